Background: an optimization exercise with open tools, aiming at small area. Do not read the settings as production practice. The RTL was checked by simulation tests, not by an equivalence proof against the original design. Order is by start time. A run may have started before the one above it ended, and the first run may already hold edits. Some runs may be left out. An edit can pass the tests and still lose a function that they never use.

==> flow/run.sh <==
#!/bin/bash
# synth_recipe.tcl (not shown) runs the flow's synth.tcl, then flattens the netlist and writes it again
# the make line also repeats each setting of config.mk as NAME=value (left out here)
make -C /OpenROAD-flow-scripts/flow DESIGN_CONFIG=/design/flow/config.mk WORK_HOME=/design/flow/orfs CLKGATE_MAP_FILE= SYNTH_SCRIPT=/design/flow/synth_recipe.tcl finish
==> flow/config.mk <==
export PLATFORM = sky130hd
export DESIGN_NAME = fm_stereo_top
export DESIGN_NICKNAME = fm_stereo_top
export VERILOG_FILES = /design/flow/design.v
export SDC_FILE = /design/flow/constraint.sdc
export NUM_CORES = 4
export LEC_CHECK = 0
export CAP_MARGIN = 20
export CORE_MARGIN = 2
export CORE_UTILIZATION = 40
export SLEW_MARGIN = 20
==> flow/constraint.sdc <==
create_clock -name core_clock -period 9.0 [get_ports {clock}]
set_input_delay 1.8000 -clock core_clock [delete_from_list [all_inputs] [get_ports {clock}]]
set_output_delay 1.8000 -clock core_clock [all_outputs]
set_load 0.01 [all_outputs]
==> flow/design.v <==
`default_nettype none
package fm_pkg;
    typedef logic signed [32-1:0] sample_t;
    typedef struct packed {
        sample_t first;
        sample_t second;
    } stereo_pair_t;
    function automatic sample_t dequantise(input sample_t a, input sample_t b);
        logic signed [32-1:0] prod;
        prod = a * b;
        dequantise = prod >>> 10;
    endfunction
endpackage
`default_nettype wire
`default_nettype none
module sample_fifo #(
    parameter int WIDTH = 32,
    parameter int DEPTH = 16
) (
    input  wire logic             clock,
    input  wire logic             i_arst_n,
    input  wire logic             i_wr,
    input  wire logic [WIDTH-1:0] i_din,
    output logic                  o_full,
    input  wire logic             i_rd,
    output logic [WIDTH-1:0]      o_dout,
    output logic                  o_empty
);
    localparam int AW = $clog2(DEPTH);
    logic [WIDTH-1:0] mem [DEPTH];
    logic [AW:0] wr_ptr;
    logic [AW:0] rd_ptr;
    logic        do_wr;
    logic        do_rd;
    assign do_wr = i_wr && !o_full;
    assign do_rd = i_rd && !o_empty;
    always_ff @(posedge clock or negedge i_arst_n) begin
        if (!i_arst_n) begin
            wr_ptr <= '0;
            rd_ptr <= '0;
        end else begin
            if (do_wr) begin
                wr_ptr <= wr_ptr + 1'b1;
            end
            if (do_rd) begin
                rd_ptr <= rd_ptr + 1'b1;
            end
        end
    end
    always_ff @(posedge clock) begin
        if (do_wr) begin
            mem[wr_ptr[AW-1:0]] <= i_din;
        end
    end
    assign o_empty = (wr_ptr == rd_ptr);
    assign o_full  = (wr_ptr[AW] != rd_ptr[AW]) &&
                     (wr_ptr[AW-1:0] == rd_ptr[AW-1:0]);
    assign o_dout = mem[rd_ptr[AW-1:0]];
endmodule
`default_nettype wire
`default_nettype none
module stereo_matrix (
    input  wire logic                 clock,
    input  wire logic                 i_arst_n,
    input  wire fm_pkg::stereo_pair_t i_in_pair,
    input  wire logic                 i_in_empty,
    output logic                      o_in_rd,
    output fm_pkg::stereo_pair_t      o_out_pair,
    output logic                      o_out_wr,
    input  wire logic                 i_out_full
);
    logic valid_q;
    logic drain;
    assign drain = valid_q && !i_out_full;
    assign o_in_rd = !i_in_empty && (!valid_q || drain);
    always_ff @(posedge clock or negedge i_arst_n) begin
        if (!i_arst_n) begin
            valid_q <= 1'b0;
        end else if (o_in_rd) begin
            valid_q <= 1'b1;
        end else if (drain) begin
            valid_q <= 1'b0;
        end
    end
    always_ff @(posedge clock) begin
        if (o_in_rd) begin
            o_out_pair.first  <= i_in_pair.first + i_in_pair.second;
            o_out_pair.second <= i_in_pair.first - i_in_pair.second;
        end
    end
    assign o_out_wr = valid_q;
endmodule
`default_nettype wire
`default_nettype none
module deemphasis_iir (
    input  wire logic                 clock,
    input  wire logic                 i_arst_n,
    input  wire fm_pkg::stereo_pair_t i_in_pair,
    input  wire logic                 i_in_wr,
    output logic                      o_in_full,
    output fm_pkg::stereo_pair_t      o_out_pair,
    output logic                      o_out_wr,
    input  wire logic                 i_out_full
);
    function automatic fm_pkg::sample_t iir_step(
        input fm_pkg::sample_t x,
        input fm_pkg::sample_t x1,
        input fm_pkg::sample_t y1
    );
        iir_step = fm_pkg::dequantise((32'sd178), x) +
               fm_pkg::dequantise((32'sd178), x1) +
               fm_pkg::dequantise((-32'sd666), y1);
    endfunction
    logic            valid_q;
    logic            accept;
    logic            drain;
    fm_pkg::sample_t left_x1;
    fm_pkg::sample_t left_y1;
    fm_pkg::sample_t right_x1;
    fm_pkg::sample_t right_y1;
    fm_pkg::sample_t left_y;
    fm_pkg::sample_t right_y;
    assign drain     = valid_q && !i_out_full;
    assign o_in_full = valid_q && i_out_full;
    assign accept    = i_in_wr && !o_in_full;
    assign left_y  = iir_step(i_in_pair.first, left_x1, left_y1);
    assign right_y = iir_step(i_in_pair.second, right_x1, right_y1);
    always_ff @(posedge clock or negedge i_arst_n) begin
        if (!i_arst_n) begin
            valid_q  <= 1'b0;
            left_x1  <= '0;
            left_y1  <= '0;
            right_x1 <= '0;
            right_y1 <= '0;
        end else if (accept) begin
            valid_q  <= 1'b1;
            left_x1  <= i_in_pair.first;
            left_y1  <= left_y;
            right_x1 <= i_in_pair.second;
            right_y1 <= right_y;
        end else if (drain) begin
            valid_q <= 1'b0;
        end
    end
    always_ff @(posedge clock) begin
        if (accept) begin
            o_out_pair.first  <= left_y;
            o_out_pair.second <= right_y;
        end
    end
    assign o_out_wr = valid_q;
endmodule
`default_nettype wire
`default_nettype none
module volume_gain (
    input  wire logic                 clock,
    input  wire logic                 i_arst_n,
    input  wire logic                 i_volume_wr,
    input  wire fm_pkg::sample_t      i_volume,
    input  wire fm_pkg::stereo_pair_t i_in_pair,
    input  wire logic                 i_in_wr,
    output logic                      o_in_full,
    output fm_pkg::sample_t           o_left,
    output fm_pkg::sample_t           o_right,
    output logic                      o_out_wr,
    input  wire logic                 i_left_full,
    input  wire logic                 i_right_full
);
    logic            valid_q;
    logic            out_blocked;
    logic            accept;
    fm_pkg::sample_t volume;
    fm_pkg::sample_t left_gain;
    fm_pkg::sample_t right_gain;
    assign out_blocked = i_left_full || i_right_full;
    assign o_out_wr    = valid_q && !out_blocked;
    assign o_in_full   = valid_q && out_blocked;
    assign accept      = i_in_wr && !o_in_full;
    always_ff @(posedge clock or negedge i_arst_n) begin
        if (!i_arst_n) begin
            volume <= (32'sd1024);
        end else if (i_volume_wr) begin
            volume <= i_volume;
        end
    end
    always_ff @(posedge clock or negedge i_arst_n) begin
        if (!i_arst_n) begin
            valid_q <= 1'b0;
        end else if (accept) begin
            valid_q <= 1'b1;
        end else if (o_out_wr) begin
            valid_q <= 1'b0;
        end
    end
    always_comb begin
        left_gain  = fm_pkg::dequantise(i_in_pair.first, volume) <<< (14 - 10);
        right_gain = fm_pkg::dequantise(i_in_pair.second, volume) <<< (14 - 10);
    end
    always_ff @(posedge clock) begin
        if (accept) begin
            o_left  <= left_gain;
            o_right <= right_gain;
        end
    end
endmodule
`default_nettype wire
`default_nettype none
module fm_stereo_top (
    input  wire logic                 clock,
    input  wire logic                 i_arst_n,
    input  wire logic                 i_mpx_wr,
    input  wire fm_pkg::stereo_pair_t i_mpx,
    output logic                      o_mpx_full,
    input  wire logic                 i_volume_wr,
    input  wire fm_pkg::sample_t      i_volume,
    input  wire logic                 i_left_rd,
    output fm_pkg::sample_t           o_left_data,
    output logic                      o_left_empty,
    input  wire logic                 i_right_rd,
    output fm_pkg::sample_t           o_right_data,
    output logic                      o_right_empty
);
    fm_pkg::stereo_pair_t mpx_pair;
    logic                 mpx_empty;
    logic                 mpx_rd;
    fm_pkg::stereo_pair_t mtx_pair;
    logic                 mtx_wr;
    logic                 mtx_full;
    fm_pkg::stereo_pair_t iir_pair;
    logic                 iir_wr;
    logic                 iir_full;
    fm_pkg::sample_t      gain_left;
    fm_pkg::sample_t      gain_right;
    logic                 gain_wr;
    logic                 left_full;
    logic                 right_full;
    sample_fifo #(
        .WIDTH(2 * 32),
        .DEPTH(16)
    ) u_mpx_fifo (
        .clock   (clock),
        .i_arst_n(i_arst_n),
        .i_wr    (i_mpx_wr),
        .i_din   (i_mpx),
        .o_full  (o_mpx_full),
        .i_rd    (mpx_rd),
        .o_dout  (mpx_pair),
        .o_empty (mpx_empty)
    );
    stereo_matrix u_stereo_matrix (
        .clock     (clock),
        .i_arst_n  (i_arst_n),
        .i_in_pair (mpx_pair),
        .i_in_empty(mpx_empty),
        .o_in_rd   (mpx_rd),
        .o_out_pair(mtx_pair),
        .o_out_wr  (mtx_wr),
        .i_out_full(mtx_full)
    );
    deemphasis_iir u_deemphasis_iir (
        .clock     (clock),
        .i_arst_n  (i_arst_n),
        .i_in_pair (mtx_pair),
        .i_in_wr   (mtx_wr),
        .o_in_full (mtx_full),
        .o_out_pair(iir_pair),
        .o_out_wr  (iir_wr),
        .i_out_full(iir_full)
    );
    volume_gain u_volume_gain (
        .clock       (clock),
        .i_arst_n    (i_arst_n),
        .i_volume_wr (i_volume_wr),
        .i_volume    (i_volume),
        .i_in_pair   (iir_pair),
        .i_in_wr     (iir_wr),
        .o_in_full   (iir_full),
        .o_left      (gain_left),
        .o_right     (gain_right),
        .o_out_wr    (gain_wr),
        .i_left_full (left_full),
        .i_right_full(right_full)
    );
    sample_fifo #(
        .WIDTH(32),
        .DEPTH(16)
    ) u_left_fifo (
        .clock   (clock),
        .i_arst_n(i_arst_n),
        .i_wr    (gain_wr),
        .i_din   (gain_left),
        .o_full  (left_full),
        .i_rd    (i_left_rd),
        .o_dout  (o_left_data),
        .o_empty (o_left_empty)
    );
    sample_fifo #(
        .WIDTH(32),
        .DEPTH(16)
    ) u_right_fifo (
        .clock   (clock),
        .i_arst_n(i_arst_n),
        .i_wr    (gain_wr),
        .i_din   (gain_right),
        .o_full  (right_full),
        .i_rd    (i_right_rd),
        .o_dout  (o_right_data),
        .o_empty (o_right_empty)
    );
endmodule
`default_nettype wire
==> flow_summary.json, run 1 <==
{
  "grt-busiest-layer": "met2",
  "cts_buffers": 217,
  "yosys_register_bits": 2023,
  "dpl.hpwl_um": 206000,
  "avgSynthCellArea_um2": 13.9,
  "yosys.area.top_type": "edfxtp_1",
  "ctsHoldBuffers": 0,
  "critPathRequiredTime_ns": 9.72,
  "cpMaxStageDelayCell": "a2111oi_0",
  "fp.dieH_um": 580,
  "grt_overflow": 0,
  "antenna_found_initial": 16,
  "cts.htree.levels": 4,
  "drt_pass1_iterations": 5,
  "cts.repair.resized": 0,
  "finalSetupViolCount": 0,
  "synth.area.top_cells": "edfxtp_1, fa_1, ha_1, mux4_2, inv_1",
  "nets": 12050,
  "maxCapViolations": 0,
  "tightest_slew_ns": 1.18,
  "fp.dieArea_um2": 336000,
  "vias": 73487,
  "synth.distinct_cells": 72,
  "clk_latency_ns": 0.91,
  "use_met2_pct": 32.4,
  "worstPathMaxFanout": 6,
  "num_io_pins": 169,
  "synthToLayoutAreaGrowth_pct": 10.6,
  "grt_use_total_pct": 18.5,
  "finalHoldViolCount": 0,
  "drive_gt1_share_pct": 11.1,
  "setup_tns_ns": 0,
  "period_needed_ns": 8.22,
  "cts_tree": "done",
  "met3_usage_pct": 2.17,
  "drt_iter0_markers": 4551,
  "root_buffer": "clkbuf_16",
  "yosys.area.top_type_share_pct": 41.9,
  "post_cts_buffers": 0,
  "cts.reportedPaths.clkPinSlew_ns": 0.06,
  "via_per_inst": 5.17,
  "whs_path_depth": 1,
  "start_util_pct": 40.2,
  "io_buffers": 158,
  "synth_enable_flop_cells": 1849,
  "cp.arrival_ns": 8.94,
  "rsz0062_at_grt": "false",
  "grt_pass1_vias": 80239,
  "drc_errors": 0,
  "wl_per_cell_um": 21.5,
  "synth-main-ff-cell": "edfxtp_1",
  "slew_violations": 0,
  "cts.sinks": 2023,
  "fin_crit_sh_pct": 91.4,
  "ant_nets": 0,
  "grt_pass1_wl_um": 479000,
  "run_status": "no timing/DRC/antenna violations",
  "die_w_um": 580,
  "hold_path.class": "reg2reg",
  "grtUsageMet1_pct": 24.1,
  "cp-start-kind": "flip-flop",
  "reg2reg_depth": 29,
  "gp_congestion": 0.844,
  "relSlewSlack_pct": 21.4,
  "drt-total-wl_um": 306000,
  "ys_seq_area_share_pct": 45.1,
  "grt_start_max_net_pins": 110,
  "core-area_um2": 330000,
  "max_freq_mhz": 122,
  "max-clock-path-buffers": 4,
  "clock_skew_ns": 0.0789,
  "row_count": 211,
  "yosysWarnings": 5,
  "critPathKind": "reg2reg",
  "cp-end-kind": "flip-flop",
  "cp_slowest_stage_delay_ns": 0.68,
  "crit_path_frequent_cell": "fa_1",
  "ys_async_sr_fraction_pct": 8.60,
  "synth_cells": 9552,
  "syn_area_um2": 133000
}
==> critical path: cells and delay by family (launching register included) <==
| family | cells | cell delay (ns) |
|---|---|---|
| fa+ha+maj | 8 | 3.42 |
| compound gates | 13 | 3.23 |
| flops | 1 | 0.47 |
| simple gates | 4 | 0.44 |
| mux | 1 | 0.29 |
| xor+xnor | 1 | 0.15 |
| buf+inv | 2 | 0.09 |
==> routing by layer <==
layer | vias up | share of wire, % | routed length (um)
met4 | 16 | 2.6 | 8080
met5 | - | 0.033 | 100
met1 | 38487 | 42 | 128000
met2 | 1726 | 51 | 155000
met3 | 428 | 4.7 | 14300
li1 | 32830 | - | -
==> synthesized netlist by cell type (141+ instances only) <==
library cell	count
mux4_2	530
dfrtp_1	173
o21ai_0	141
xnor2_1	317
ha_1	1071
a21oi_1	158
edfxtp_1	1849
and2_1	375
fa_1	1212
nor2_1	200
inv_1	1521
clkbuf_1	301
nand2_1	954
==> state kept, by name (all words and copies together) (netlist names) <==
register and flops:
u_deemphasis_iir.o_out_pair 48, u_mpx_fifo.wr_ptr 5, u_volume_gain.valid_q 1, u_left_fifo.rd_ptr 5, u_stereo_matrix.valid_q 1, u_left_fifo.mem 352
u_mpx_fifo.mem 992, u_volume_gain.volume 32, u_deemphasis_iir.right_y1 24, u_deemphasis_iir.right_x1 31, u_volume_gain.o_left 22, u_left_fifo.wr_ptr 5
u_right_fifo.mem 352, u_volume_gain.o_right 22, u_deemphasis_iir.valid_q 1, u_deemphasis_iir.left_y1 24, u_deemphasis_iir.left_x1 30, u_right_fifo.rd_ptr 5
u_mpx_fifo.rd_ptr 5, u_right_fifo.wr_ptr 5, u_stereo_matrix.o_out_pair 61
==> cell families after synthesis <==
kind of cell | count (synthesis) | share of synthesized area (%)
adders and majority gates | 2283 | 28.4
DFF | 2023 | 45.1
buffers and inverters | 1905 | 5.46
and+or+nand+nor | 1785 | 6.18
muxes | 575 | 9.38
AOI/OAI and AO/OA | 568 | 2.74
xor gates and xnor gates | 412 | 2.72
other | 1 | 0.00283
==> cell type report <==
type | count | area (um^2)
multi-input combinational | 5631 | 65700
clock buffer | 258 | 5620
clock inverter | 145 | 1820
timing repair buffer | 271 | 2520
fill | 29358 | 184000
sequential | 2023 | 59900
inverter | 1521 | 5710
tap | 4366 | 5460
antenna | 8 | 20.0
==> placed cells by master (no fill, tap or decap), types with 95 or more instances in the layout <==
cell	count
xor2_1	95
nor2_1	200
xnor2_1	317
clkdlybuf4s50_1	156
ha_1	1071
dfrtp_1	161
mux4_2	530
nand2_1	953
and2_1	334
fa_1	1212
o21ai_0	141
buf_4	106
edfxtp_1	1849
a21oi_1	157
inv_1	1520
clkbuf_16	218
==> path summary, 6_finish.rpt <==
| path | startpoint | slack (ns) | to |
|---|---|---|---|
| max | u_deemphasis_iir.right_y1[7] | 0.78 | u_deemphasis_iir.right_y1[22] |
| min | u_mpx_fifo.wr_ptr[4] | 0.49 | u_mpx_fifo.wr_ptr[4] |
| max reg2reg | u_deemphasis_iir.right_y1[7] | 0.78 | u_deemphasis_iir.right_y1[22] |
| min reg2reg | u_mpx_fifo.wr_ptr[4] | 0.49 | u_mpx_fifo.wr_ptr[4] |
| max in group asynchronous | i_arst_n | 6.90 | u_deemphasis_iir.right_y1[19] |
| min in group asynchronous | i_arst_n | 0.94 | u_left_fifo.rd_ptr[0] |
==> through the flow <==
step / utilization [%] / hold slack (ns) / std cells / setup WS [ns] / cell area, um^2
final: 44.4 / 0.489 / 14223 / 0.778 / 147000
after global routing: 44.4 / 0.497 / 14218 / 0.333 / 147000
after CTS: 44.4 / 0.490 / 14214 / 0.761 / 147000
after detailed placement: 42.2 / 0.482 / 13811 / 0.832 / 139000
after global placement: 42.2 / 0.474 / 13810 / 0.770 / 139000
after floorplan: - / 0.427 / 9559 / 1.67 / 133000
Power of run 1 is left out: the tool's default activity adds up to more than one toggle a clock period on the data nets, which glitch-free logic cannot reach.
==> inputs of run 2 (changes only) <==
--- a/flow/design.v
+++ b/flow/design.v
@@ -7,2 +7,12 @@
     } stereo_pair_t;
+    typedef logic signed [(32 - 10)-1:0] dq_t;
+    typedef logic signed [((32 - 10) + 2)-1:0] y_t;
+    typedef struct packed {
+        dq_t first;
+        dq_t second;
+    } dq_pair_t;
+    typedef struct packed {
+        y_t first;
+        y_t second;
+    } y_pair_t;
     function automatic sample_t dequantise(input sample_t a, input sample_t b);
@@ -12,2 +22,7 @@
     endfunction
+    function automatic dq_t dq_bits(input sample_t a, input sample_t b);
+        logic [32-1:0] prod;
+        prod = a * b;
+        dq_bits = prod[32-1:10];
+    endfunction
 endpackage
@@ -62,10 +77,10 @@
 module stereo_matrix (
-    input  wire logic                 clock,
-    input  wire logic                 i_arst_n,
-    input  wire fm_pkg::stereo_pair_t i_in_pair,
-    input  wire logic                 i_in_empty,
-    output logic                      o_in_rd,
-    output fm_pkg::stereo_pair_t      o_out_pair,
-    output logic                      o_out_wr,
-    input  wire logic                 i_out_full
+    input  wire logic             clock,
+    input  wire logic             i_arst_n,
+    input  wire fm_pkg::dq_pair_t i_in_pair,
+    input  wire logic             i_in_empty,
+    output logic                  o_in_rd,
+    output fm_pkg::dq_pair_t      o_out_pair,
+    output logic                  o_out_wr,
+    input  wire logic             i_out_full
 );
@@ -86,4 +101,3 @@
         if (o_in_rd) begin
-            o_out_pair.first  <= i_in_pair.first + i_in_pair.second;
-            o_out_pair.second <= i_in_pair.first - i_in_pair.second;
+            o_out_pair <= i_in_pair;
         end
@@ -95,19 +109,25 @@
 module deemphasis_iir (
-    input  wire logic                 clock,
-    input  wire logic                 i_arst_n,
-    input  wire fm_pkg::stereo_pair_t i_in_pair,
-    input  wire logic                 i_in_wr,
-    output logic                      o_in_full,
-    output fm_pkg::stereo_pair_t      o_out_pair,
-    output logic                      o_out_wr,
-    input  wire logic                 i_out_full
+    input  wire logic             clock,
+    input  wire logic             i_arst_n,
+    input  wire fm_pkg::dq_pair_t i_in_pair,
+    input  wire logic             i_in_wr,
+    output logic                  o_in_full,
+    output fm_pkg::y_pair_t       o_out_pair,
+    output logic                  o_out_wr,
+    input  wire logic             i_out_full
 );
-    function automatic fm_pkg::sample_t iir_step(
-        input fm_pkg::sample_t x,
-        input fm_pkg::sample_t x1,
-        input fm_pkg::sample_t y1
+    function automatic fm_pkg::y_t iir_step(
+        input fm_pkg::dq_t x,
+        input fm_pkg::dq_t x1,
+        input fm_pkg::y_t  y1
     );
-        iir_step = fm_pkg::dequantise((32'sd178), x) +
-               fm_pkg::dequantise((32'sd178), x1) +
-               fm_pkg::dequantise((-32'sd666), y1);
+        logic [32-1:0] ny;
+        logic [32-1:0] prod;
+        fm_pkg::dq_t              fb;
+        ny       = ~{{(32 - ((32 - 10) + 2)){y1[((32 - 10) + 2)-1]}}, y1};
+        prod     = (ny << 9) + (ny << 7) + (ny << 4) + (ny << 3) + (ny << 1) +
+                   -(-32'sd666);
+        fb       = prod[32-1:10];
+        iir_step = {{2{x[(32 - 10)-1]}}, x} + {{2{x1[(32 - 10)-1]}}, x1} +
+                   {{2{fb[(32 - 10)-1]}}, fb};
     endfunction
@@ -116,8 +136,8 @@
     logic            drain;
-    fm_pkg::sample_t left_x1;
-    fm_pkg::sample_t left_y1;
-    fm_pkg::sample_t right_x1;
-    fm_pkg::sample_t right_y1;
-    fm_pkg::sample_t left_y;
-    fm_pkg::sample_t right_y;
+    fm_pkg::dq_t left_x1;
+    fm_pkg::y_t  left_y1;
+    fm_pkg::dq_t right_x1;
+    fm_pkg::y_t  right_y1;
+    fm_pkg::y_t  left_y;
+    fm_pkg::y_t  right_y;
     assign drain     = valid_q && !i_out_full;
@@ -144,8 +164,4 @@
     end
-    always_ff @(posedge clock) begin
-        if (accept) begin
-            o_out_pair.first  <= left_y;
-            o_out_pair.second <= right_y;
-        end
-    end
+    assign o_out_pair.first  = left_y1;
+    assign o_out_pair.second = right_y1;
     assign o_out_wr = valid_q;
@@ -159,7 +175,7 @@
     input  wire fm_pkg::sample_t      i_volume,
-    input  wire fm_pkg::stereo_pair_t i_in_pair,
+    input  wire fm_pkg::y_pair_t      i_in_pair,
     input  wire logic                 i_in_wr,
     output logic                      o_in_full,
-    output fm_pkg::sample_t           o_left,
-    output fm_pkg::sample_t           o_right,
+    output fm_pkg::dq_t               o_left,
+    output fm_pkg::dq_t               o_right,
     output logic                      o_out_wr,
@@ -172,4 +188,4 @@
     fm_pkg::sample_t volume;
-    fm_pkg::sample_t left_gain;
-    fm_pkg::sample_t right_gain;
+    fm_pkg::dq_t     left_gain;
+    fm_pkg::dq_t     right_gain;
     assign out_blocked = i_left_full || i_right_full;
@@ -194,5 +210,11 @@
     end
+    function automatic fm_pkg::dq_t gain(input fm_pkg::y_t y, input fm_pkg::sample_t vol);
+        logic [32-1:0] prod;
+        prod = y[((32 - 10) + 2)-2:0] * vol -
+               ({vol[32-((32 - 10) + 2):0], {(((32 - 10) + 2)-1){1'b0}}} & {32{y[((32 - 10) + 2)-1]}});
+        gain = prod[32-1:10];
+    endfunction
     always_comb begin
-        left_gain  = fm_pkg::dequantise(i_in_pair.first, volume) <<< (14 - 10);
-        right_gain = fm_pkg::dequantise(i_in_pair.second, volume) <<< (14 - 10);
+        left_gain  = gain(i_in_pair.first, volume);
+        right_gain = gain(i_in_pair.second, volume);
     end
@@ -222,13 +244,16 @@
 );
-    fm_pkg::stereo_pair_t mpx_pair;
+    fm_pkg::sample_t      mpx_left;
+    fm_pkg::sample_t      mpx_right;
+    fm_pkg::dq_pair_t     mpx_scaled;
+    fm_pkg::dq_pair_t     mpx_pair;
     logic                 mpx_empty;
     logic                 mpx_rd;
-    fm_pkg::stereo_pair_t mtx_pair;
+    fm_pkg::dq_pair_t     mtx_pair;
     logic                 mtx_wr;
     logic                 mtx_full;
-    fm_pkg::stereo_pair_t iir_pair;
+    fm_pkg::y_pair_t      iir_pair;
     logic                 iir_wr;
     logic                 iir_full;
-    fm_pkg::sample_t      gain_left;
-    fm_pkg::sample_t      gain_right;
+    fm_pkg::dq_t          gain_left;
+    fm_pkg::dq_t          gain_right;
     logic                 gain_wr;
@@ -236,4 +261,17 @@
     logic                 right_full;
+    fm_pkg::dq_t          left_bits;
+    fm_pkg::dq_t          right_bits;
+    function automatic fm_pkg::dq_t scale_x(input fm_pkg::sample_t x);
+        logic [32-2:0] xs;
+        logic [32-2:0] prod;
+        xs      = x[32-2:0];
+        prod    = (xs << 6) + (xs << 4) + (xs << 3) + xs;
+        scale_x = prod[32-2:10-1];
+    endfunction
+    assign mpx_left   = i_mpx.first + i_mpx.second;
+    assign mpx_right  = i_mpx.first - i_mpx.second;
+    assign mpx_scaled.first  = scale_x(mpx_left);
+    assign mpx_scaled.second = scale_x(mpx_right);
     sample_fifo #(
-        .WIDTH(2 * 32),
+        .WIDTH(2 * (32 - 10)),
         .DEPTH(16)
@@ -243,3 +281,3 @@
         .i_wr    (i_mpx_wr),
-        .i_din   (i_mpx),
+        .i_din   (mpx_scaled),
         .o_full  (o_mpx_full),
@@ -284,3 +322,3 @@
     sample_fifo #(
-        .WIDTH(32),
+        .WIDTH((32 - 10)),
         .DEPTH(16)
@@ -293,3 +331,3 @@
         .i_rd    (i_left_rd),
-        .o_dout  (o_left_data),
+        .o_dout  (left_bits),
         .o_empty (o_left_empty)
@@ -297,3 +335,3 @@
     sample_fifo #(
-        .WIDTH(32),
+        .WIDTH((32 - 10)),
         .DEPTH(16)
@@ -306,5 +344,9 @@
         .i_rd    (i_right_rd),
-        .o_dout  (o_right_data),
+        .o_dout  (right_bits),
         .o_empty (o_right_empty)
     );
+    assign o_left_data  = {{(32 - (32 - 10) - (14 - 10)){left_bits[(32 - 10)-1]}},
+                           left_bits, {(14 - 10){1'b0}}};
+    assign o_right_data = {{(32 - (32 - 10) - (14 - 10)){right_bits[(32 - 10)-1]}},
+                           right_bits, {(14 - 10){1'b0}}};
 endmodule
==> flow_summary.json, run 2 <==
{
  "avgSynthCellArea_um2": 13.5,
  "fp.dieH_um": 525,
  "crit_path_frequent_cell": "fa_1",
  "largest_register_ffs": 704,
  "drt-total-wl_um": 253000,
  "finalHoldViolCount": 0,
  "max-clock-path-buffers": 4,
  "critPathRequiredTime_ns": 9.50,
  "r2r-end": "u_volume_gain.o_right[21]",
  "crit_chain": "nand2_1 -> fa_1 -> fa_1 -> fa_1 -> inv_1 -> ha_1 -> fa_1 -> fa_1 -> inv_1 -> fa_1 -> inv_1 -> ha_1 -> o21a_1 -> o21ai_0 -> nor2_1 -> a21o_1 -> o211a_1 -> a31oi_2 -> o21ai_1 -> or4_1 -> a31o_2 -> a21oi_1 -> xnor2_1",
  "worstPathMaxFanout": 23,
  "grt_overflow": 0,
  "clock_skew_ns": 0.0979,
  "via_per_inst": 5.19,
  "cts.reportedPaths.clkPinSlew_ns": 0.06,
  "place_ws_ns": -0.191,
  "cp_top_family": "adder cells",
  "ys_seq_area_share_pct": 45.0,
  "met3_usage_pct": 2.37,
  "hold_path.class": "reg2reg",
  "syn_area_um2": 108000,
  "drc_errors": 0,
  "vias": 61981,
  "synth_enable_flop_cells": 1496,
  "ys_async_sr_fraction_pct": 9.50,
  "slew_violations": 0,
  "drt_iter0_markers": 4046,
  "crit_start": "u_volume_gain.volume[11]",
  "synth_common_cells": "edfxtp_1, inv_1, fa_1",
  "finalSetupViolCount": 0,
  "nets": 9846,
  "cts_tree": "done",
  "max_freq_mhz": 120,
  "start_util_pct": 40.1,
  "run_status": "no timing/DRC/antenna violations",
  "cp_slowest_stage_delay_ns": 1.09,
  "row_count": 191,
  "synth_cells": 8043,
  "tightest_slew_ns": 1.16,
  "ant_nets": 0,
  "core-area_um2": 270000,
  "grt_pass1_vias": 67086,
  "yosysMostFrequentCell": "edfxtp_1",
  "synth-main-ff-cell": "edfxtp_1",
  "layout_commonest_cell": "edfxtp_1",
  "yosysWarnings": 6,
  "gp_congestion": 0.852,
  "cts.sinks": 1653,
  "grtUsageMet1_pct": 24.6,
  "fp.dieArea_um2": 275000,
  "regToRegStartpoint": "u_volume_gain.volume[11]",
  "critPathKind": "reg2reg",
  "grt_pass1_wl_um": 396000,
  "layout_common_cells": "edfxtp_1, inv_1, fa_1, nand2_1, and2_1",
  "synth.distinct_cells": 86,
  "yosys.area.top_type": "edfxtp_1",
  "drt_pass1_iterations": 5,
  "wl_per_cell_um": 21.1,
  "antenna_found_initial": 6,
  "ctsHoldBuffers": 0,
  "fillers": 23950,
  "relSlewSlack_pct": 22.6,
  "cp-end-kind": "flip-flop",
  "cts.htree.levels": 4,
  "ff2ff_setup_slack_ns": 0.68,
  "synthToLayoutAreaGrowth_pct": 11.1,
  "rsz0062_at_grt": "false",
  "use_met2_pct": 32.5,
  "path_buf_inv": 3,
  "synth.area.top_cells": "edfxtp_1, fa_1, mux4_2, ha_1, inv_1",
  "grt_start_max_net_pins": 132,
  "clk_latency_ns": 0.89,
  "setup_tns_ns": 0,
  "yosys.area.top_type_share_pct": 41.4,
  "grt-busiest-layer": "met2",
  "cp.arrival_ns": 8.82,
  "worst_slack_ns": 0.681,
  "yosys_register_bits": 1653,
  "cts_buffers": 182,
  "root_buffer": "clkbuf_16",
  "io_buffers": 158,
  "critPathCapture": "u_volume_gain.o_right[21]",
  "reg2reg_depth": 23,
  "path_depth": 23,
  "dpl.hpwl_um": 168000,
  "post_cts_buffers": 0,
  "drive_gt1_share_pct": 12.9,
  "cp-start-kind": "flip-flop",
  "fin_crit_sh_pct": 92.4,
  "grt_use_total_pct": 18.6,
  "maxCapViolations": 0,
  "period_needed_ns": 8.32,
  "fin_hold_ws_ns": 0.491,
  "cpMaxStageDelayCell": "dfrtp_1",
  "num_io_pins": 169,
  "cts.repair.resized": 0,
  "die_w_um": 525
}
==> run 2: cell count changes in the layout (fill, tap and decap cells not counted), sizes merged, moves of 62 or more <==
cell    delta
ha       -594
nand2    -393
edfxtp   -353
and2     +211
fa       -174
mux4      -90
inv       -86
buf       +83
xnor2     -62
==> run 2: metal layers <==
metal	up-vias	routed length, um
li1	27400	-
met1	32689	106000
met2	1595	129000
met3	295	12500
met4	2	5330
met5	-	12
==> run 2: cell families after synthesis <==
kind of cell | count (synthesis) | synth area share (%)
fa+ha+maj | 1515 | 24.7
buf+inv | 1799 | 6.31
xor+xnor | 364 | 2.94
flops | 1653 | 45.0
simple gates | 1603 | 7.46
other cells | 1 | 0.00346
compound gates | 580 | 3.55
mux | 528 | 10.0
==> run 2: final cells by class <==
class	count	area [um^2]	area share, %
diodes	7	17.5	0.0145
clock buffers	226	4750	3.94
clock inverters	102	842	0.699
inverters	1439	5400	4.48
multi-input cells	4598	53000	44.0
flip-flops and latches	1653	48900	40.6
well taps	3570	4470	3.71
repair buffers	355	3110	2.58
==> run 2: worst min path at each step <==
| stage | from | to | slack (ns) | cells past startpoint |
|---|---|---|---|---|
| 3_3_place_gp | u_mpx_fifo.wr_ptr[4] | u_mpx_fifo.wr_ptr[4] | 0.47 | 1 |
| 5_1_grt | u_right_fifo.wr_ptr[4] | u_right_fifo.wr_ptr[4] | 0.50 | 1 |
| 3_5_place_dp | u_mpx_fifo.wr_ptr[4] | u_mpx_fifo.wr_ptr[4] | 0.48 | 1 |
| 2_1_floorplan | u_stereo_matrix.valid_q | u_deemphasis_iir.valid_q | 0.46 | 2 |
| 6_report | u_left_fifo.wr_ptr[4] | u_left_fifo.wr_ptr[4] | 0.49 | 1 |
| 4_1_cts | u_mpx_fifo.wr_ptr[4] | u_mpx_fifo.wr_ptr[4] | 0.49 | 1 |
==> run 2: per-stage QoR <==
stage | instance area, um^2 | utilization [%] | instances
after floorplan | 109000 | - | 8050
after global placement | 115000 | 42.5 | 11613
after detailed placement | 115000 | 42.5 | 11613
after CTS | 120000 | 44.5 | 11941
after global routing | 121000 | 44.6 | 11945
final | 121000 | 44.6 | 11950
Power of run 2 is left out for the same reason.
==> inputs of run 3 (changes only) <==
--- a/flow/design.v
+++ b/flow/design.v
@@ -72,3 +72,10 @@
                      (wr_ptr[AW-1:0] == rd_ptr[AW-1:0]);
-    assign o_dout = mem[rd_ptr[AW-1:0]];
+    logic [DEPTH-1:0] rd_sel;
+    assign rd_sel = {{(DEPTH-1){1'b0}}, 1'b1} << rd_ptr[AW-1:0];
+    always_comb begin
+        o_dout = '0;
+        for (int k = 0; k < DEPTH; k++) begin
+            o_dout = o_dout | (mem[k] & {WIDTH{rd_sel[k]}});
+        end
+    end
 endmodule
@@ -170,2 +177,850 @@
 `default_nettype none
+module vol_booth8_mul (
+    input  wire logic [23:0] i_y,
+    input  wire logic [31:0] i_v,
+    input  wire logic [31:0] i_v3,
+    output logic [21:0] o_p
+);
+    logic c2_0, c1_0, c0_0, m1_0, m2_0, m3_0, m4_0, ng_0;
+    logic pp0_0;
+    logic pp0_1;
+    logic pp0_2;
+    logic pp0_3;
+    logic pp0_4;
+    logic pp0_5;
+    logic pp0_6;
+    logic pp0_7;
+    logic pp0_8;
+    logic pp0_9;
+    logic pp0_10;
+    logic pp0_11;
+    logic pp0_12;
+    logic pp0_13;
+    logic pp0_14;
+    logic pp0_15;
+    logic pp0_16;
+    logic pp0_17;
+    logic pp0_18;
+    logic pp0_19;
+    logic pp0_20;
+    logic pp0_21;
+    logic pp0_22;
+    logic pp0_23;
+    logic pp0_24;
+    logic pp0_25;
+    logic pp0_26;
+    logic pp0_27;
+    logic pp0_28;
+    logic pp0_29;
+    logic pp0_30;
+    logic pp0_31;
+    logic c2_1, c1_1, c0_1, m1_1, m2_1, m3_1, m4_1, ng_1;
+    logic pp1_0;
+    logic pp1_1;
+    logic pp1_2;
+    logic pp1_3;
+    logic pp1_4;
+    logic pp1_5;
+    logic pp1_6;
+    logic pp1_7;
+    logic pp1_8;
+    logic pp1_9;
+    logic pp1_10;
+    logic pp1_11;
+    logic pp1_12;
+    logic pp1_13;
+    logic pp1_14;
+    logic pp1_15;
+    logic pp1_16;
+    logic pp1_17;
+    logic pp1_18;
+    logic pp1_19;
+    logic pp1_20;
+    logic pp1_21;
+    logic pp1_22;
+    logic pp1_23;
+    logic pp1_24;
+    logic pp1_25;
+    logic pp1_26;
+    logic pp1_27;
+    logic pp1_28;
+    logic c2_2, c1_2, c0_2, m1_2, m2_2, m3_2, m4_2, ng_2;
+    logic pp2_0;
+    logic pp2_1;
+    logic pp2_2;
+    logic pp2_3;
+    logic pp2_4;
+    logic pp2_5;
+    logic pp2_6;
+    logic pp2_7;
+    logic pp2_8;
+    logic pp2_9;
+    logic pp2_10;
+    logic pp2_11;
+    logic pp2_12;
+    logic pp2_13;
+    logic pp2_14;
+    logic pp2_15;
+    logic pp2_16;
+    logic pp2_17;
+    logic pp2_18;
+    logic pp2_19;
+    logic pp2_20;
+    logic pp2_21;
+    logic pp2_22;
+    logic pp2_23;
+    logic pp2_24;
+    logic pp2_25;
+    logic c2_3, c1_3, c0_3, m1_3, m2_3, m3_3, m4_3, ng_3;
+    logic pp3_0;
+    logic pp3_1;
+    logic pp3_2;
+    logic pp3_3;
+    logic pp3_4;
+    logic pp3_5;
+    logic pp3_6;
+    logic pp3_7;
+    logic pp3_8;
+    logic pp3_9;
+    logic pp3_10;
+    logic pp3_11;
+    logic pp3_12;
+    logic pp3_13;
+    logic pp3_14;
+    logic pp3_15;
+    logic pp3_16;
+    logic pp3_17;
+    logic pp3_18;
+    logic pp3_19;
+    logic pp3_20;
+    logic pp3_21;
+    logic pp3_22;
+    logic c2_4, c1_4, c0_4, m1_4, m2_4, m3_4, m4_4, ng_4;
+    logic pp4_0;
+    logic pp4_1;
+    logic pp4_2;
+    logic pp4_3;
+    logic pp4_4;
+    logic pp4_5;
+    logic pp4_6;
+    logic pp4_7;
+    logic pp4_8;
+    logic pp4_9;
+    logic pp4_10;
+    logic pp4_11;
+    logic pp4_12;
+    logic pp4_13;
+    logic pp4_14;
+    logic pp4_15;
+    logic pp4_16;
+    logic pp4_17;
+    logic pp4_18;
+    logic pp4_19;
+    logic c2_5, c1_5, c0_5, m1_5, m2_5, m3_5, m4_5, ng_5;
+    logic pp5_0;
+    logic pp5_1;
+    logic pp5_2;
+    logic pp5_3;
+    logic pp5_4;
+    logic pp5_5;
+    logic pp5_6;
+    logic pp5_7;
+    logic pp5_8;
+    logic pp5_9;
+    logic pp5_10;
+    logic pp5_11;
+    logic pp5_12;
+    logic pp5_13;
+    logic pp5_14;
+    logic pp5_15;
+    logic pp5_16;
+    logic c2_6, c1_6, c0_6, m1_6, m2_6, m3_6, m4_6, ng_6;
+    logic pp6_0;
+    logic pp6_1;
+    logic pp6_2;
+    logic pp6_3;
+    logic pp6_4;
+    logic pp6_5;
+    logic pp6_6;
+    logic pp6_7;
+    logic pp6_8;
+    logic pp6_9;
+    logic pp6_10;
+    logic pp6_11;
+    logic pp6_12;
+    logic pp6_13;
+    logic c2_7, c1_7, c0_7, m1_7, m2_7, m3_7, m4_7, ng_7;
+    logic pp7_0;
+    logic pp7_1;
+    logic pp7_2;
+    logic pp7_3;
+    logic pp7_4;
+    logic pp7_5;
+    logic pp7_6;
+    logic pp7_7;
+    logic pp7_8;
+    logic pp7_9;
+    logic pp7_10;
+    logic hs0, hc0;
+    logic hs1, hc1;
+    logic hs2, hc2;
+    logic fs3, fc3;
+    logic hs4, hc4;
+    logic fs5, fc5;
+    logic hs6, hc6;
+    logic fs7, fc7;
+    logic hs8, hc8;
+    logic fs9, fc9;
+    logic fs10, fc10;
+    logic hs11, hc11;
+    logic fs12, fc12;
+    logic fs13, fc13;
+    logic hs14, hc14;
+    logic fs15, fc15;
+    logic fs16, fc16;
+    logic hs17, hc17;
+    logic fs18, fc18;
+    logic fs19, fc19;
+    logic hs20, hc20;
+    logic fs21, fc21;
+    logic fs22, fc22;
+    logic hs23, hc23;
+    logic fs24, fc24;
+    logic fs25, fc25;
+    logic hs26, hc26;
+    logic fs27, fc27;
+    logic fs28, fc28;
+    logic hs29, hc29;
+    logic fs30, fc30;
+    logic fs31, fc31;
+    logic hs32, hc32;
+    logic fs33, fc33;
+    logic fs34, fc34;
+    logic hs35, hc35;
+    logic fs36, fc36;
+    logic fs37, fc37;
+    logic hs38, hc38;
+    logic fs39, fc39;
+    logic fs40, fc40;
+    logic hs41, hc41;
+    logic hs42, hc42;
+    logic hs43, hc43;
+    logic hs44, hc44;
+    logic fs45, fc45;
+    logic hs46, hc46;
+    logic fs47, fc47;
+    logic hs48, hc48;
+    logic fs49, fc49;
+    logic hs50, hc50;
+    logic fs51, fc51;
+    logic fs52, fc52;
+    logic fs53, fc53;
+    logic fs54, fc54;
+    logic fs55, fc55;
+    logic fs56, fc56;
+    logic fs57, fc57;
+    logic fs58, fc58;
+    logic fs59, fc59;
+    logic fs60, fc60;
+    logic fs61, fc61;
+    logic fs62, fc62;
+    logic fs63, fc63;
+    logic fs64, fc64;
+    logic fs65, fc65;
+    logic fs66, fc66;
+    logic fs67, fc67;
+    logic fs68, fc68;
+    logic fs69, fc69;
+    logic fs70, fc70;
+    logic fs71, fc71;
+    logic fs72, fc72;
+    logic fs73, fc73;
+    logic fs74, fc74;
+    logic fs75, fc75;
+    logic fs76, fc76;
+    logic fs77, fc77;
+    logic fs78, fc78;
+    logic fs79, fc79;
+    logic fs80, fc80;
+    logic fs81, fc81;
+    logic fs82, fc82;
+    logic fs83, fc83;
+    logic fs84, fc84;
+    logic hs85, hc85;
+    logic hs86, hc86;
+    logic hs87, hc87;
+    logic fs88, fc88;
+    logic fs89, fc89;
+    logic fs90, fc90;
+    logic fs91, fc91;
+    logic fs92, fc92;
+    logic fs93, fc93;
+    logic fs94, fc94;
+    logic fs95, fc95;
+    logic fs96, fc96;
+    logic fs97, fc97;
+    logic fs98, fc98;
+    logic fs99, fc99;
+    logic fs100, fc100;
+    logic fs101, fc101;
+    logic fs102, fc102;
+    logic fs103, fc103;
+    logic fs104, fc104;
+    logic fs105, fc105;
+    logic fs106, fc106;
+    logic fs107, fc107;
+    logic fs108, fc108;
+    logic fs109, fc109;
+    logic fs110, fc110;
+    logic hs111, hc111;
+    logic hs112, hc112;
+    logic hs113, hc113;
+    logic fs114, fc114;
+    logic fs115, fc115;
+    logic fs116, fc116;
+    logic fs117, fc117;
+    logic fs118, fc118;
+    logic fs119, fc119;
+    logic fs120, fc120;
+    logic fs121, fc121;
+    logic fs122, fc122;
+    logic fs123, fc123;
+    logic fs124, fc124;
+    logic fs125, fc125;
+    logic fs126, fc126;
+    logic fs127, fc127;
+    logic fs128, fc128;
+    logic fs129, fc129;
+    logic fs130, fc130;
+    logic fs131, fc131;
+    logic fs132, fc132;
+    logic fs133, fc133;
+    logic fs134, fc134;
+    logic fs135, fc135;
+    logic fs136, fc136;
+    logic fs137, fc137;
+    logic fs138, fc138;
+    logic fs139, fc139;
+    logic [31:0] sum_a, sum_b, sum_ab;
+    assign ng_0 = i_y[2];
+    assign c2_0 = i_y[1] ^ i_y[2];
+    assign c1_0 = i_y[0] ^ i_y[2];
+    assign c0_0 = 1'b0 ^ i_y[2];
+    assign m1_0 = ~c2_0 & (c1_0 ^ c0_0);
+    assign m2_0 = (c2_0 & ~c1_0 & ~c0_0) | (~c2_0 & c1_0 & c0_0);
+    assign m3_0 = c2_0 & (c1_0 ^ c0_0);
+    assign m4_0 = c2_0 & c1_0 & c0_0;
+    assign pp0_0 = ((m1_0 & i_v[0]) | (m3_0 & i_v3[0])) ^ ng_0;
+    assign pp0_1 = ((m1_0 & i_v[1]) | (m3_0 & i_v3[1]) | (m2_0 & i_v[0])) ^ ng_0;
+    assign pp0_2 = ((m1_0 & i_v[2]) | (m3_0 & i_v3[2]) | (m2_0 & i_v[1]) | (m4_0 & i_v[0])) ^ ng_0;
+    assign pp0_3 = ((m1_0 & i_v[3]) | (m3_0 & i_v3[3]) | (m2_0 & i_v[2]) | (m4_0 & i_v[1])) ^ ng_0;
+    assign pp0_4 = ((m1_0 & i_v[4]) | (m3_0 & i_v3[4]) | (m2_0 & i_v[3]) | (m4_0 & i_v[2])) ^ ng_0;
+    assign pp0_5 = ((m1_0 & i_v[5]) | (m3_0 & i_v3[5]) | (m2_0 & i_v[4]) | (m4_0 & i_v[3])) ^ ng_0;
+    assign pp0_6 = ((m1_0 & i_v[6]) | (m3_0 & i_v3[6]) | (m2_0 & i_v[5]) | (m4_0 & i_v[4])) ^ ng_0;
+    assign pp0_7 = ((m1_0 & i_v[7]) | (m3_0 & i_v3[7]) | (m2_0 & i_v[6]) | (m4_0 & i_v[5])) ^ ng_0;
+    assign pp0_8 = ((m1_0 & i_v[8]) | (m3_0 & i_v3[8]) | (m2_0 & i_v[7]) | (m4_0 & i_v[6])) ^ ng_0;
+    assign pp0_9 = ((m1_0 & i_v[9]) | (m3_0 & i_v3[9]) | (m2_0 & i_v[8]) | (m4_0 & i_v[7])) ^ ng_0;
+    assign pp0_10 = ((m1_0 & i_v[10]) | (m3_0 & i_v3[10]) | (m2_0 & i_v[9]) | (m4_0 & i_v[8])) ^ ng_0;
+    assign pp0_11 = ((m1_0 & i_v[11]) | (m3_0 & i_v3[11]) | (m2_0 & i_v[10]) | (m4_0 & i_v[9])) ^ ng_0;
+    assign pp0_12 = ((m1_0 & i_v[12]) | (m3_0 & i_v3[12]) | (m2_0 & i_v[11]) | (m4_0 & i_v[10])) ^ ng_0;
+    assign pp0_13 = ((m1_0 & i_v[13]) | (m3_0 & i_v3[13]) | (m2_0 & i_v[12]) | (m4_0 & i_v[11])) ^ ng_0;
+    assign pp0_14 = ((m1_0 & i_v[14]) | (m3_0 & i_v3[14]) | (m2_0 & i_v[13]) | (m4_0 & i_v[12])) ^ ng_0;
+    assign pp0_15 = ((m1_0 & i_v[15]) | (m3_0 & i_v3[15]) | (m2_0 & i_v[14]) | (m4_0 & i_v[13])) ^ ng_0;
+    assign pp0_16 = ((m1_0 & i_v[16]) | (m3_0 & i_v3[16]) | (m2_0 & i_v[15]) | (m4_0 & i_v[14])) ^ ng_0;
+    assign pp0_17 = ((m1_0 & i_v[17]) | (m3_0 & i_v3[17]) | (m2_0 & i_v[16]) | (m4_0 & i_v[15])) ^ ng_0;
+    assign pp0_18 = ((m1_0 & i_v[18]) | (m3_0 & i_v3[18]) | (m2_0 & i_v[17]) | (m4_0 & i_v[16])) ^ ng_0;
+    assign pp0_19 = ((m1_0 & i_v[19]) | (m3_0 & i_v3[19]) | (m2_0 & i_v[18]) | (m4_0 & i_v[17])) ^ ng_0;
+    assign pp0_20 = ((m1_0 & i_v[20]) | (m3_0 & i_v3[20]) | (m2_0 & i_v[19]) | (m4_0 & i_v[18])) ^ ng_0;
+    assign pp0_21 = ((m1_0 & i_v[21]) | (m3_0 & i_v3[21]) | (m2_0 & i_v[20]) | (m4_0 & i_v[19])) ^ ng_0;
+    assign pp0_22 = ((m1_0 & i_v[22]) | (m3_0 & i_v3[22]) | (m2_0 & i_v[21]) | (m4_0 & i_v[20])) ^ ng_0;
+    assign pp0_23 = ((m1_0 & i_v[23]) | (m3_0 & i_v3[23]) | (m2_0 & i_v[22]) | (m4_0 & i_v[21])) ^ ng_0;
+    assign pp0_24 = ((m1_0 & i_v[24]) | (m3_0 & i_v3[24]) | (m2_0 & i_v[23]) | (m4_0 & i_v[22])) ^ ng_0;
+    assign pp0_25 = ((m1_0 & i_v[25]) | (m3_0 & i_v3[25]) | (m2_0 & i_v[24]) | (m4_0 & i_v[23])) ^ ng_0;
+    assign pp0_26 = ((m1_0 & i_v[26]) | (m3_0 & i_v3[26]) | (m2_0 & i_v[25]) | (m4_0 & i_v[24])) ^ ng_0;
+    assign pp0_27 = ((m1_0 & i_v[27]) | (m3_0 & i_v3[27]) | (m2_0 & i_v[26]) | (m4_0 & i_v[25])) ^ ng_0;
+    assign pp0_28 = ((m1_0 & i_v[28]) | (m3_0 & i_v3[28]) | (m2_0 & i_v[27]) | (m4_0 & i_v[26])) ^ ng_0;
+    assign pp0_29 = ((m1_0 & i_v[29]) | (m3_0 & i_v3[29]) | (m2_0 & i_v[28]) | (m4_0 & i_v[27])) ^ ng_0;
+    assign pp0_30 = ((m1_0 & i_v[30]) | (m3_0 & i_v3[30]) | (m2_0 & i_v[29]) | (m4_0 & i_v[28])) ^ ng_0;
+    assign pp0_31 = ((m1_0 & i_v[31]) | (m3_0 & i_v3[31]) | (m2_0 & i_v[30]) | (m4_0 & i_v[29])) ^ ng_0;
+    assign ng_1 = i_y[5];
+    assign c2_1 = i_y[4] ^ i_y[5];
+    assign c1_1 = i_y[3] ^ i_y[5];
+    assign c0_1 = i_y[2] ^ i_y[5];
+    assign m1_1 = ~c2_1 & (c1_1 ^ c0_1);
+    assign m2_1 = (c2_1 & ~c1_1 & ~c0_1) | (~c2_1 & c1_1 & c0_1);
+    assign m3_1 = c2_1 & (c1_1 ^ c0_1);
+    assign m4_1 = c2_1 & c1_1 & c0_1;
+    assign pp1_0 = ((m1_1 & i_v[0]) | (m3_1 & i_v3[0])) ^ ng_1;
+    assign pp1_1 = ((m1_1 & i_v[1]) | (m3_1 & i_v3[1]) | (m2_1 & i_v[0])) ^ ng_1;
+    assign pp1_2 = ((m1_1 & i_v[2]) | (m3_1 & i_v3[2]) | (m2_1 & i_v[1]) | (m4_1 & i_v[0])) ^ ng_1;
+    assign pp1_3 = ((m1_1 & i_v[3]) | (m3_1 & i_v3[3]) | (m2_1 & i_v[2]) | (m4_1 & i_v[1])) ^ ng_1;
+    assign pp1_4 = ((m1_1 & i_v[4]) | (m3_1 & i_v3[4]) | (m2_1 & i_v[3]) | (m4_1 & i_v[2])) ^ ng_1;
+    assign pp1_5 = ((m1_1 & i_v[5]) | (m3_1 & i_v3[5]) | (m2_1 & i_v[4]) | (m4_1 & i_v[3])) ^ ng_1;
+    assign pp1_6 = ((m1_1 & i_v[6]) | (m3_1 & i_v3[6]) | (m2_1 & i_v[5]) | (m4_1 & i_v[4])) ^ ng_1;
+    assign pp1_7 = ((m1_1 & i_v[7]) | (m3_1 & i_v3[7]) | (m2_1 & i_v[6]) | (m4_1 & i_v[5])) ^ ng_1;
+    assign pp1_8 = ((m1_1 & i_v[8]) | (m3_1 & i_v3[8]) | (m2_1 & i_v[7]) | (m4_1 & i_v[6])) ^ ng_1;
+    assign pp1_9 = ((m1_1 & i_v[9]) | (m3_1 & i_v3[9]) | (m2_1 & i_v[8]) | (m4_1 & i_v[7])) ^ ng_1;
+    assign pp1_10 = ((m1_1 & i_v[10]) | (m3_1 & i_v3[10]) | (m2_1 & i_v[9]) | (m4_1 & i_v[8])) ^ ng_1;
+    assign pp1_11 = ((m1_1 & i_v[11]) | (m3_1 & i_v3[11]) | (m2_1 & i_v[10]) | (m4_1 & i_v[9])) ^ ng_1;
+    assign pp1_12 = ((m1_1 & i_v[12]) | (m3_1 & i_v3[12]) | (m2_1 & i_v[11]) | (m4_1 & i_v[10])) ^ ng_1;
+    assign pp1_13 = ((m1_1 & i_v[13]) | (m3_1 & i_v3[13]) | (m2_1 & i_v[12]) | (m4_1 & i_v[11])) ^ ng_1;
+    assign pp1_14 = ((m1_1 & i_v[14]) | (m3_1 & i_v3[14]) | (m2_1 & i_v[13]) | (m4_1 & i_v[12])) ^ ng_1;
+    assign pp1_15 = ((m1_1 & i_v[15]) | (m3_1 & i_v3[15]) | (m2_1 & i_v[14]) | (m4_1 & i_v[13])) ^ ng_1;
+    assign pp1_16 = ((m1_1 & i_v[16]) | (m3_1 & i_v3[16]) | (m2_1 & i_v[15]) | (m4_1 & i_v[14])) ^ ng_1;
+    assign pp1_17 = ((m1_1 & i_v[17]) | (m3_1 & i_v3[17]) | (m2_1 & i_v[16]) | (m4_1 & i_v[15])) ^ ng_1;
+    assign pp1_18 = ((m1_1 & i_v[18]) | (m3_1 & i_v3[18]) | (m2_1 & i_v[17]) | (m4_1 & i_v[16])) ^ ng_1;
+    assign pp1_19 = ((m1_1 & i_v[19]) | (m3_1 & i_v3[19]) | (m2_1 & i_v[18]) | (m4_1 & i_v[17])) ^ ng_1;
+    assign pp1_20 = ((m1_1 & i_v[20]) | (m3_1 & i_v3[20]) | (m2_1 & i_v[19]) | (m4_1 & i_v[18])) ^ ng_1;
+    assign pp1_21 = ((m1_1 & i_v[21]) | (m3_1 & i_v3[21]) | (m2_1 & i_v[20]) | (m4_1 & i_v[19])) ^ ng_1;
+    assign pp1_22 = ((m1_1 & i_v[22]) | (m3_1 & i_v3[22]) | (m2_1 & i_v[21]) | (m4_1 & i_v[20])) ^ ng_1;
+    assign pp1_23 = ((m1_1 & i_v[23]) | (m3_1 & i_v3[23]) | (m2_1 & i_v[22]) | (m4_1 & i_v[21])) ^ ng_1;
+    assign pp1_24 = ((m1_1 & i_v[24]) | (m3_1 & i_v3[24]) | (m2_1 & i_v[23]) | (m4_1 & i_v[22])) ^ ng_1;
+    assign pp1_25 = ((m1_1 & i_v[25]) | (m3_1 & i_v3[25]) | (m2_1 & i_v[24]) | (m4_1 & i_v[23])) ^ ng_1;
+    assign pp1_26 = ((m1_1 & i_v[26]) | (m3_1 & i_v3[26]) | (m2_1 & i_v[25]) | (m4_1 & i_v[24])) ^ ng_1;
+    assign pp1_27 = ((m1_1 & i_v[27]) | (m3_1 & i_v3[27]) | (m2_1 & i_v[26]) | (m4_1 & i_v[25])) ^ ng_1;
+    assign pp1_28 = ((m1_1 & i_v[28]) | (m3_1 & i_v3[28]) | (m2_1 & i_v[27]) | (m4_1 & i_v[26])) ^ ng_1;
+    assign ng_2 = i_y[8];
+    assign c2_2 = i_y[7] ^ i_y[8];
+    assign c1_2 = i_y[6] ^ i_y[8];
+    assign c0_2 = i_y[5] ^ i_y[8];
+    assign m1_2 = ~c2_2 & (c1_2 ^ c0_2);
+    assign m2_2 = (c2_2 & ~c1_2 & ~c0_2) | (~c2_2 & c1_2 & c0_2);
+    assign m3_2 = c2_2 & (c1_2 ^ c0_2);
+    assign m4_2 = c2_2 & c1_2 & c0_2;
+    assign pp2_0 = ((m1_2 & i_v[0]) | (m3_2 & i_v3[0])) ^ ng_2;
+    assign pp2_1 = ((m1_2 & i_v[1]) | (m3_2 & i_v3[1]) | (m2_2 & i_v[0])) ^ ng_2;
+    assign pp2_2 = ((m1_2 & i_v[2]) | (m3_2 & i_v3[2]) | (m2_2 & i_v[1]) | (m4_2 & i_v[0])) ^ ng_2;
+    assign pp2_3 = ((m1_2 & i_v[3]) | (m3_2 & i_v3[3]) | (m2_2 & i_v[2]) | (m4_2 & i_v[1])) ^ ng_2;
+    assign pp2_4 = ((m1_2 & i_v[4]) | (m3_2 & i_v3[4]) | (m2_2 & i_v[3]) | (m4_2 & i_v[2])) ^ ng_2;
+    assign pp2_5 = ((m1_2 & i_v[5]) | (m3_2 & i_v3[5]) | (m2_2 & i_v[4]) | (m4_2 & i_v[3])) ^ ng_2;
+    assign pp2_6 = ((m1_2 & i_v[6]) | (m3_2 & i_v3[6]) | (m2_2 & i_v[5]) | (m4_2 & i_v[4])) ^ ng_2;
+    assign pp2_7 = ((m1_2 & i_v[7]) | (m3_2 & i_v3[7]) | (m2_2 & i_v[6]) | (m4_2 & i_v[5])) ^ ng_2;
+    assign pp2_8 = ((m1_2 & i_v[8]) | (m3_2 & i_v3[8]) | (m2_2 & i_v[7]) | (m4_2 & i_v[6])) ^ ng_2;
+    assign pp2_9 = ((m1_2 & i_v[9]) | (m3_2 & i_v3[9]) | (m2_2 & i_v[8]) | (m4_2 & i_v[7])) ^ ng_2;
+    assign pp2_10 = ((m1_2 & i_v[10]) | (m3_2 & i_v3[10]) | (m2_2 & i_v[9]) | (m4_2 & i_v[8])) ^ ng_2;
+    assign pp2_11 = ((m1_2 & i_v[11]) | (m3_2 & i_v3[11]) | (m2_2 & i_v[10]) | (m4_2 & i_v[9])) ^ ng_2;
+    assign pp2_12 = ((m1_2 & i_v[12]) | (m3_2 & i_v3[12]) | (m2_2 & i_v[11]) | (m4_2 & i_v[10])) ^ ng_2;
+    assign pp2_13 = ((m1_2 & i_v[13]) | (m3_2 & i_v3[13]) | (m2_2 & i_v[12]) | (m4_2 & i_v[11])) ^ ng_2;
+    assign pp2_14 = ((m1_2 & i_v[14]) | (m3_2 & i_v3[14]) | (m2_2 & i_v[13]) | (m4_2 & i_v[12])) ^ ng_2;
+    assign pp2_15 = ((m1_2 & i_v[15]) | (m3_2 & i_v3[15]) | (m2_2 & i_v[14]) | (m4_2 & i_v[13])) ^ ng_2;
+    assign pp2_16 = ((m1_2 & i_v[16]) | (m3_2 & i_v3[16]) | (m2_2 & i_v[15]) | (m4_2 & i_v[14])) ^ ng_2;
+    assign pp2_17 = ((m1_2 & i_v[17]) | (m3_2 & i_v3[17]) | (m2_2 & i_v[16]) | (m4_2 & i_v[15])) ^ ng_2;
+    assign pp2_18 = ((m1_2 & i_v[18]) | (m3_2 & i_v3[18]) | (m2_2 & i_v[17]) | (m4_2 & i_v[16])) ^ ng_2;
+    assign pp2_19 = ((m1_2 & i_v[19]) | (m3_2 & i_v3[19]) | (m2_2 & i_v[18]) | (m4_2 & i_v[17])) ^ ng_2;
+    assign pp2_20 = ((m1_2 & i_v[20]) | (m3_2 & i_v3[20]) | (m2_2 & i_v[19]) | (m4_2 & i_v[18])) ^ ng_2;
+    assign pp2_21 = ((m1_2 & i_v[21]) | (m3_2 & i_v3[21]) | (m2_2 & i_v[20]) | (m4_2 & i_v[19])) ^ ng_2;
+    assign pp2_22 = ((m1_2 & i_v[22]) | (m3_2 & i_v3[22]) | (m2_2 & i_v[21]) | (m4_2 & i_v[20])) ^ ng_2;
+    assign pp2_23 = ((m1_2 & i_v[23]) | (m3_2 & i_v3[23]) | (m2_2 & i_v[22]) | (m4_2 & i_v[21])) ^ ng_2;
+    assign pp2_24 = ((m1_2 & i_v[24]) | (m3_2 & i_v3[24]) | (m2_2 & i_v[23]) | (m4_2 & i_v[22])) ^ ng_2;
+    assign pp2_25 = ((m1_2 & i_v[25]) | (m3_2 & i_v3[25]) | (m2_2 & i_v[24]) | (m4_2 & i_v[23])) ^ ng_2;
+    assign ng_3 = i_y[11];
+    assign c2_3 = i_y[10] ^ i_y[11];
+    assign c1_3 = i_y[9] ^ i_y[11];
+    assign c0_3 = i_y[8] ^ i_y[11];
+    assign m1_3 = ~c2_3 & (c1_3 ^ c0_3);
+    assign m2_3 = (c2_3 & ~c1_3 & ~c0_3) | (~c2_3 & c1_3 & c0_3);
+    assign m3_3 = c2_3 & (c1_3 ^ c0_3);
+    assign m4_3 = c2_3 & c1_3 & c0_3;
+    assign pp3_0 = ((m1_3 & i_v[0]) | (m3_3 & i_v3[0])) ^ ng_3;
+    assign pp3_1 = ((m1_3 & i_v[1]) | (m3_3 & i_v3[1]) | (m2_3 & i_v[0])) ^ ng_3;
+    assign pp3_2 = ((m1_3 & i_v[2]) | (m3_3 & i_v3[2]) | (m2_3 & i_v[1]) | (m4_3 & i_v[0])) ^ ng_3;
+    assign pp3_3 = ((m1_3 & i_v[3]) | (m3_3 & i_v3[3]) | (m2_3 & i_v[2]) | (m4_3 & i_v[1])) ^ ng_3;
+    assign pp3_4 = ((m1_3 & i_v[4]) | (m3_3 & i_v3[4]) | (m2_3 & i_v[3]) | (m4_3 & i_v[2])) ^ ng_3;
+    assign pp3_5 = ((m1_3 & i_v[5]) | (m3_3 & i_v3[5]) | (m2_3 & i_v[4]) | (m4_3 & i_v[3])) ^ ng_3;
+    assign pp3_6 = ((m1_3 & i_v[6]) | (m3_3 & i_v3[6]) | (m2_3 & i_v[5]) | (m4_3 & i_v[4])) ^ ng_3;
+    assign pp3_7 = ((m1_3 & i_v[7]) | (m3_3 & i_v3[7]) | (m2_3 & i_v[6]) | (m4_3 & i_v[5])) ^ ng_3;
+    assign pp3_8 = ((m1_3 & i_v[8]) | (m3_3 & i_v3[8]) | (m2_3 & i_v[7]) | (m4_3 & i_v[6])) ^ ng_3;
+    assign pp3_9 = ((m1_3 & i_v[9]) | (m3_3 & i_v3[9]) | (m2_3 & i_v[8]) | (m4_3 & i_v[7])) ^ ng_3;
+    assign pp3_10 = ((m1_3 & i_v[10]) | (m3_3 & i_v3[10]) | (m2_3 & i_v[9]) | (m4_3 & i_v[8])) ^ ng_3;
+    assign pp3_11 = ((m1_3 & i_v[11]) | (m3_3 & i_v3[11]) | (m2_3 & i_v[10]) | (m4_3 & i_v[9])) ^ ng_3;
+    assign pp3_12 = ((m1_3 & i_v[12]) | (m3_3 & i_v3[12]) | (m2_3 & i_v[11]) | (m4_3 & i_v[10])) ^ ng_3;
+    assign pp3_13 = ((m1_3 & i_v[13]) | (m3_3 & i_v3[13]) | (m2_3 & i_v[12]) | (m4_3 & i_v[11])) ^ ng_3;
+    assign pp3_14 = ((m1_3 & i_v[14]) | (m3_3 & i_v3[14]) | (m2_3 & i_v[13]) | (m4_3 & i_v[12])) ^ ng_3;
+    assign pp3_15 = ((m1_3 & i_v[15]) | (m3_3 & i_v3[15]) | (m2_3 & i_v[14]) | (m4_3 & i_v[13])) ^ ng_3;
+    assign pp3_16 = ((m1_3 & i_v[16]) | (m3_3 & i_v3[16]) | (m2_3 & i_v[15]) | (m4_3 & i_v[14])) ^ ng_3;
+    assign pp3_17 = ((m1_3 & i_v[17]) | (m3_3 & i_v3[17]) | (m2_3 & i_v[16]) | (m4_3 & i_v[15])) ^ ng_3;
+    assign pp3_18 = ((m1_3 & i_v[18]) | (m3_3 & i_v3[18]) | (m2_3 & i_v[17]) | (m4_3 & i_v[16])) ^ ng_3;
+    assign pp3_19 = ((m1_3 & i_v[19]) | (m3_3 & i_v3[19]) | (m2_3 & i_v[18]) | (m4_3 & i_v[17])) ^ ng_3;
+    assign pp3_20 = ((m1_3 & i_v[20]) | (m3_3 & i_v3[20]) | (m2_3 & i_v[19]) | (m4_3 & i_v[18])) ^ ng_3;
+    assign pp3_21 = ((m1_3 & i_v[21]) | (m3_3 & i_v3[21]) | (m2_3 & i_v[20]) | (m4_3 & i_v[19])) ^ ng_3;
+    assign pp3_22 = ((m1_3 & i_v[22]) | (m3_3 & i_v3[22]) | (m2_3 & i_v[21]) | (m4_3 & i_v[20])) ^ ng_3;
+    assign ng_4 = i_y[14];
+    assign c2_4 = i_y[13] ^ i_y[14];
+    assign c1_4 = i_y[12] ^ i_y[14];
+    assign c0_4 = i_y[11] ^ i_y[14];
+    assign m1_4 = ~c2_4 & (c1_4 ^ c0_4);
+    assign m2_4 = (c2_4 & ~c1_4 & ~c0_4) | (~c2_4 & c1_4 & c0_4);
+    assign m3_4 = c2_4 & (c1_4 ^ c0_4);
+    assign m4_4 = c2_4 & c1_4 & c0_4;
+    assign pp4_0 = ((m1_4 & i_v[0]) | (m3_4 & i_v3[0])) ^ ng_4;
+    assign pp4_1 = ((m1_4 & i_v[1]) | (m3_4 & i_v3[1]) | (m2_4 & i_v[0])) ^ ng_4;
+    assign pp4_2 = ((m1_4 & i_v[2]) | (m3_4 & i_v3[2]) | (m2_4 & i_v[1]) | (m4_4 & i_v[0])) ^ ng_4;
+    assign pp4_3 = ((m1_4 & i_v[3]) | (m3_4 & i_v3[3]) | (m2_4 & i_v[2]) | (m4_4 & i_v[1])) ^ ng_4;
+    assign pp4_4 = ((m1_4 & i_v[4]) | (m3_4 & i_v3[4]) | (m2_4 & i_v[3]) | (m4_4 & i_v[2])) ^ ng_4;
+    assign pp4_5 = ((m1_4 & i_v[5]) | (m3_4 & i_v3[5]) | (m2_4 & i_v[4]) | (m4_4 & i_v[3])) ^ ng_4;
+    assign pp4_6 = ((m1_4 & i_v[6]) | (m3_4 & i_v3[6]) | (m2_4 & i_v[5]) | (m4_4 & i_v[4])) ^ ng_4;
+    assign pp4_7 = ((m1_4 & i_v[7]) | (m3_4 & i_v3[7]) | (m2_4 & i_v[6]) | (m4_4 & i_v[5])) ^ ng_4;
+    assign pp4_8 = ((m1_4 & i_v[8]) | (m3_4 & i_v3[8]) | (m2_4 & i_v[7]) | (m4_4 & i_v[6])) ^ ng_4;
+    assign pp4_9 = ((m1_4 & i_v[9]) | (m3_4 & i_v3[9]) | (m2_4 & i_v[8]) | (m4_4 & i_v[7])) ^ ng_4;
+    assign pp4_10 = ((m1_4 & i_v[10]) | (m3_4 & i_v3[10]) | (m2_4 & i_v[9]) | (m4_4 & i_v[8])) ^ ng_4;
+    assign pp4_11 = ((m1_4 & i_v[11]) | (m3_4 & i_v3[11]) | (m2_4 & i_v[10]) | (m4_4 & i_v[9])) ^ ng_4;
+    assign pp4_12 = ((m1_4 & i_v[12]) | (m3_4 & i_v3[12]) | (m2_4 & i_v[11]) | (m4_4 & i_v[10])) ^ ng_4;
+    assign pp4_13 = ((m1_4 & i_v[13]) | (m3_4 & i_v3[13]) | (m2_4 & i_v[12]) | (m4_4 & i_v[11])) ^ ng_4;
+    assign pp4_14 = ((m1_4 & i_v[14]) | (m3_4 & i_v3[14]) | (m2_4 & i_v[13]) | (m4_4 & i_v[12])) ^ ng_4;
+    assign pp4_15 = ((m1_4 & i_v[15]) | (m3_4 & i_v3[15]) | (m2_4 & i_v[14]) | (m4_4 & i_v[13])) ^ ng_4;
+    assign pp4_16 = ((m1_4 & i_v[16]) | (m3_4 & i_v3[16]) | (m2_4 & i_v[15]) | (m4_4 & i_v[14])) ^ ng_4;
+    assign pp4_17 = ((m1_4 & i_v[17]) | (m3_4 & i_v3[17]) | (m2_4 & i_v[16]) | (m4_4 & i_v[15])) ^ ng_4;
+    assign pp4_18 = ((m1_4 & i_v[18]) | (m3_4 & i_v3[18]) | (m2_4 & i_v[17]) | (m4_4 & i_v[16])) ^ ng_4;
+    assign pp4_19 = ((m1_4 & i_v[19]) | (m3_4 & i_v3[19]) | (m2_4 & i_v[18]) | (m4_4 & i_v[17])) ^ ng_4;
+    assign ng_5 = i_y[17];
+    assign c2_5 = i_y[16] ^ i_y[17];
+    assign c1_5 = i_y[15] ^ i_y[17];
+    assign c0_5 = i_y[14] ^ i_y[17];
+    assign m1_5 = ~c2_5 & (c1_5 ^ c0_5);
+    assign m2_5 = (c2_5 & ~c1_5 & ~c0_5) | (~c2_5 & c1_5 & c0_5);
+    assign m3_5 = c2_5 & (c1_5 ^ c0_5);
+    assign m4_5 = c2_5 & c1_5 & c0_5;
+    assign pp5_0 = ((m1_5 & i_v[0]) | (m3_5 & i_v3[0])) ^ ng_5;
+    assign pp5_1 = ((m1_5 & i_v[1]) | (m3_5 & i_v3[1]) | (m2_5 & i_v[0])) ^ ng_5;
+    assign pp5_2 = ((m1_5 & i_v[2]) | (m3_5 & i_v3[2]) | (m2_5 & i_v[1]) | (m4_5 & i_v[0])) ^ ng_5;
+    assign pp5_3 = ((m1_5 & i_v[3]) | (m3_5 & i_v3[3]) | (m2_5 & i_v[2]) | (m4_5 & i_v[1])) ^ ng_5;
+    assign pp5_4 = ((m1_5 & i_v[4]) | (m3_5 & i_v3[4]) | (m2_5 & i_v[3]) | (m4_5 & i_v[2])) ^ ng_5;
+    assign pp5_5 = ((m1_5 & i_v[5]) | (m3_5 & i_v3[5]) | (m2_5 & i_v[4]) | (m4_5 & i_v[3])) ^ ng_5;
+    assign pp5_6 = ((m1_5 & i_v[6]) | (m3_5 & i_v3[6]) | (m2_5 & i_v[5]) | (m4_5 & i_v[4])) ^ ng_5;
+    assign pp5_7 = ((m1_5 & i_v[7]) | (m3_5 & i_v3[7]) | (m2_5 & i_v[6]) | (m4_5 & i_v[5])) ^ ng_5;
+    assign pp5_8 = ((m1_5 & i_v[8]) | (m3_5 & i_v3[8]) | (m2_5 & i_v[7]) | (m4_5 & i_v[6])) ^ ng_5;
+    assign pp5_9 = ((m1_5 & i_v[9]) | (m3_5 & i_v3[9]) | (m2_5 & i_v[8]) | (m4_5 & i_v[7])) ^ ng_5;
+    assign pp5_10 = ((m1_5 & i_v[10]) | (m3_5 & i_v3[10]) | (m2_5 & i_v[9]) | (m4_5 & i_v[8])) ^ ng_5;
+    assign pp5_11 = ((m1_5 & i_v[11]) | (m3_5 & i_v3[11]) | (m2_5 & i_v[10]) | (m4_5 & i_v[9])) ^ ng_5;
+    assign pp5_12 = ((m1_5 & i_v[12]) | (m3_5 & i_v3[12]) | (m2_5 & i_v[11]) | (m4_5 & i_v[10])) ^ ng_5;
+    assign pp5_13 = ((m1_5 & i_v[13]) | (m3_5 & i_v3[13]) | (m2_5 & i_v[12]) | (m4_5 & i_v[11])) ^ ng_5;
+    assign pp5_14 = ((m1_5 & i_v[14]) | (m3_5 & i_v3[14]) | (m2_5 & i_v[13]) | (m4_5 & i_v[12])) ^ ng_5;
+    assign pp5_15 = ((m1_5 & i_v[15]) | (m3_5 & i_v3[15]) | (m2_5 & i_v[14]) | (m4_5 & i_v[13])) ^ ng_5;
+    assign pp5_16 = ((m1_5 & i_v[16]) | (m3_5 & i_v3[16]) | (m2_5 & i_v[15]) | (m4_5 & i_v[14])) ^ ng_5;
+    assign ng_6 = i_y[20];
+    assign c2_6 = i_y[19] ^ i_y[20];
+    assign c1_6 = i_y[18] ^ i_y[20];
+    assign c0_6 = i_y[17] ^ i_y[20];
+    assign m1_6 = ~c2_6 & (c1_6 ^ c0_6);
+    assign m2_6 = (c2_6 & ~c1_6 & ~c0_6) | (~c2_6 & c1_6 & c0_6);
+    assign m3_6 = c2_6 & (c1_6 ^ c0_6);
+    assign m4_6 = c2_6 & c1_6 & c0_6;
+    assign pp6_0 = ((m1_6 & i_v[0]) | (m3_6 & i_v3[0])) ^ ng_6;
+    assign pp6_1 = ((m1_6 & i_v[1]) | (m3_6 & i_v3[1]) | (m2_6 & i_v[0])) ^ ng_6;
+    assign pp6_2 = ((m1_6 & i_v[2]) | (m3_6 & i_v3[2]) | (m2_6 & i_v[1]) | (m4_6 & i_v[0])) ^ ng_6;
+    assign pp6_3 = ((m1_6 & i_v[3]) | (m3_6 & i_v3[3]) | (m2_6 & i_v[2]) | (m4_6 & i_v[1])) ^ ng_6;
+    assign pp6_4 = ((m1_6 & i_v[4]) | (m3_6 & i_v3[4]) | (m2_6 & i_v[3]) | (m4_6 & i_v[2])) ^ ng_6;
+    assign pp6_5 = ((m1_6 & i_v[5]) | (m3_6 & i_v3[5]) | (m2_6 & i_v[4]) | (m4_6 & i_v[3])) ^ ng_6;
+    assign pp6_6 = ((m1_6 & i_v[6]) | (m3_6 & i_v3[6]) | (m2_6 & i_v[5]) | (m4_6 & i_v[4])) ^ ng_6;
+    assign pp6_7 = ((m1_6 & i_v[7]) | (m3_6 & i_v3[7]) | (m2_6 & i_v[6]) | (m4_6 & i_v[5])) ^ ng_6;
+    assign pp6_8 = ((m1_6 & i_v[8]) | (m3_6 & i_v3[8]) | (m2_6 & i_v[7]) | (m4_6 & i_v[6])) ^ ng_6;
+    assign pp6_9 = ((m1_6 & i_v[9]) | (m3_6 & i_v3[9]) | (m2_6 & i_v[8]) | (m4_6 & i_v[7])) ^ ng_6;
+    assign pp6_10 = ((m1_6 & i_v[10]) | (m3_6 & i_v3[10]) | (m2_6 & i_v[9]) | (m4_6 & i_v[8])) ^ ng_6;
+    assign pp6_11 = ((m1_6 & i_v[11]) | (m3_6 & i_v3[11]) | (m2_6 & i_v[10]) | (m4_6 & i_v[9])) ^ ng_6;
+    assign pp6_12 = ((m1_6 & i_v[12]) | (m3_6 & i_v3[12]) | (m2_6 & i_v[11]) | (m4_6 & i_v[10])) ^ ng_6;
+    assign pp6_13 = ((m1_6 & i_v[13]) | (m3_6 & i_v3[13]) | (m2_6 & i_v[12]) | (m4_6 & i_v[11])) ^ ng_6;
+    assign ng_7 = i_y[23];
+    assign c2_7 = i_y[22] ^ i_y[23];
+    assign c1_7 = i_y[21] ^ i_y[23];
+    assign c0_7 = i_y[20] ^ i_y[23];
+    assign m1_7 = ~c2_7 & (c1_7 ^ c0_7);
+    assign m2_7 = (c2_7 & ~c1_7 & ~c0_7) | (~c2_7 & c1_7 & c0_7);
+    assign m3_7 = c2_7 & (c1_7 ^ c0_7);
+    assign m4_7 = c2_7 & c1_7 & c0_7;
+    assign pp7_0 = ((m1_7 & i_v[0]) | (m3_7 & i_v3[0])) ^ ng_7;
+    assign pp7_1 = ((m1_7 & i_v[1]) | (m3_7 & i_v3[1]) | (m2_7 & i_v[0])) ^ ng_7;
+    assign pp7_2 = ((m1_7 & i_v[2]) | (m3_7 & i_v3[2]) | (m2_7 & i_v[1]) | (m4_7 & i_v[0])) ^ ng_7;
+    assign pp7_3 = ((m1_7 & i_v[3]) | (m3_7 & i_v3[3]) | (m2_7 & i_v[2]) | (m4_7 & i_v[1])) ^ ng_7;
+    assign pp7_4 = ((m1_7 & i_v[4]) | (m3_7 & i_v3[4]) | (m2_7 & i_v[3]) | (m4_7 & i_v[2])) ^ ng_7;
+    assign pp7_5 = ((m1_7 & i_v[5]) | (m3_7 & i_v3[5]) | (m2_7 & i_v[4]) | (m4_7 & i_v[3])) ^ ng_7;
+    assign pp7_6 = ((m1_7 & i_v[6]) | (m3_7 & i_v3[6]) | (m2_7 & i_v[5]) | (m4_7 & i_v[4])) ^ ng_7;
+    assign pp7_7 = ((m1_7 & i_v[7]) | (m3_7 & i_v3[7]) | (m2_7 & i_v[6]) | (m4_7 & i_v[5])) ^ ng_7;
+    assign pp7_8 = ((m1_7 & i_v[8]) | (m3_7 & i_v3[8]) | (m2_7 & i_v[7]) | (m4_7 & i_v[6])) ^ ng_7;
+    assign pp7_9 = ((m1_7 & i_v[9]) | (m3_7 & i_v3[9]) | (m2_7 & i_v[8]) | (m4_7 & i_v[7])) ^ ng_7;
+    assign pp7_10 = ((m1_7 & i_v[10]) | (m3_7 & i_v3[10]) | (m2_7 & i_v[9]) | (m4_7 & i_v[8])) ^ ng_7;
+    assign hs0 = pp0_15 ^ pp1_12;
+    assign hc0 = pp0_15 & pp1_12;
+    assign hs1 = pp0_16 ^ pp1_13;
+    assign hc1 = pp0_16 & pp1_13;
+    assign hs2 = pp0_17 ^ pp1_14;
+    assign hc2 = pp0_17 & pp1_14;
+    assign fs3 = pp0_18 ^ pp1_15 ^ pp2_12;
+    assign fc3 = (pp0_18 & pp1_15) | (pp2_12 & (pp0_18 ^ pp1_15));
+    assign hs4 = pp3_9 ^ pp4_6;
+    assign hc4 = pp3_9 & pp4_6;
+    assign fs5 = pp0_19 ^ pp1_16 ^ pp2_13;
+    assign fc5 = (pp0_19 & pp1_16) | (pp2_13 & (pp0_19 ^ pp1_16));
+    assign hs6 = pp3_10 ^ pp4_7;
+    assign hc6 = pp3_10 & pp4_7;
+    assign fs7 = pp0_20 ^ pp1_17 ^ pp2_14;
+    assign fc7 = (pp0_20 & pp1_17) | (pp2_14 & (pp0_20 ^ pp1_17));
+    assign hs8 = pp3_11 ^ pp4_8;
+    assign hc8 = pp3_11 & pp4_8;
+    assign fs9 = pp0_21 ^ pp1_18 ^ pp2_15;
+    assign fc9 = (pp0_21 & pp1_18) | (pp2_15 & (pp0_21 ^ pp1_18));
+    assign fs10 = pp3_12 ^ pp4_9 ^ pp5_6;
+    assign fc10 = (pp3_12 & pp4_9) | (pp5_6 & (pp3_12 ^ pp4_9));
+    assign hs11 = pp6_3 ^ pp7_0;
+    assign hc11 = pp6_3 & pp7_0;
+    assign fs12 = pp0_22 ^ pp1_19 ^ pp2_16;
+    assign fc12 = (pp0_22 & pp1_19) | (pp2_16 & (pp0_22 ^ pp1_19));
+    assign fs13 = pp3_13 ^ pp4_10 ^ pp5_7;
+    assign fc13 = (pp3_13 & pp4_10) | (pp5_7 & (pp3_13 ^ pp4_10));
+    assign hs14 = pp6_4 ^ pp7_1;
+    assign hc14 = pp6_4 & pp7_1;
+    assign fs15 = pp0_23 ^ pp1_20 ^ pp2_17;
+    assign fc15 = (pp0_23 & pp1_20) | (pp2_17 & (pp0_23 ^ pp1_20));
+    assign fs16 = pp3_14 ^ pp4_11 ^ pp5_8;
+    assign fc16 = (pp3_14 & pp4_11) | (pp5_8 & (pp3_14 ^ pp4_11));
+    assign hs17 = pp6_5 ^ pp7_2;
+    assign hc17 = pp6_5 & pp7_2;
+    assign fs18 = pp0_24 ^ pp1_21 ^ pp2_18;
+    assign fc18 = (pp0_24 & pp1_21) | (pp2_18 & (pp0_24 ^ pp1_21));
+    assign fs19 = pp3_15 ^ pp4_12 ^ pp5_9;
+    assign fc19 = (pp3_15 & pp4_12) | (pp5_9 & (pp3_15 ^ pp4_12));
+    assign hs20 = pp6_6 ^ pp7_3;
+    assign hc20 = pp6_6 & pp7_3;
+    assign fs21 = pp0_25 ^ pp1_22 ^ pp2_19;
+    assign fc21 = (pp0_25 & pp1_22) | (pp2_19 & (pp0_25 ^ pp1_22));
+    assign fs22 = pp3_16 ^ pp4_13 ^ pp5_10;
+    assign fc22 = (pp3_16 & pp4_13) | (pp5_10 & (pp3_16 ^ pp4_13));
+    assign hs23 = pp6_7 ^ pp7_4;
+    assign hc23 = pp6_7 & pp7_4;
+    assign fs24 = pp0_26 ^ pp1_23 ^ pp2_20;
+    assign fc24 = (pp0_26 & pp1_23) | (pp2_20 & (pp0_26 ^ pp1_23));
+    assign fs25 = pp3_17 ^ pp4_14 ^ pp5_11;
+    assign fc25 = (pp3_17 & pp4_14) | (pp5_11 & (pp3_17 ^ pp4_14));
+    assign hs26 = pp6_8 ^ pp7_5;
+    assign hc26 = pp6_8 & pp7_5;
+    assign fs27 = pp0_27 ^ pp1_24 ^ pp2_21;
+    assign fc27 = (pp0_27 & pp1_24) | (pp2_21 & (pp0_27 ^ pp1_24));
+    assign fs28 = pp3_18 ^ pp4_15 ^ pp5_12;
+    assign fc28 = (pp3_18 & pp4_15) | (pp5_12 & (pp3_18 ^ pp4_15));
+    assign hs29 = pp6_9 ^ pp7_6;
+    assign hc29 = pp6_9 & pp7_6;
+    assign fs30 = pp0_28 ^ pp1_25 ^ pp2_22;
+    assign fc30 = (pp0_28 & pp1_25) | (pp2_22 & (pp0_28 ^ pp1_25));
+    assign fs31 = pp3_19 ^ pp4_16 ^ pp5_13;
+    assign fc31 = (pp3_19 & pp4_16) | (pp5_13 & (pp3_19 ^ pp4_16));
+    assign hs32 = pp6_10 ^ pp7_7;
+    assign hc32 = pp6_10 & pp7_7;
+    assign fs33 = pp0_29 ^ pp1_26 ^ pp2_23;
+    assign fc33 = (pp0_29 & pp1_26) | (pp2_23 & (pp0_29 ^ pp1_26));
+    assign fs34 = pp3_20 ^ pp4_17 ^ pp5_14;
+    assign fc34 = (pp3_20 & pp4_17) | (pp5_14 & (pp3_20 ^ pp4_17));
+    assign hs35 = pp6_11 ^ pp7_8;
+    assign hc35 = pp6_11 & pp7_8;
+    assign fs36 = pp0_30 ^ pp1_27 ^ pp2_24;
+    assign fc36 = (pp0_30 & pp1_27) | (pp2_24 & (pp0_30 ^ pp1_27));
+    assign fs37 = pp3_21 ^ pp4_18 ^ pp5_15;
+    assign fc37 = (pp3_21 & pp4_18) | (pp5_15 & (pp3_21 ^ pp4_18));
+    assign hs38 = pp6_12 ^ pp7_9;
+    assign hc38 = pp6_12 & pp7_9;
+    assign fs39 = pp0_31 ^ pp1_28 ^ pp2_25;
+    assign fc39 = (pp0_31 & pp1_28) | (pp2_25 & (pp0_31 ^ pp1_28));
+    assign fs40 = pp3_22 ^ pp4_19 ^ pp5_16;
+    assign fc40 = (pp3_22 & pp4_19) | (pp5_16 & (pp3_22 ^ pp4_19));
+    assign hs41 = pp6_13 ^ pp7_10;
+    assign hc41 = pp6_13 & pp7_10;
+    assign hs42 = pp0_9 ^ pp1_6;
+    assign hc42 = pp0_9 & pp1_6;
+    assign hs43 = pp0_10 ^ pp1_7;
+    assign hc43 = pp0_10 & pp1_7;
+    assign hs44 = pp0_11 ^ pp1_8;
+    assign hc44 = pp0_11 & pp1_8;
+    assign fs45 = pp0_12 ^ pp1_9 ^ pp2_6;
+    assign fc45 = (pp0_12 & pp1_9) | (pp2_6 & (pp0_12 ^ pp1_9));
+    assign hs46 = pp3_3 ^ pp4_0;
+    assign hc46 = pp3_3 & pp4_0;
+    assign fs47 = pp0_13 ^ pp1_10 ^ pp2_7;
+    assign fc47 = (pp0_13 & pp1_10) | (pp2_7 & (pp0_13 ^ pp1_10));
+    assign hs48 = pp3_4 ^ pp4_1;
+    assign hc48 = pp3_4 & pp4_1;
+    assign fs49 = pp0_14 ^ pp1_11 ^ pp2_8;
+    assign fc49 = (pp0_14 & pp1_11) | (pp2_8 & (pp0_14 ^ pp1_11));
+    assign hs50 = pp3_5 ^ pp4_2;
+    assign hc50 = pp3_5 & pp4_2;
+    assign fs51 = hs0 ^ pp2_9 ^ pp3_6;
+    assign fc51 = (hs0 & pp2_9) | (pp3_6 & (hs0 ^ pp2_9));
+    assign fs52 = pp4_3 ^ pp5_0 ^ ng_5;
+    assign fc52 = (pp4_3 & pp5_0) | (ng_5 & (pp4_3 ^ pp5_0));
+    assign fs53 = hs1 ^ pp2_10 ^ pp3_7;
+    assign fc53 = (hs1 & pp2_10) | (pp3_7 & (hs1 ^ pp2_10));
+    assign fs54 = pp4_4 ^ pp5_1 ^ hc0;
+    assign fc54 = (pp4_4 & pp5_1) | (hc0 & (pp4_4 ^ pp5_1));
+    assign fs55 = hs2 ^ pp2_11 ^ pp3_8;
+    assign fc55 = (hs2 & pp2_11) | (pp3_8 & (hs2 ^ pp2_11));
+    assign fs56 = pp4_5 ^ pp5_2 ^ hc1;
+    assign fc56 = (pp4_5 & pp5_2) | (hc1 & (pp4_5 ^ pp5_2));
+    assign fs57 = fs3 ^ hs4 ^ pp5_3;
+    assign fc57 = (fs3 & hs4) | (pp5_3 & (fs3 ^ hs4));
+    assign fs58 = pp6_0 ^ ng_6 ^ hc2;
+    assign fc58 = (pp6_0 & ng_6) | (hc2 & (pp6_0 ^ ng_6));
+    assign fs59 = fs5 ^ hs6 ^ pp5_4;
+    assign fc59 = (fs5 & hs6) | (pp5_4 & (fs5 ^ hs6));
+    assign fs60 = pp6_1 ^ fc3 ^ hc4;
+    assign fc60 = (pp6_1 & fc3) | (hc4 & (pp6_1 ^ fc3));
+    assign fs61 = fs7 ^ hs8 ^ pp5_5;
+    assign fc61 = (fs7 & hs8) | (pp5_5 & (fs7 ^ hs8));
+    assign fs62 = pp6_2 ^ fc5 ^ hc6;
+    assign fc62 = (pp6_2 & fc5) | (hc6 & (pp6_2 ^ fc5));
+    assign fs63 = fs9 ^ fs10 ^ hs11;
+    assign fc63 = (fs9 & fs10) | (hs11 & (fs9 ^ fs10));
+    assign fs64 = ng_7 ^ fc7 ^ hc8;
+    assign fc64 = (ng_7 & fc7) | (hc8 & (ng_7 ^ fc7));
+    assign fs65 = fs12 ^ fs13 ^ hs14;
+    assign fc65 = (fs12 & fs13) | (hs14 & (fs12 ^ fs13));
+    assign fs66 = fc9 ^ fc10 ^ hc11;
+    assign fc66 = (fc9 & fc10) | (hc11 & (fc9 ^ fc10));
+    assign fs67 = fs15 ^ fs16 ^ hs17;
+    assign fc67 = (fs15 & fs16) | (hs17 & (fs15 ^ fs16));
+    assign fs68 = fc12 ^ fc13 ^ hc14;
+    assign fc68 = (fc12 & fc13) | (hc14 & (fc12 ^ fc13));
+    assign fs69 = fs18 ^ fs19 ^ hs20;
+    assign fc69 = (fs18 & fs19) | (hs20 & (fs18 ^ fs19));
+    assign fs70 = fc15 ^ fc16 ^ hc17;
+    assign fc70 = (fc15 & fc16) | (hc17 & (fc15 ^ fc16));
+    assign fs71 = fs21 ^ fs22 ^ hs23;
+    assign fc71 = (fs21 & fs22) | (hs23 & (fs21 ^ fs22));
+    assign fs72 = fc18 ^ fc19 ^ hc20;
+    assign fc72 = (fc18 & fc19) | (hc20 & (fc18 ^ fc19));
+    assign fs73 = fs24 ^ fs25 ^ hs26;
+    assign fc73 = (fs24 & fs25) | (hs26 & (fs24 ^ fs25));
+    assign fs74 = fc21 ^ fc22 ^ hc23;
+    assign fc74 = (fc21 & fc22) | (hc23 & (fc21 ^ fc22));
+    assign fs75 = fs27 ^ fs28 ^ hs29;
+    assign fc75 = (fs27 & fs28) | (hs29 & (fs27 ^ fs28));
+    assign fs76 = fc24 ^ fc25 ^ hc26;
+    assign fc76 = (fc24 & fc25) | (hc26 & (fc24 ^ fc25));
+    assign fs77 = fs30 ^ fs31 ^ hs32;
+    assign fc77 = (fs30 & fs31) | (hs32 & (fs30 ^ fs31));
+    assign fs78 = fc27 ^ fc28 ^ hc29;
+    assign fc78 = (fc27 & fc28) | (hc29 & (fc27 ^ fc28));
+    assign fs79 = fs33 ^ fs34 ^ hs35;
+    assign fc79 = (fs33 & fs34) | (hs35 & (fs33 ^ fs34));
+    assign fs80 = fc30 ^ fc31 ^ hc32;
+    assign fc80 = (fc30 & fc31) | (hc32 & (fc30 ^ fc31));
+    assign fs81 = fs36 ^ fs37 ^ hs38;
+    assign fc81 = (fs36 & fs37) | (hs38 & (fs36 ^ fs37));
+    assign fs82 = fc33 ^ fc34 ^ hc35;
+    assign fc82 = (fc33 & fc34) | (hc35 & (fc33 ^ fc34));
+    assign fs83 = fs39 ^ fs40 ^ hs41;
+    assign fc83 = (fs39 & fs40) | (hs41 & (fs39 ^ fs40));
+    assign fs84 = fc36 ^ fc37 ^ hc38;
+    assign fc84 = (fc36 & fc37) | (hc38 & (fc36 ^ fc37));
+    assign hs85 = pp0_6 ^ pp1_3;
+    assign hc85 = pp0_6 & pp1_3;
+    assign hs86 = pp0_7 ^ pp1_4;
+    assign hc86 = pp0_7 & pp1_4;
+    assign hs87 = pp0_8 ^ pp1_5;
+    assign hc87 = pp0_8 & pp1_5;
+    assign fs88 = hs42 ^ pp2_3 ^ pp3_0;
+    assign fc88 = (hs42 & pp2_3) | (pp3_0 & (hs42 ^ pp2_3));
+    assign fs89 = hs43 ^ pp2_4 ^ pp3_1;
+    assign fc89 = (hs43 & pp2_4) | (pp3_1 & (hs43 ^ pp2_4));
+    assign fs90 = hs44 ^ pp2_5 ^ pp3_2;
+    assign fc90 = (hs44 & pp2_5) | (pp3_2 & (hs44 ^ pp2_5));
+    assign fs91 = fs45 ^ hs46 ^ ng_4;
+    assign fc91 = (fs45 & hs46) | (ng_4 & (fs45 ^ hs46));
+    assign fs92 = fs47 ^ hs48 ^ fc45;
+    assign fc92 = (fs47 & hs48) | (fc45 & (fs47 ^ hs48));
+    assign fs93 = fs49 ^ hs50 ^ fc47;
+    assign fc93 = (fs49 & hs50) | (fc47 & (fs49 ^ hs50));
+    assign fs94 = fs51 ^ fs52 ^ fc49;
+    assign fc94 = (fs51 & fs52) | (fc49 & (fs51 ^ fs52));
+    assign fs95 = fs53 ^ fs54 ^ fc51;
+    assign fc95 = (fs53 & fs54) | (fc51 & (fs53 ^ fs54));
+    assign fs96 = fs55 ^ fs56 ^ fc53;
+    assign fc96 = (fs55 & fs56) | (fc53 & (fs55 ^ fs56));
+    assign fs97 = fs57 ^ fs58 ^ fc55;
+    assign fc97 = (fs57 & fs58) | (fc55 & (fs57 ^ fs58));
+    assign fs98 = fs59 ^ fs60 ^ fc57;
+    assign fc98 = (fs59 & fs60) | (fc57 & (fs59 ^ fs60));
+    assign fs99 = fs61 ^ fs62 ^ fc59;
+    assign fc99 = (fs61 & fs62) | (fc59 & (fs61 ^ fs62));
+    assign fs100 = fs63 ^ fs64 ^ fc61;
+    assign fc100 = (fs63 & fs64) | (fc61 & (fs63 ^ fs64));
+    assign fs101 = fs65 ^ fs66 ^ fc63;
+    assign fc101 = (fs65 & fs66) | (fc63 & (fs65 ^ fs66));
+    assign fs102 = fs67 ^ fs68 ^ fc65;
+    assign fc102 = (fs67 & fs68) | (fc65 & (fs67 ^ fs68));
+    assign fs103 = fs69 ^ fs70 ^ fc67;
+    assign fc103 = (fs69 & fs70) | (fc67 & (fs69 ^ fs70));
+    assign fs104 = fs71 ^ fs72 ^ fc69;
+    assign fc104 = (fs71 & fs72) | (fc69 & (fs71 ^ fs72));
+    assign fs105 = fs73 ^ fs74 ^ fc71;
+    assign fc105 = (fs73 & fs74) | (fc71 & (fs73 ^ fs74));
+    assign fs106 = fs75 ^ fs76 ^ fc73;
+    assign fc106 = (fs75 & fs76) | (fc73 & (fs75 ^ fs76));
+    assign fs107 = fs77 ^ fs78 ^ fc75;
+    assign fc107 = (fs77 & fs78) | (fc75 & (fs77 ^ fs78));
+    assign fs108 = fs79 ^ fs80 ^ fc77;
+    assign fc108 = (fs79 & fs80) | (fc77 & (fs79 ^ fs80));
+    assign fs109 = fs81 ^ fs82 ^ fc79;
+    assign fc109 = (fs81 & fs82) | (fc79 & (fs81 ^ fs82));
+    assign fs110 = fs83 ^ fs84 ^ fc81;
+    assign fc110 = (fs83 & fs84) | (fc81 & (fs83 ^ fs84));
+    assign hs111 = pp0_3 ^ pp1_0;
+    assign hc111 = pp0_3 & pp1_0;
+    assign hs112 = pp0_4 ^ pp1_1;
+    assign hc112 = pp0_4 & pp1_1;
+    assign hs113 = pp0_5 ^ pp1_2;
+    assign hc113 = pp0_5 & pp1_2;
+    assign fs114 = hs85 ^ pp2_0 ^ ng_2;
+    assign fc114 = (hs85 & pp2_0) | (ng_2 & (hs85 ^ pp2_0));
+    assign fs115 = hs86 ^ pp2_1 ^ hc85;
+    assign fc115 = (hs86 & pp2_1) | (hc85 & (hs86 ^ pp2_1));
+    assign fs116 = hs87 ^ pp2_2 ^ hc86;
+    assign fc116 = (hs87 & pp2_2) | (hc86 & (hs87 ^ pp2_2));
+    assign fs117 = fs88 ^ ng_3 ^ hc87;
+    assign fc117 = (fs88 & ng_3) | (hc87 & (fs88 ^ ng_3));
+    assign fs118 = fs89 ^ hc42 ^ fc88;
+    assign fc118 = (fs89 & hc42) | (fc88 & (fs89 ^ hc42));
+    assign fs119 = fs90 ^ hc43 ^ fc89;
+    assign fc119 = (fs90 & hc43) | (fc89 & (fs90 ^ hc43));
+    assign fs120 = fs91 ^ hc44 ^ fc90;
+    assign fc120 = (fs91 & hc44) | (fc90 & (fs91 ^ hc44));
+    assign fs121 = fs92 ^ hc46 ^ fc91;
+    assign fc121 = (fs92 & hc46) | (fc91 & (fs92 ^ hc46));
+    assign fs122 = fs93 ^ hc48 ^ fc92;
+    assign fc122 = (fs93 & hc48) | (fc92 & (fs93 ^ hc48));
+    assign fs123 = fs94 ^ hc50 ^ fc93;
+    assign fc123 = (fs94 & hc50) | (fc93 & (fs94 ^ hc50));
+    assign fs124 = fs95 ^ fc52 ^ fc94;
+    assign fc124 = (fs95 & fc52) | (fc94 & (fs95 ^ fc52));
+    assign fs125 = fs96 ^ fc54 ^ fc95;
+    assign fc125 = (fs96 & fc54) | (fc95 & (fs96 ^ fc54));
+    assign fs126 = fs97 ^ fc56 ^ fc96;
+    assign fc126 = (fs97 & fc56) | (fc96 & (fs97 ^ fc56));
+    assign fs127 = fs98 ^ fc58 ^ fc97;
+    assign fc127 = (fs98 & fc58) | (fc97 & (fs98 ^ fc58));
+    assign fs128 = fs99 ^ fc60 ^ fc98;
+    assign fc128 = (fs99 & fc60) | (fc98 & (fs99 ^ fc60));
+    assign fs129 = fs100 ^ fc62 ^ fc99;
+    assign fc129 = (fs100 & fc62) | (fc99 & (fs100 ^ fc62));
+    assign fs130 = fs101 ^ fc64 ^ fc100;
+    assign fc130 = (fs101 & fc64) | (fc100 & (fs101 ^ fc64));
+    assign fs131 = fs102 ^ fc66 ^ fc101;
+    assign fc131 = (fs102 & fc66) | (fc101 & (fs102 ^ fc66));
+    assign fs132 = fs103 ^ fc68 ^ fc102;
+    assign fc132 = (fs103 & fc68) | (fc102 & (fs103 ^ fc68));
+    assign fs133 = fs104 ^ fc70 ^ fc103;
+    assign fc133 = (fs104 & fc70) | (fc103 & (fs104 ^ fc70));
+    assign fs134 = fs105 ^ fc72 ^ fc104;
+    assign fc134 = (fs105 & fc72) | (fc104 & (fs105 ^ fc72));
+    assign fs135 = fs106 ^ fc74 ^ fc105;
+    assign fc135 = (fs106 & fc74) | (fc105 & (fs106 ^ fc74));
+    assign fs136 = fs107 ^ fc76 ^ fc106;
+    assign fc136 = (fs107 & fc76) | (fc106 & (fs107 ^ fc76));
+    assign fs137 = fs108 ^ fc78 ^ fc107;
+    assign fc137 = (fs108 & fc78) | (fc107 & (fs108 ^ fc78));
+    assign fs138 = fs109 ^ fc80 ^ fc108;
+    assign fc138 = (fs109 & fc80) | (fc108 & (fs109 ^ fc80));
+    assign fs139 = fs110 ^ fc82 ^ fc109;
+    assign fc139 = (fs110 & fc82) | (fc109 & (fs110 ^ fc82));
+    assign sum_a = {fs139, fs138, fs137, fs136, fs135, fs134, fs133, fs132, fs131, fs130, fs129, fs128, fs127, fs126, fs125, fs124, fs123, fs122, fs121, fs120, fs119, fs118, fs117, fs116, fs115, fs114, hs113, hs112, hs111, pp0_2, pp0_1, pp0_0};
+    assign sum_b = {fc138, fc137, fc136, fc135, fc134, fc133, fc132, fc131, fc130, fc129, fc128, fc127, fc126, fc125, fc124, fc123, fc122, fc121, fc120, fc119, fc118, fc117, fc116, fc115, fc114, hc113, hc112, hc111, ng_1, 1'b0, 1'b0, ng_0};
+    assign sum_ab = sum_a + sum_b;
+    assign o_p = sum_ab[31:10];
+endmodule
 module volume_gain (
@@ -210,12 +1065,16 @@
     end
-    function automatic fm_pkg::dq_t gain(input fm_pkg::y_t y, input fm_pkg::sample_t vol);
-        logic [32-1:0] prod;
-        prod = y[((32 - 10) + 2)-2:0] * vol -
-               ({vol[32-((32 - 10) + 2):0], {(((32 - 10) + 2)-1){1'b0}}} & {32{y[((32 - 10) + 2)-1]}});
-        gain = prod[32-1:10];
-    endfunction
-    always_comb begin
-        left_gain  = gain(i_in_pair.first, volume);
-        right_gain = gain(i_in_pair.second, volume);
-    end
+    fm_pkg::sample_t volume3;
+    assign volume3 = volume + (volume << 1);
+    vol_booth8_mul u_left_mul (
+        .i_y (i_in_pair.first),
+        .i_v (volume),
+        .i_v3(volume3),
+        .o_p (left_gain)
+    );
+    vol_booth8_mul u_right_mul (
+        .i_y (i_in_pair.second),
+        .i_v (volume),
+        .i_v3(volume3),
+        .o_p (right_gain)
+    );
     always_ff @(posedge clock) begin
==> flow_summary.json, run 3 <==
{
  "run_status": "no timing/DRC/antenna violations",
  "start_util_pct": 40.2,
  "syn_area_um2": 98600,
  "cts.htree.levels": 4,
  "wl_per_cell_um": 24.8,
  "ctsHoldBuffers": 0,
  "slew_violations": 0,
  "num_io_pins": 169,
  "hp-start": "u_stereo_matrix.o_out_pair[27]",
  "grt_start_max_net_pins": 67,
  "synth-xor-area-share_pct": 6.17,
  "worstPathMaxFanout": 6,
  "vias": 68587,
  "synth_cells": 8149,
  "core-area_um2": 245000,
  "gp_congestion": 0.927,
  "cts.repair.resized": 0,
  "tightest_slew_ns": 1.11,
  "grt_pass1_wl_um": 432000,
  "maxCapViolations": 0,
  "synth_common_cells": "edfxtp_1, inv_1, xnor2_1",
  "synth_enable_flop_cells": 1496,
  "rsz0062_at_grt": "false",
  "yosys_register_bits": 1653,
  "place_ws_ns": -0.119,
  "finalHoldViolCount": 0,
  "routed-wl-met3_um": 22700,
  "yosysMostFrequentCell": "edfxtp_1",
  "period_needed_ns": 8.56,
  "layout_commonest_cell": "edfxtp_1",
  "dpl.hpwl_um": 181000,
  "layout_common_cells": "edfxtp_1, inv_1, xnor2_1, ha_1, nand2_1",
  "cts.reportedPaths.clkPinSlew_ns": 0.08,
  "synth.distinct_cells": 80,
  "r2r-end": "u_volume_gain.o_right[21]",
  "avgSynthCellArea_um2": 12.1,
  "fp.dieH_um": 500,
  "synth_compound_area_share_pct": 15.4,
  "max-clock-path-buffers": 3,
  "drc_errors": 0,
  "yosys.area.top_type_share_pct": 45.6,
  "drt_pass1_iterations": 20,
  "cp_slowest_stage_delay_ns": 0.53,
  "critPathRequiredTime_ns": 9.61,
  "max_freq_mhz": 117,
  "cts_buffers": 171,
  "cts.sinks": 1653,
  "grt_pass1_vias": 68570,
  "cp-start-kind": "flip-flop",
  "cpMaxStageDelayCell": "fa_1",
  "fin_crit_sh_pct": 95.1,
  "fin_hold_ws_ns": 0.467,
  "ys_seq_area_share_pct": 49.5,
  "crit_path_frequent_cell": "fa_1",
  "antenna_found_initial": 6,
  "post_cts_buffers": 0,
  "clk_latency_ns": 0.88,
  "drive_gt1_share_pct": 10.6,
  "top_layer": "met5",
  "critPathKind": "reg2reg",
  "synth-simple-area-share_pct": 5.99,
  "ys_async_sr_fraction_pct": 9.50,
  "yosys.area.top_type": "edfxtp_1",
  "largest_register_ffs": 704,
  "synthAdderAreaFrac_pct": 15.1,
  "via_per_inst": 5.90,
  "grt_overflow": 0,
  "worst_slack_ns": 0.443,
  "whs_path_depth": 2,
  "hold_path.class": "reg2reg",
  "cp-end-kind": "flip-flop",
  "reg2reg_depth": 31,
  "hold_end": "u_deemphasis_iir.left_x1[5]",
  "drt_iter0_markers": 8607,
  "synth.area.top_cells": "edfxtp_1, fa_1, ha_1, xnor2_1, dfrtp_1",
  "ant_nets": 0,
  "grt_use_total_pct": 22.5,
  "die_w_um": 500,
  "synth_comb_area_leader": "compound AO/OA/AOI/OAI gates",
  "relSlewSlack_pct": 26.1,
  "finalSetupViolCount": 0,
  "synthMuxAreaShare_pct": 2.78,
  "io_buffers": 158,
  "ff2ff_setup_slack_ns": 0.44,
  "drt-met1-wl_um": 120000,
  "fp.dieArea_um2": 250000,
  "regToRegStartpoint": "u_volume_gain.volume[1]",
  "nets": 9290,
  "clock_skew_ns": 0.0911,
  "cts_tree": "done",
  "synth-main-ff-cell": "edfxtp_1",
  "drt-total-wl_um": 288000,
  "cp.arrival_ns": 9.17,
  "row_count": 182,
  "root_buffer": "clkbuf_16",
  "synthToLayoutAreaGrowth_pct": 12.1,
  "yosysWarnings": 6,
  "wl_met2_um": 136000
}
## run 3: changes by cell type after synthesis, sizes merged, moves of 237 or more
cell / change
a222oi: +237
inv: -703
fa: -605
mux4: -440
o21ai: +352
xnor2: +311
a22oi: +263
and2: -526
## run 3: logic make-up after synthesis
kind of cell    count (synthesis)
compound gates               2108
xor+xnor                      688
fa+ha+maj                     933
buf+inv                      1279
flops                        1653
mux                           248
other cells                     1
simple gates                 1239
## run 3: metal layers
| layer | track usage [%] | up-vias |
|---|---|---|
| li1 | - | 30475 |
| met1 | 30.4 | 34605 |
| met2 | 37.4 | 3019 |
| met3 | 3.40 | 484 |
| met4 | 7.00 | 4 |
| met5 | 0 | - |
## run 3: layout make-up
type                            instances  area, um^2
Clock buffer                          210        4480
Timing Repair Buffer                  468        3910
Tap cell                             3220        4030
Fill cell                           22115      135000
Clock inverter                        103        1170
Inverter                              737        2770
Antenna cell                            5        12.5
Multi-Input combinational cell       5224       45300
Sequential cell                      1653       48900
## run 3: how the worst max path moves through the flow
stage                                       startpoint                        end  slack (ns)  cells after the start
after floorplan           u_deemphasis_iir.right_y1[8]  u_volume_gain.o_right[21]        0.85                     29
after global placement                        i_mpx[1]     u_mpx_fifo.mem[10][37]       -0.05                     27
after detailed placement                      i_mpx[1]     u_mpx_fifo.mem[13][37]       -0.12                     27
after CTS                      u_volume_gain.volume[1]   u_volume_gain.o_left[21]        0.54                     30
after global routing           u_volume_gain.volume[1]  u_volume_gain.o_right[21]       0.005                     30
final                          u_volume_gain.volume[1]  u_volume_gain.o_right[21]        0.44                     31
## run 3: critical path: cells and delay by family (launching register included)
family                     cells  cell delay [ns]
and+or+nand+nor                2             0.51
DFF                            1             0.42
buffers and inverters          3             0.16
AOI/OAI and AO/OA             15             3.42
adders and majority gates      7             2.59
xor gates and xnor gates       4             1.16
## run 3: metrics by stage
| stage | cell area [um^2] | setup TNS, ns | utilization (%) | instances |
|---|---|---|---|---|
| 4_1_cts | 110000 | 0 | 45.0 | 11614 |
| 3_3_place_gp | 105000 | -0.849 | 42.7 | 11300 |
| 6_report | 111000 | 0 | 45.0 | 11620 |
| 2_1_floorplan | 98600 | 0 | - | 8156 |
| 5_1_grt | 110000 | 0 | 45.0 | 11617 |
| 3_5_place_dp | 105000 | -4.66 | 42.7 | 11301 |
Power of run 3 is left out for the same reason.
==> inputs of run 4 (changes only) <==
--- a/flow/design.v
+++ b/flow/design.v
@@ -143,2 +143,3 @@
     logic            drain;
+    logic            hist_q;
     fm_pkg::dq_t left_x1;
@@ -147,2 +148,6 @@
     fm_pkg::y_t  right_y1;
+    fm_pkg::dq_t left_x1_h;
+    fm_pkg::y_t  left_y1_h;
+    fm_pkg::dq_t right_x1_h;
+    fm_pkg::y_t  right_y1_h;
     fm_pkg::y_t  left_y;
@@ -152,13 +157,21 @@
     assign accept    = i_in_wr && !o_in_full;
-    assign left_y  = iir_step(i_in_pair.first, left_x1, left_y1);
-    assign right_y = iir_step(i_in_pair.second, right_x1, right_y1);
+    assign left_x1_h  = left_x1 & {(32 - 10){hist_q}};
+    assign left_y1_h  = left_y1 & {((32 - 10) + 2){hist_q}};
+    assign right_x1_h = right_x1 & {(32 - 10){hist_q}};
+    assign right_y1_h = right_y1 & {((32 - 10) + 2){hist_q}};
+    assign left_y  = iir_step(i_in_pair.first, left_x1_h, left_y1_h);
+    assign right_y = iir_step(i_in_pair.second, right_x1_h, right_y1_h);
     always_ff @(posedge clock or negedge i_arst_n) begin
         if (!i_arst_n) begin
-            valid_q  <= 1'b0;
-            left_x1  <= '0;
-            left_y1  <= '0;
-            right_x1 <= '0;
-            right_y1 <= '0;
+            valid_q <= 1'b0;
+            hist_q  <= 1'b0;
         end else if (accept) begin
-            valid_q  <= 1'b1;
+            valid_q <= 1'b1;
+            hist_q  <= 1'b1;
+        end else if (drain) begin
+            valid_q <= 1'b0;
+        end
+    end
+    always_ff @(posedge clock) begin
+        if (accept) begin
             left_x1  <= i_in_pair.first;
@@ -167,4 +180,2 @@
             right_y1 <= right_y;
-        end else if (drain) begin
-            valid_q <= 1'b0;
         end
--- a/flow/config.mk
+++ b/flow/config.mk
@@ -10,2 +10,4 @@
 export CORE_UTILIZATION = 40
+export CTS_CLUSTER_DIAMETER = 100
+export CTS_CLUSTER_SIZE = 22
 export SLEW_MARGIN = 20
==> flow_summary.json, run 4 <==
{
  "run_status": "no timing/DRC/antenna violations",
  "finalHoldViolCount": 0,
  "via_per_inst": 5.85,
  "synth-simple-area-share_pct": 7.16,
  "rsz0062_at_grt": "false",
  "grt_use_total_pct": 22.0,
  "yosysMostFrequentCell": "edfxtp_1",
  "cp-start-kind": "flip-flop",
  "post_cts_buffers": 0,
  "synth_enable_flop_cells": 1588,
  "cts.reportedPaths.clkPinSlew_ns": 0.09,
  "crit_path_frequent_cell": "xnor2_1",
  "synth_cells": 8076,
  "syn_area_um2": 98300,
  "finalSetupViolCount": 0,
  "synth_comb_area_leader": "adder cells",
  "synth_common_cells": "edfxtp_1, inv_1, nand2_1",
  "cp.arrival_ns": 9.04,
  "critPathKind": "reg2reg",
  "drt-total-wl_um": 282000,
  "drt_iter0_markers": 7690,
  "grt_overflow": 0,
  "cts.repair.resized": 0,
  "cp_top_family": "XOR/XNOR gates",
  "gp_congestion": 0.927,
  "yosysWarnings": 6,
  "antenna_found_initial": 13,
  "synth_compound_area_share_pct": 13.9,
  "period_needed_ns": 8.53,
  "grt_start_max_net_pins": 68,
  "die_w_um": 500,
  "grt_pass1_vias": 65847,
  "root_buffer": "clkbuf_16",
  "layout_common_cells": "edfxtp_1, inv_1, nand2_1, ha_1, xnor2_1",
  "fp.dieH_um": 500,
  "cts_tree": "done",
  "max_freq_mhz": 117,
  "synth.distinct_cells": 91,
  "relSlewSlack_pct": 23.6,
  "largest_register_ffs": 704,
  "final_util_pct": 44.0,
  "vias": 66479,
  "cp_slowest_stage_delay_ns": 0.53,
  "yosys.area.top_type_share_pct": 48.5,
  "worstPathMaxFanout": 5,
  "fp.dieArea_um2": 250000,
  "maxCapViolations": 0,
  "core-area_um2": 244000,
  "clock_skew_ns": 0.110,
  "drt_pass1_iterations": 17,
  "drc_errors": 0,
  "io_buffers": 158,
  "cpMaxStageDelayCell": "fa_1",
  "num_io_pins": 169,
  "layout_commonest_cell": "edfxtp_1",
  "clk_latency_ns": 0.80,
  "cts.sinks": 1654,
  "dpl.hpwl_um": 180000,
  "ant_nets": 0,
  "start_util_pct": 40.3,
  "drive_gt1_share_pct": 9.54,
  "slew_violations": 0,
  "critPathRequiredTime_ns": 9.51,
  "synth.area.top_cells": "edfxtp_1, fa_1, ha_1, xnor2_1, inv_1",
  "synth-main-ff-cell": "edfxtp_1",
  "grt_pass1_wl_um": 420000,
  "avgSynthCellArea_um2": 12.2,
  "fin_crit_sh_pct": 94.8,
  "path_buf_inv": 3,
  "wl_per_cell_um": 24.8,
  "cts.htree.levels": 3,
  "row_count": 181,
  "cts_buffers": 93,
  "nets": 9143,
  "yosys.area.top_type": "edfxtp_1",
  "tightest_slew_ns": 1.14,
  "ys_seq_area_share_pct": 50.2,
  "synthAdderAreaFrac_pct": 15.1,
  "fillers": 22162,
  "synthMuxAreaShare_pct": 2.46,
  "cp-end-kind": "flip-flop",
  "hold_path.class": "reg2reg",
  "max-clock-path-buffers": 3,
  "ff2ff_setup_slack_ns": 0.47,
  "synth-xor-area-share_pct": 6.25,
  "ys_async_sr_fraction_pct": 3.99,
  "synthToLayoutAreaGrowth_pct": 9.19,
  "yosys_register_bits": 1654,
  "ctsHoldBuffers": 0
}
==> run 4: changes by cell type in the layout (fill, tap and decap cells not counted), sizes merged, moves of 41 or more <==
cell and delta:
and2 +70, clkbuf -91, clkinv -70, dfrtp -91
edfxtp +92, nand2 +210, o21ai -230, o221ai -41
xnor2 -103, xor2 +117
==> run 4: final timing paths <==
kind	startpoint	end	cells past startpoint
max	u_volume_gain.volume[1]	u_volume_gain.o_right[21]	33
max in group asynchronous	i_arst_n	u_mpx_fifo.rd_ptr[3]	2
min in group asynchronous	i_arst_n	u_left_fifo.rd_ptr[3]	1
max reg2reg	u_volume_gain.volume[1]	u_volume_gain.o_right[21]	33
min	u_stereo_matrix.o_out_pair[40]	u_deemphasis_iir.left_x1[18]	0
min reg2reg	u_stereo_matrix.o_out_pair[40]	u_deemphasis_iir.left_x1[18]	0
==> run 4: metrics by stage <==
| stage | std cells | worst slack (ns) | setup TNS [ns] | hold WS (ns) | cell area [um^2] |
|---|---|---|---|---|---|
| after floorplan | 8083 | 0.962 | 0 | 0.433 | 98300 |
| after global placement | 11218 | -0.189 | -10.32 | 0.447 | 104000 |
| after detailed placement | 11219 | -0.344 | -21.32 | 0.447 | 104000 |
| after CTS | 11363 | 0.479 | 0 | 0.449 | 107000 |
| after global routing | 11370 | 0.0530 | 0 | 0.467 | 107000 |
| final | 11370 | 0.466 | 0 | 0.442 | 107000 |
==> run 4: logic make-up (layout without fill, tap and decap cells) <==
family / Yosys count / after routing
flip-flops: 1654 / 1654
XOR/XNOR: 699 / 699
other: 1 / 13
AND/OR/NAND/NOR: 1501 / 1501
AO/OA/AOI/OAI: 1826 / 1826
buffers and inverters: 1253 / 1333
adder cells (fa/ha/maj): 927 / 927
multiplexers: 215 / 215
==> run 4: cell type report <==
type / instances / area, um^2 / area share [%]
repair buffers: 468 / 3920 / 3.65
well taps: 3202 / 4010 / 3.73
clock buffers: 121 / 2430 / 2.27
multi-input cells: 5176 / 44500 / 41.5
inverters: 721 / 2710 / 2.52
diodes: 5 / 12.5 / 0.0117
flip-flops and latches: 1654 / 49400 / 46.0
clock inverters: 23 / 378 / 0.352
==> run 4: routing by layer <==
| metal | vias up | GRT usage, % | wire length [um] | part of all wire [%] |
|---|---|---|---|---|
| met2 | 2737 | 36.5 | 134000 | 47 |
| met1 | 33652 | 29.9 | 118000 | 42 |
| met3 | 395 | 3.40 | 22600 | 8.0 |
| met4 | 0 | 6.21 | 7440 | 2.6 |
| li1 | 29695 | - | - | - |
| met5 | - | 0 | 0 | 0 |
Power of run 4 is left out for the same reason.
==> inputs of run 5 (changes only) <==
--- a/flow/config.mk
+++ b/flow/config.mk
@@ -9,3 +9,3 @@
 export CORE_MARGIN = 2
-export CORE_UTILIZATION = 40
+export CORE_UTILIZATION = 60
 export CTS_CLUSTER_DIAMETER = 100
==> flow_summary.json, run 5 <==
{
  "relSlewSlack_pct": 21.6,
  "clock_skew_ns": 0.0425,
  "ant_nets": 0,
  "multi_input_area_um2": 44400,
  "hold_path.class": "reg2reg",
  "worstPathMaxFanout": 7,
  "fp.dieArea_um2": 167000,
  "vias": 66259,
  "fillers": 12514,
  "yosys.area.top_type": "edfxtp_1",
  "grt_overflow": 0,
  "synth_common_cells": "edfxtp_1, inv_1, nand2_1",
  "synth_comb_area_leader": "adder cells",
  "r2r-end": "u_volume_gain.o_left[21]",
  "hold_end": "u_deemphasis_iir.left_x1[10]",
  "cp.arrival_ns": 9.03,
  "die_w_um": 409,
  "core-area_um2": 163000,
  "gp_congestion": 0.941,
  "synth_compound_area_share_pct": 13.9,
  "critPathRequiredTime_ns": 9.50,
  "clk_latency_ns": 0.76,
  "cts.reportedPaths.clkPinSlew_ns": 0.09,
  "grt_pass1_vias": 65350,
  "grt_use_total_pct": 32.4,
  "row_count": 148,
  "critPathKind": "reg2reg",
  "run_status": "no timing/DRC/antenna violations",
  "yosysMostFrequentCell": "edfxtp_1",
  "grt_start_max_net_pins": 89,
  "finalSetupViolCount": 0,
  "cp_slowest_stage_delay_ns": 0.92,
  "synth_cells": 8076,
  "io_buffers": 158,
  "start_util_pct": 60.4,
  "synth-main-ff-cell": "edfxtp_1",
  "max-clock-path-buffers": 3,
  "synthMuxAreaShare_pct": 2.46,
  "finalHoldViolCount": 0,
  "cp-start-kind": "flip-flop",
  "rsz0062_at_grt": "false",
  "ys_seq_area_share_pct": 50.2,
  "yosys_register_bits": 1654,
  "regArea_um2": 49400,
  "synth-xor-area-share_pct": 6.25,
  "cts.htree.levels": 3,
  "synth.area.top_cells": "edfxtp_1, fa_1, ha_1, xnor2_1, inv_1",
  "dpl.hpwl_um": 175000,
  "synth-simple-area-share_pct": 7.16,
  "post_cts_buffers": 0,
  "period_needed_ns": 8.53,
  "drt_pass1_iterations": 15,
  "layout_common_cells": "edfxtp_1, inv_1, nand2_1, ha_1, xnor2_1",
  "cp-end-kind": "flip-flop",
  "ff2ff_setup_slack_ns": 0.47,
  "cpMaxStageDelayCell": "xnor2_1",
  "cts_buffers": 88,
  "drt_iter0_markers": 8031,
  "yosysWarnings": 6,
  "num_io_pins": 169,
  "whs_path_depth": 0,
  "ys_async_sr_fraction_pct": 3.99,
  "synthToLayoutAreaGrowth_pct": 7.10,
  "wl_per_cell_um": 26.5,
  "syn_area_um2": 98300,
  "via_per_inst": 6.45,
  "grt_pass1_wl_um": 409000,
  "root_buffer": "clkbuf_16",
  "setup_tns_ns": 0,
  "synth.distinct_cells": 91,
  "drive_gt1_share_pct": 8.55,
  "ctsHoldBuffers": 0,
  "slew_violations": 0,
  "drc_errors": 0,
  "fin_crit_sh_pct": 94.8,
  "drt-total-wl_um": 272000,
  "yosys.area.top_type_share_pct": 48.5,
  "synthAdderAreaFrac_pct": 15.1,
  "reg2reg_depth": 29,
  "hp-start": "u_stereo_matrix.o_out_pair[32]",
  "antenna_found_initial": 10,
  "largest_register_ffs": 704,
  "layout_commonest_cell": "edfxtp_1",
  "tightest_slew_ns": 1.17,
  "synth_enable_flop_cells": 1588,
  "cts.repair.resized": 0,
  "max_freq_mhz": 117,
  "avgSynthCellArea_um2": 12.2,
  "fp.dieH_um": 409,
  "cts_tree": "done",
  "cts.sinks": 1654,
  "maxCapViolations": 0,
  "regToRegStartpoint": "u_volume_gain.volume[10]",
  "nets": 9075
}
==> run 5: cell counts after synthesis <==
No cell type changed its count.
==> run 5: cell type report <==
type	instances	share of cell area [%]
Antenna cell	1	0.00238
Clock buffer	124	2.24
Inverter	721	2.57
Clock inverter	13	0.216
Tap cell	2175	2.59
Sequential cell	1654	46.9
Multi-Input combinational cell	5176	42.2
Timing Repair Buffer	405	3.26
==> run 5: cell families (layout without fill, tap and decap cells) <==
kind of cell / count (synthesis) / count (layout)
buffers and inverters: 1253 / 1263
AND/OR/NAND/NOR: 1501 / 1501
multiplexers: 215 / 215
AO/OA/AOI/OAI: 1826 / 1826
other: 1 / 9
XOR/XNOR: 699 / 699
adder cells (fa/ha/maj): 927 / 927
flip-flops: 1654 / 1654
==> run 5: how the worst max path moves through the flow <==
stage | startpoint | to | slack, ns | cells after the start
floorplan | i_mpx[1] | u_mpx_fifo.mem[0][21] | 0.96 | 31
global placement | i_mpx[1] | u_mpx_fifo.mem[2][43] | -0.12 | 29
detailed placement | i_mpx[1] | u_mpx_fifo.mem[5][43] | -0.28 | 29
CTS | i_mpx[1] | u_mpx_fifo.mem[10][43] | 0.49 | 29
global route | i_mpx[1] | u_mpx_fifo.mem[10][43] | 0.11 | 29
finish | u_volume_gain.volume[10] | u_volume_gain.o_left[21] | 0.47 | 29
==> run 5: critical path: cells and delay by family (launching register included) <==
family | cells | cell delay [ns]
buf+inv | 3 | 0.15
compound gates | 11 | 2.10
xor+xnor | 4 | 1.77
fa+ha+maj | 6 | 2.62
simple gates | 5 | 0.95
flops | 1 | 0.69
==> run 5: through the flow <==
| stage | worst slack [ns] | std cells | hold slack (ns) | instance area [um^2] | utilization, % |
|---|---|---|---|---|---|
| final | 0.471 | 10269 | 0.454 | 105000 | 64.7 |
| after global placement | -0.120 | 10131 | 0.448 | 103000 | 63.0 |
| after global routing | 0.106 | 10269 | 0.469 | 105000 | 64.7 |
| after detailed placement | -0.280 | 10131 | 0.450 | 103000 | 63.0 |
| after floorplan | 0.962 | 8083 | 0.433 | 98300 | - |
| after CTS | 0.489 | 10268 | 0.453 | 105000 | 64.6 |
==> run 5: per-layer routing <==
metal	routed length [um]	up-vias	track usage (%)	part of all wire, %
li1	-	29523	-	-
met1	106000	32895	42.9	39
met2	131000	3201	54.4	48
met3	22100	632	4.15	8.1
met4	12700	8	13.2	4.7
met5	92	-	0	0.034
Power of run 5 is left out for the same reason.
==> inputs of run 6 (changes only) <==
--- a/flow/config.mk
+++ b/flow/config.mk
@@ -9,3 +9,3 @@
 export CORE_MARGIN = 2
-export CORE_UTILIZATION = 60
+export CORE_UTILIZATION = 50
 export CTS_CLUSTER_DIAMETER = 100
==> flow_summary.json, run 6 <==
{
  "run_status": "no timing/DRC/antenna violations",
  "slew_violations": 0,
  "cpMaxStageDelayCell": "xnor2_1",
  "yosys.area.top_type": "edfxtp_1",
  "hold_path.class": "reg2reg",
  "yosysWarnings": 6,
  "drt_pass1_iterations": 14,
  "root_buffer": "clkbuf_16",
  "grt_pass1_wl_um": 413000,
  "drive_gt1_share_pct": 9.02,
  "yosys_register_bits": 1654,
  "clk_latency_ns": 0.77,
  "critPathKind": "reg2reg",
  "synth.area.top_cells": "edfxtp_1, fa_1, ha_1, xnor2_1, inv_1",
  "ctsHoldBuffers": 0,
  "gp_congestion": 0.906,
  "cts.repair.resized": 0,
  "drt-total-wl_um": 276000,
  "die_w_um": 447,
  "fp.dieH_um": 447,
  "cp.arrival_ns": 9.02,
  "synth_enable_flop_cells": 1588,
  "synth_common_cells": "edfxtp_1, inv_1, nand2_1",
  "tightest_slew_ns": 1.19,
  "cts_tree": "done",
  "maxCapViolations": 0,
  "ant_nets": 0,
  "avgSynthCellArea_um2": 12.2,
  "drt_iter0_markers": 7759,
  "cp_slowest_stage_delay_ns": 0.92,
  "fin_crit_sh_pct": 94.4,
  "num_io_pins": 169,
  "cts.reportedPaths.clkPinSlew_ns": 0.09,
  "row_count": 162,
  "layout_common_cells": "edfxtp_1, inv_1, nand2_1, ha_1, xnor2_1",
  "syn_area_um2": 98300,
  "io_buffers": 158,
  "antenna_found_initial": 6,
  "fin_hold_ws_ns": 0.442,
  "start_util_pct": 50.3,
  "cts_buffers": 93,
  "via_per_inst": 6.14,
  "fp.dieArea_um2": 200000,
  "finalHoldViolCount": 0,
  "wl_per_cell_um": 25.7,
  "ys_async_sr_fraction_pct": 3.99,
  "yosys.area.top_type_share_pct": 48.5,
  "grt_start_max_net_pins": 91,
  "relSlewSlack_pct": 20.7,
  "dpl.hpwl_um": 177000,
  "yosysMostFrequentCell": "edfxtp_1",
  "synthToLayoutAreaGrowth_pct": 8.01,
  "ys_seq_area_share_pct": 50.2,
  "max-clock-path-buffers": 3,
  "cp-start-kind": "flip-flop",
  "max_freq_mhz": 118,
  "drc_errors": 0,
  "critPathRequiredTime_ns": 9.53,
  "core-area_um2": 195000,
  "rsz0062_at_grt": "false",
  "clock_skew_ns": 0.0450,
  "post_cts_buffers": 0,
  "largest_register_ffs": 704,
  "grt_pass1_vias": 64871,
  "cts.sinks": 1654,
  "synth-main-ff-cell": "edfxtp_1",
  "period_needed_ns": 8.49,
  "finalSetupViolCount": 0,
  "cp-end-kind": "flip-flop",
  "grt_use_total_pct": 27.4,
  "worstPathMaxFanout": 6,
  "layout_commonest_cell": "edfxtp_1",
  "synth.distinct_cells": 91,
  "grt_overflow": 0,
  "cts.htree.levels": 3,
  "synth_cells": 8076,
  "vias": 65849,
  "nets": 9094
}
run 6: cell types whose count changed in the layout (fill, tap and decap cells not counted), sizes merged:
| cell | before | now |
|---|---|---|
| clkbuf | 124 | 112 |
| inv | 727 | 738 |
| clkinv | 6 | 3 |
| buf | 249 | 263 |
| diode | 1 | 4 |
run 6: cell families (layout without fill, tap and decap cells):
group	count (synthesis)	after routing	share of synthesized area (%)
AOI/OAI and AO/OA	1826	1826	13.9
DFF	1654	1654	50.2
and+or+nand+nor	1501	1501	7.16
buffers and inverters	1253	1273	4.88
adders and majority gates	927	927	15.1
xor gates and xnor gates	699	699	6.25
muxes	215	215	2.46
other	1	12	0.00382
run 6: stage by stage:
step	std cells	utilization (%)	setup WS, ns	TNS [ns]	area [um^2]
global route	10729	54.4	0.156	0	106000
floorplan	8083	-	0.962	0	98300
global placement	10594	52.9	-0.136	-2.17	103000
CTS	10727	54.3	0.553	0	106000
finish	10731	54.4	0.506	0	106000
detailed placement	10594	52.9	-0.218	-3.48	103000
run 6: final timing paths:
kind,from,to,slack [ns],cells after the start
min in group asynchronous,i_arst_n,u_left_fifo.wr_ptr[4],1.01,1
max in group asynchronous,i_arst_n,u_deemphasis_iir.hist_q,6.86,2
worst max-delay path,u_volume_gain.volume[1],u_volume_gain.o_left[21],0.51,30
worst max register to register,u_volume_gain.volume[1],u_volume_gain.o_left[21],0.51,30
worst min register to register,u_stereo_matrix.o_out_pair[22],u_deemphasis_iir.left_x1[0],0.44,0
worst min-delay path,u_stereo_matrix.o_out_pair[22],u_deemphasis_iir.left_x1[0],0.44,0
run 6: worst max-delay path: cells and delay by family, from the launching register on:
family	cells	cell delay, ns
buf+inv	5	0.78
simple gates	4	0.65
flops	1	0.41
compound gates	11	2.24
xor+xnor	4	1.43
fa+ha+maj	6	2.72
run 6: final cells by class:
| cell class | instances | area, um^2 |
|---|---|---|
| sequential | 1654 | 49400 |
| multi-input combinational | 5176 | 44500 |
| clock buffer | 112 | 2420 |
| antenna | 4 | 10.0 |
| timing repair buffer | 419 | 3570 |
| fill | 16356 | 89100 |
| tap | 2624 | 3280 |
| inverter | 721 | 2710 |
| clock inverter | 21 | 313 |
run 6: metal layers:
metal	share of wire [%]	wire length [um]	vias up	track usage, %
met5	0	0	-	0
met3	8.0	22200	323	3.82
met2	47	130000	2655	45.0
met4	2.7	7390	0	7.31
li1	-	-	29582	-
met1	42	116000	33289	38.4
Power of run 6 is left out for the same reason.

[what the ideal ports hide]
The flow's constraints put no driver on any port. The routed layouts listed below were extracted and timed again, unchanged, in two steps. Step 1, drivers: a clkbuf_16 drives clock and a buf_2 each remaining input, both assumed. Step 2 also shifts input and output timing later by t, the mid clock arrival at the registers, as if the neighbouring blocks saw the same clock. a / b / c = ideal ports / drivers / drivers and shift; a / b = the first two.
run	t (ns)	setup WS [ns]	hold WS [ns]	pins driven straight from the clock port
run 1	0.972	0.778 / 0.778 / 0.778	0.489 / 0.489 / 0.489	1
run 2	0.926	0.681 / 0.681 / -0.055	0.491 / 0.491 / 0.491	1
run 3	0.933	0.443 / 0.443 / -0.223	0.467 / 0.467 / 0.467	1
run 4	0.836	0.466 / 0.466 / -0.111	0.442 / 0.442 / 0.442	1
run 5	0.828	0.471 / 0.471 / -0.132	0.454 / 0.454 / 0.454	1
run 6	0.830	0.506 / 0.506 / -0.089	0.442 / 0.442 / 0.442	1
With both steps, setup timing fails in 5 of these runs, where it was met with ideal ports. The setup slack of run 2, which loses most, moves by 0.000 ns with the drivers and by -0.736 ns with both steps.
